What follows belongs to an exercise in optimizing a design on an open flow for small area; a production flow would make more cautious choices. Where RTL was checked, it was by simulation tests only, not by an equivalence proof against the original. Runs are listed by start time; runs that overlapped did not see each other's results, and the first one shown may already differ from the original design. Some runs may be left out. An edit can pass the tests and still lose a function that they never use. Function not checked in runs 1 and 2: the RTL went through the layout flow alone. Power figures rest on the tool's default switching activity, not on a simulated workload.

[run.sh]
#!/bin/bash
# synth_recipe.tcl (not shown) runs the flow's synth.tcl, then flattens the netlist and writes it again
# the make line also repeats each setting of config.mk as NAME=value (left out here)
make -C /OpenROAD-flow-scripts/flow DESIGN_CONFIG=/design/flow/config.mk WORK_HOME=/design/flow/orfs CLKGATE_MAP_FILE= SYNTH_SCRIPT=/design/flow/synth_recipe.tcl finish
[design.v]
package vga_scene_pkg;
    localparam logic [2:0] GS_RUNNING   = 3'd0;
    localparam logic [2:0] GS_GAME_OVER = 3'd1;
    localparam logic [2:0] GS_WIN       = 3'd2;
    localparam logic [23:0] LIGHT_GRAY      = 24'hC0C0C0;
    localparam logic [23:0] DARK_GRAY       = 24'h404040;
    localparam logic [23:0] LAVA_RED        = 24'hFF0000;
    localparam logic [23:0] GOLD            = 24'hFFD700;
    localparam logic [23:0] GRASS_GREEN     = 24'h3CB043;
    localparam logic [23:0] LAVA_WALL_COLOR = 24'hFF4500;
    localparam int LAVA_WIDTH  = 40;
    localparam int SCREEN_H    = 480;
    localparam int SPRITE_SIZE = 16;
    localparam int MAX_COORD_W = 16;
    typedef struct packed {
        logic                   valid;
        logic [MAX_COORD_W-1:0] x0;
        logic [MAX_COORD_W-1:0] x1;
        logic [MAX_COORD_W-1:0] y0;
        logic [MAX_COORD_W-1:0] y1;
        logic [23:0]            color;
    } rect_t;
    typedef enum logic [1:0] {
        FADE_IDLE   = 2'd0,
        FADE_FADING = 2'd1,
        FADE_HELD   = 2'd2
    } fade_state_e;
endpackage
import vga_scene_pkg::*;
module vga_tint_fade #(
    parameter int FADE_SHIFT = 3
) (
    input  logic        clk,
    input  logic        rst,
    input  logic        frame_start,
    input  logic [2:0]  game_state,
    input  logic [23:0] base_color,
    output logic [23:0] tint_color
);
    localparam logic [FADE_SHIFT:0] LVL_ONE  = (FADE_SHIFT+1)'(1);
    localparam logic [FADE_SHIFT:0] LVL_FULL = (FADE_SHIFT+1)'(1 << FADE_SHIFT);
    localparam int                  BW       = FADE_SHIFT + 11;
    vga_scene_pkg::fade_state_e state_q, state_d;
    logic [FADE_SHIFT:0] level_q, level_d;
    logic                win_q, win_d;       
    logic                gs_win;
    logic                gs_end;
    logic [FADE_SHIFT:0] level_inc;
    logic [23:0]         target;
    assign gs_win    = (game_state == GS_WIN);
    assign gs_end    = (game_state == GS_GAME_OVER) || gs_win;
    assign level_inc = level_q + LVL_ONE;
    always_ff @(posedge clk) begin
        if (rst) begin
            state_q <= FADE_IDLE;
            level_q <= '0;
            win_q   <= 1'b0;
        end else begin
            state_q <= state_d;
            level_q <= level_d;
            win_q   <= win_d;
        end
    end
    always_comb begin
        state_d = state_q;
        level_d = level_q;
        win_d   = win_q;
        if (!gs_end) begin
            state_d = FADE_IDLE;
            level_d = '0;
        end else if ((state_q != FADE_IDLE) && (gs_win != win_q)) begin
            state_d = FADE_FADING;
            level_d = '0;
            win_d   = gs_win;
        end else if (frame_start) begin
            case (state_q)
                FADE_IDLE: begin
                    state_d = FADE_FADING;
                    level_d = '0;
                    win_d   = gs_win;
                end
                FADE_FADING: begin
                    level_d = level_inc;
                    if (level_inc == LVL_FULL) begin
                        state_d = FADE_HELD;
                    end
                end
                default: ;
            endcase
        end
    end
    function automatic logic [7:0] blend(input logic [7:0] b, input logic [7:0] t,
                                         input logic [FADE_SHIFT:0] lvl);
        logic signed [8:0]    diff;
        logic signed [BW-1:0] prod;
        logic signed [BW-1:0] sum;
        logic [7:0]           res;
        diff = $signed({1'b0, t}) - $signed({1'b0, b});
        prod = BW'(diff) * BW'($signed({1'b0, lvl}));
        sum  = (prod >>> FADE_SHIFT) + BW'($signed({1'b0, b}));
        if (sum[BW-1]) begin
            res = 8'd0;
        end else if (sum > BW'(255)) begin
            res = 8'hFF;
        end else begin
            res = sum[7:0];
        end
        blend = res;
    endfunction
    always_comb begin
        if (win_q) begin
            target = base_color | 24'h302000;
        end else begin
            target = {base_color[23:16] | 8'h60, 1'b0, base_color[15:9], 1'b0, base_color[7:1]};
        end
        tint_color = {blend(base_color[23:16], target[23:16], level_q),
                      blend(base_color[15:8],  target[15:8],  level_q),
                      blend(base_color[7:0],   target[7:0],   level_q)};
    end
endmodule
import vga_scene_pkg::*;
module vga_scene_renderer #(
    parameter int          NUM_RECTS    = 16,
    parameter int          COORD_W      = 10,
    parameter int          CEIL_Y       = 75,
    parameter int          FADE_SHIFT   = 3,
    parameter logic [23:0] BG_COLOR     = vga_scene_pkg::LIGHT_GRAY,
    parameter logic [23:0] PLAYER_COLOR = 24'h0000FF
) (
    input  logic                         clk,
    input  logic                         rst,
    input  logic [COORD_W-1:0]           x,
    input  logic [COORD_W-1:0]           y,
    input  logic                         active_pixels,
    input  logic                         frame_start,
    input  logic [COORD_W-1:0]           player_x,
    input  logic [COORD_W-1:0]           player_y,
    input  logic [COORD_W-1:0]           lava_x,
    input  logic [COORD_W-1:0]           lava_height,
    input  logic [2:0]                   game_state,
    input  logic                         wr_en,
    input  logic [$clog2(NUM_RECTS)-1:0] wr_idx,
    input  logic [COORD_W-1:0]           wr_x0,
    input  logic [COORD_W-1:0]           wr_x1,
    input  logic [COORD_W-1:0]           wr_y0,
    input  logic [COORD_W-1:0]           wr_y1,
    input  logic [23:0]                  wr_color,
    input  logic                         wr_valid,
    input  logic                         clear_all,
    output logic [7:0]                   VGA_R,
    output logic [7:0]                   VGA_G,
    output logic [7:0]                   VGA_B,
    output logic                         out_active
);
    logic [NUM_RECTS-1:0]   rq_valid;
    logic [MAX_COORD_W-1:0] rq_x0    [NUM_RECTS];
    logic [MAX_COORD_W-1:0] rq_x1    [NUM_RECTS];
    logic [MAX_COORD_W-1:0] rq_y0    [NUM_RECTS];
    logic [MAX_COORD_W-1:0] rq_y1    [NUM_RECTS];
    logic [23:0]            rq_color [NUM_RECTS];
    always_ff @(posedge clk) begin
        if (rst) begin
            for (int i = 0; i < NUM_RECTS; i++) begin
                rq_valid[i] <= 1'b0;
                rq_x0[i]    <= '0;
                rq_x1[i]    <= '0;
                rq_y0[i]    <= '0;
                rq_y1[i]    <= '0;
                rq_color[i] <= '0;
            end
        end else if (clear_all) begin
            rq_valid <= '0;
        end else if (wr_en && ($unsigned(wr_idx) < NUM_RECTS)) begin
            for (int i = 0; i < NUM_RECTS; i++) begin
                if (wr_idx == i) begin
                    rq_valid[i] <= wr_valid;
                    rq_x0[i]    <= MAX_COORD_W'(wr_x0);
                    rq_x1[i]    <= MAX_COORD_W'(wr_x1);
                    rq_y0[i]    <= MAX_COORD_W'(wr_y0);
                    rq_y1[i]    <= MAX_COORD_W'(wr_y1);
                    rq_color[i] <= wr_color;
                end
            end
        end
    end
    logic [MAX_COORD_W-1:0] xw, yw;
    logic [NUM_RECTS-1:0]   hit_d, hit_q;
    logic [COORD_W:0]       spr_x_end, spr_y_end, lava_x_end, lava_y_sum;
    logic                   spr_box_d, spr_box_q;
    logic                   lava_d, lava_q;
    logic                   ceil_d, ceil_q;
    logic [3:0]             px_raw, px_d, px_q, py_d, py_q;
    logic                   act1_q;
    assign xw = MAX_COORD_W'(x);
    assign yw = MAX_COORD_W'(y);
    always_comb begin
        hit_d = '0;
        for (int i = 0; i < NUM_RECTS; i++) begin
            hit_d[i] = rq_valid[i] &&
                       (xw >= rq_x0[i]) && (xw <= rq_x1[i]) &&
                       (yw >= rq_y0[i]) && (yw <= rq_y1[i]);
        end
    end
    assign spr_x_end  = {1'b0, player_x} + (COORD_W+1)'(SPRITE_SIZE);
    assign spr_y_end  = {1'b0, player_y} + (COORD_W+1)'(SPRITE_SIZE);
    assign lava_x_end = {1'b0, lava_x}   + (COORD_W+1)'(LAVA_WIDTH);
    assign lava_y_sum = {1'b0, y} + {1'b0, lava_height};
    assign spr_box_d = (x >= player_x) && ({1'b0, x} < spr_x_end) &&
                       (y >= player_y) && ({1'b0, y} < spr_y_end);
    assign lava_d    = (x >= lava_x) && ({1'b0, x} < lava_x_end) &&
                       (lava_y_sum >= (COORD_W+1)'(SCREEN_H));
    assign ceil_d    = (y < COORD_W'(CEIL_Y));
    assign px_raw = x[3:0] - player_x[3:0];
    assign py_d   = y[3:0] - player_y[3:0];
    assign px_d   = px_raw;
    always_ff @(posedge clk) begin
        if (rst) begin
            hit_q     <= '0;
            spr_box_q <= 1'b0;
            lava_q    <= 1'b0;
            ceil_q    <= 1'b0;
            px_q      <= '0;
            py_q      <= '0;
            act1_q    <= 1'b0;
        end else begin
            hit_q     <= hit_d;
            spr_box_q <= spr_box_d;
            lava_q    <= lava_d;
            ceil_q    <= ceil_d;
            px_q      <= px_d;
            py_q      <= py_d;
            act1_q    <= active_pixels;
        end
    end
    function automatic logic sprite_pixel(input logic [3:0] px, input logic [3:0] py);
        logic head;
        logic body;
        logic limbs;
        head  = (px >= 4'd5) && (px <= 4'd10) && (py <= 4'd5);
        body  = ((px == 4'd7) || (px == 4'd8)) && (py >= 4'd6) && (py <= 4'd12);
        limbs = (py >= 4'd8) &&
                (({1'b0, px} == (5'd16 - {1'b0, py})) || (px == (py - 4'd1)));
        sprite_pixel = head || body || limbs;
    endfunction
    logic [23:0] color_d, color_q;
    logic        act2_q;
    always_comb begin
        color_d = BG_COLOR;
        if (ceil_q) color_d = DARK_GRAY;
        for (int i = 0; i < NUM_RECTS; i++) begin
            if (hit_q[i]) color_d = rq_color[i];
        end
        if (lava_q) color_d = LAVA_WALL_COLOR;
        if (spr_box_q && sprite_pixel(px_q, py_q)) color_d = PLAYER_COLOR;
    end
    always_ff @(posedge clk) begin
        if (rst) begin
            color_q <= '0;
            act2_q  <= 1'b0;
        end else begin
            color_q <= color_d;
            act2_q  <= act1_q;
        end
    end
    logic [23:0] tint_w;
    logic [23:0] rgb_q;
    logic        act3_q;
    vga_tint_fade #(
        .FADE_SHIFT (FADE_SHIFT)
    ) u_tint (
        .clk         (clk),
        .rst         (rst),
        .frame_start (frame_start),
        .game_state  (game_state),
        .base_color  (color_q),
        .tint_color  (tint_w)
    );
    always_ff @(posedge clk) begin
        if (rst) begin
            rgb_q  <= '0;
            act3_q <= 1'b0;
        end else begin
            rgb_q  <= act2_q ? tint_w : 24'h0;
            act3_q <= act2_q;
        end
    end
    assign VGA_R      = rgb_q[23:16];
    assign VGA_G      = rgb_q[15:8];
    assign VGA_B      = rgb_q[7:0];
    assign out_active = act3_q;
endmodule
[config.mk]
export PLATFORM = sky130hd
export DESIGN_NAME = vga_scene_renderer
export DESIGN_NICKNAME = vga_scene_renderer
export VERILOG_FILES = /design/flow/design.v
export SDC_FILE = /design/flow/constraint.sdc
export NUM_CORES = 4
export LEC_CHECK = 0
export CAP_MARGIN = 20
export CORE_MARGIN = 2
export CORE_UTILIZATION = 40
export SLEW_MARGIN = 20
[constraint.sdc]
create_clock -name core_clock -period 8.0 [get_ports {clk}]
set_input_delay 1.6000 -clock core_clock [delete_from_list [all_inputs] [get_ports {clk}]]
set_output_delay 1.6000 -clock core_clock [all_outputs]
set_load 0.01 [all_outputs]
==> results of run 1 <==
-- report_power, final --
part           switching (mW)  total, mW  internal [mW]
combinational           0.864       1.32          0.460
sequential             0.0336       5.69           5.66
clock                    2.60       6.39           3.79
total                    3.50       13.4           9.90
-- worst reg2reg max path: cells and delay by family (launching register included) --
kind / cells / cell delay, ps
AO/OA/AOI/OAI: 10 / 2050
XOR/XNOR: 1 / 130
adder cells (fa/ha/maj): 6 / 2150
buffers and inverters: 4 / 450
flip-flops: 1 / 770
AND/OR/NAND/NOR: 7 / 1570
-- registers in the layout, indices dropped and copies added (netlist names), 2 cells and up --
name / count
rq_valid: 16
rq_y1: 160
py_q: 4
rq_x0: 160
u_tint.level_q: 4
rq_x1: 160
color_q: 24
rgb_q: 24
px_q: 4
u_tint.state_q: 2
rq_y0: 160
hit_q: 16
rq_color: 384
-- cell usage after synthesis (all sizes together), types with 9 or more instances --
cell type / instances / share of area (%)
a2111oi: 20 / 0.27
nand3b: 12 / 0.14
nor2b: 138 / 1.3
a31oi: 32 / 0.31
a41oi: 13 / 0.20
buf: 85 / 0.66
xnor2: 53 / 0.76
inv: 820 / 4.7
a211oi: 59 / 0.69
ha: 813 / 16
nand4: 52 / 0.50
nand2: 2269 / 13
and3: 24 / 0.24
o221ai: 15 / 0.20
a311oi: 9 / 0.12
dfxtp: 1125 / 34
a21o: 131 / 1.5
and2: 56 / 0.54
nor4b: 11 / 0.17
or3: 14 / 0.13
clkbuf: 469 / 2.7
fa: 57 / 1.7
nor2: 209 / 1.2
o31ai: 40 / 0.46
o21a: 58 / 0.67
a21oi: 1371 / 11
nand3: 59 / 0.45
o211ai: 55 / 0.68
nand2b: 60 / 0.57
o21bai: 12 / 0.14
a221oi: 36 / 0.48
nor3: 50 / 0.45
o221a: 16 / 0.28
o21ai: 256 / 2.0
mux2i: 9 / 0.14
a211o: 9 / 0.12
xor2: 20 / 0.27
-- cell usage in the layout, fill, tap and decap left out, drive strengths merged, types with 14 or more instances in the layout --
| master | synthesis | routed |
|---|---|---|
| nand2 | 2269 | 2269 |
| a21oi | 1371 | 1371 |
| dfxtp | 1125 | 1125 |
| inv | 820 | 829 |
| ha | 813 | 813 |
| o21ai | 256 | 256 |
| nor2 | 209 | 209 |
| clkbuf | 469 | 200 |
| clkdlybuf4s50 | 0 | 141 |
| nor2b | 138 | 138 |
| a21o | 131 | 131 |
| buf | 85 | 128 |
| nand2b | 60 | 60 |
| a211oi | 59 | 59 |
| nand3 | 59 | 59 |
| o21a | 58 | 58 |
| fa | 57 | 57 |
| and2 | 56 | 56 |
| o211ai | 55 | 55 |
| xnor2 | 53 | 53 |
| nand4 | 52 | 52 |
| nor3 | 50 | 50 |
| o31ai | 40 | 40 |
| a221oi | 36 | 36 |
| a31oi | 32 | 32 |
| and3 | 24 | 24 |
| clkinv | 0 | 23 |
| xor2 | 20 | 20 |
| a2111oi | 20 | 20 |
| conb | 2 | 18 |
| o221a | 16 | 16 |
| o221ai | 15 | 15 |
| or3 | 14 | 14 |
-- final timing paths --
kind | startpoint | endpoint | slack (ps)
max | u_tint.win_q | rgb_q[3] | 770
min reg2reg | act1_q | act2_q | 440
max reg2reg | u_tint.win_q | rgb_q[3] | 770
min | act1_q | act2_q | 440
-- area by class of cell --
type | count | share of cell area, %
sequential | 1125 | 30.8
antenna | 6 | 0.0205
tap | 2175 | 3.72
clock inverter | 43 | 0.808
multi-input combinational | 6164 | 51.6
inverter | 820 | 4.21
timing repair buffer | 269 | 3.28
clock buffer | 200 | 5.48
-- layer usage --
layer / vias up / wire (µm) / GRT usage (%)
met4: 6 / 6120 / 8.04
met5: - / 37 / 0
li1: 28400 / - / -
met3: 372 / 13000 / 3.29
met2: 1663 / 97600 / 41.1
met1: 27500 / 90800 / 31.7
-- cell families after synthesis --
group | synth area share [%]
simple gates | 19.3
flops | 34.5
fa+ha+maj | 17.3
buf+inv | 8.07
compound gates | 19.6
other cells | 0.0115
mux | 0.172
xor+xnor | 1.02
==> results.json, run 1 <==
{
  "powerDensity_nw_per_um2": 183,
  "overflow": 0,
  "worst-path-stages": 28,
  "startpoint_type": "flop",
  "cts_setup_buffers": 0,
  "numCtsBuffers": 135,
  "fin_crit_ps": 7230,
  "ys_seq_elements": 1125,
  "register_area_um2": 22500,
  "clock.fmax_mhz": 138,
  "grt_use_total_pct": 24.3,
  "ant_nets": 0,
  "postLayoutCellArea_um2": 73100,
  "endpoint_kind": "flop",
  "drive_gt1_share_pct": 5.15,
  "multi_input_area_um2": 37700,
  "layout.cells.non_filler": 10800,
  "root_buffer": "clkbuf_16",
  "cts_sinks": 1125,
  "synth_cell_types": 99,
  "nFillCells": 16100,
  "cpMostUsedCell": "ha_1",
  "critPathMaxStageDelay_ps": 770,
  "layout.nets": 9523,
  "die_height_um": 408,
  "slowest_stage": "dfxtp_1",
  "hold_viol": 0,
  "vias": 58000,
  "critPathKind": "flop to flop",
  "final_util_pct": 45.0,
  "total_power_mw": 13.4,
  "dp_slack_ps": 823,
  "firstDrtPassIters": 6,
  "async_flop_share_pct": 0,
  "whs_ps": 442,
  "io_pins": 163,
  "io_buffers": 162,
  "status": "complete, no violations",
  "cts-resized-gates": 0,
  "ys_dominant_reg_cell": "dfxtp_1",
  "grt_pass1_vias": 55100,
  "route.detailed.drc": 0,
  "hold_path.class": "flop to flop",
  "die_area_um2": 167000,
  "cts_tree": "done",
  "r2r_cells": 28,
  "worst-path-max-fanout": 19,
  "syn_inst": 8647,
  "routabilityCongestion": 0.856,
  "first_iter_violations": 4811,
  "core.rowCount": 148,
  "path_buf_inv": 4,
  "maxCapViolations": 0,
  "worstPathRequired_ps": 8640,
  "netlist_area_um2": 65300,
  "via_per_inst": 5.37,
  "core_um2": 162000,
  "antenna_found_initial": 21,
  "ir_drop_uv": 225,
  "path_delay_family": "adder cells",
  "arrival_ps": 7880,
  "grt_max_degree": 184,
  "grt_pass1_wl_mm": 320,
  "worstMarginPinSlew_ps": 1200,
  "slew_headroom_pct": 19.6,
  "avgSynthCellArea_um2": 7.55,
  "clk_pin_slew_worst_paths_ps": 60,
  "hold_path_depth": 1,
  "insertion_delay_ps": 790,
  "fin_crit_sh_pct": 90.4,
  "synth_edf_count": 0,
  "route.detailed.wl_per_inst_um": 19.2,
  "htree_levels": 4,
  "finalSetupTns_ps": 0,
  "worst_slack_ps": 765,
  "power.leakage_nw": 26.6,
  "start_util_pct": 40.2,
  "placed_cells": 10600,
  "clock_path_buffers": 3,
  "routed_wirelength_mm": 208,
  "dpl_cell_area_um2": 68400,
  "slew_viol_final": 0,
  "setup_viol": 0,
  "skew_ps": 29.4,
  "synthToLayoutAreaGrowth_pct": 11.9,
  "grt_setup_unrepaired": "no",
  "holdBufCountCts": 0,
  "ys.warnings.count": 7,
  "dpl.hpwl_mm": 133,
  "die_w_um": 408,
  "ys_seq_area_share_pct": 34.5
}
==> run 2, diff against run 1 <==
==> design.v (replaced) <==
package vga_scene_pkg;
    localparam logic [2:0] GS_RUNNING   = 3'd0;
    localparam logic [2:0] GS_GAME_OVER = 3'd1;
    localparam logic [2:0] GS_WIN       = 3'd2;
    localparam logic [23:0] LIGHT_GRAY      = 24'hC0C0C0;
    localparam logic [23:0] DARK_GRAY       = 24'h404040;
    localparam logic [23:0] LAVA_RED        = 24'hFF0000;
    localparam logic [23:0] GOLD            = 24'hFFD700;
    localparam logic [23:0] GRASS_GREEN     = 24'h3CB043;
    localparam logic [23:0] LAVA_WALL_COLOR = 24'hFF4500;
    localparam int LAVA_WIDTH  = 40;
    localparam int SCREEN_H    = 480;
    localparam int SPRITE_SIZE = 16;
    localparam int MAX_COORD_W = 16;
    typedef struct packed {
        logic                   valid;
        logic [MAX_COORD_W-1:0] x0;
        logic [MAX_COORD_W-1:0] x1;
        logic [MAX_COORD_W-1:0] y0;
        logic [MAX_COORD_W-1:0] y1;
        logic [23:0]            color;
    } rect_t;
    typedef enum logic [1:0] {
        FADE_IDLE   = 2'd0,
        FADE_FADING = 2'd1,
        FADE_HELD   = 2'd2
    } fade_state_e;
endpackage
import vga_scene_pkg::*;
module vga_tint_fade #(
    parameter int FADE_SHIFT = 3
) (
    input  logic        clk,
    input  logic        rst,
    input  logic        frame_start,
    input  logic [2:0]  game_state,
    input  logic [23:0] base_color,
    output logic [23:0] tint_color
);
    logic       fading_q, fading_d;
    logic [3:0] level_q, level_d;
    logic       win_q, win_d;       
    logic       gs_win, gs_end;
    assign gs_win = (game_state == GS_WIN);
    assign gs_end = (game_state == GS_GAME_OVER) || gs_win;
    always_ff @(posedge clk) begin
        if (rst) begin
            fading_q <= 1'b0;
            level_q  <= '0;
            win_q    <= 1'b0;
        end else begin
            fading_q <= fading_d;
            level_q  <= level_d;
            win_q    <= win_d;
        end
    end
    always_comb begin
        fading_d = fading_q;
        level_d  = level_q;
        win_d    = win_q;
        if (!gs_end) begin
            fading_d = 1'b0;
            level_d  = '0;
        end else if (fading_q && (gs_win != win_q)) begin
            level_d  = '0;
            win_d    = gs_win;
        end else if (frame_start) begin
            if (!fading_q) begin
                fading_d = 1'b1;
                level_d  = '0;
                win_d    = gs_win;
            end else if (!level_q[3]) begin
                level_d  = level_q + 4'd1;
            end
        end
    end
    logic [7:0] r_b, g_b, b_b;
    logic [7:0] r_o, g_o, b_o;
    logic [1:0] r_k;
    logic [4:0] r_kl;
    assign r_b = base_color[23:16];
    assign g_b = base_color[15:8];
    assign b_b = base_color[7:0];
    function automatic logic [7:0] halve_blend(input logic [7:0] b, input logic [3:0] lvl);
        logic [7:0]  c;
        logic [11:0] p;
        c = 8'(({1'b0, b} + 9'd1) >> 1);
        p = 12'(c) * 12'(lvl) + 12'd7;
        halve_blend = b - 8'(p >> 3);
    endfunction
    assign r_k  = win_q ? {~r_b[5], ~r_b[4]} : {~r_b[6], ~r_b[5]};
    assign r_kl = 5'(r_k) * 5'(level_q);
    assign r_o  = r_b + (win_q ? {2'b0, r_kl, 1'b0} : {1'b0, r_kl, 2'b0});
    assign g_o  = win_q ? (g_b + (g_b[5] ? 8'd0 : {2'b0, level_q, 2'b0}))
                        : halve_blend(g_b, level_q);
    assign b_o  = win_q ? b_b : halve_blend(b_b, level_q);
    assign tint_color = {r_o, g_o, b_o};
endmodule
import vga_scene_pkg::*;
module vga_scene_renderer #(
    parameter int          NUM_RECTS    = 16,
    parameter int          COORD_W      = 10,
    parameter int          CEIL_Y       = 75,
    parameter int          FADE_SHIFT   = 3,
    parameter logic [23:0] BG_COLOR     = vga_scene_pkg::LIGHT_GRAY,
    parameter logic [23:0] PLAYER_COLOR = 24'h0000FF
) (
    input  logic                         clk,
    input  logic                         rst,
    input  logic [COORD_W-1:0]           x,
    input  logic [COORD_W-1:0]           y,
    input  logic                         active_pixels,
    input  logic                         frame_start,
    input  logic [COORD_W-1:0]           player_x,
    input  logic [COORD_W-1:0]           player_y,
    input  logic [COORD_W-1:0]           lava_x,
    input  logic [COORD_W-1:0]           lava_height,
    input  logic [2:0]                   game_state,
    input  logic                         wr_en,
    input  logic [$clog2(NUM_RECTS)-1:0] wr_idx,
    input  logic [COORD_W-1:0]           wr_x0,
    input  logic [COORD_W-1:0]           wr_x1,
    input  logic [COORD_W-1:0]           wr_y0,
    input  logic [COORD_W-1:0]           wr_y1,
    input  logic [23:0]                  wr_color,
    input  logic                         wr_valid,
    input  logic                         clear_all,
    output logic [7:0]                   VGA_R,
    output logic [7:0]                   VGA_G,
    output logic [7:0]                   VGA_B,
    output logic                         out_active
);
    function automatic logic ge(input logic [COORD_W-1:0] a, input logic [COORD_W-1:0] b);
        logic c;
        c = 1'b1;
        for (int i = 0; i < COORD_W; i++) begin
            c = (a[i] & ~b[i]) | ((a[i] | ~b[i]) & c);
        end
        ge = c;
    endfunction
    logic [NUM_RECTS-1:0] rq_valid;
    logic [COORD_W-1:0]   rq_x0    [NUM_RECTS];
    logic [COORD_W-1:0]   rq_x1    [NUM_RECTS];
    logic [COORD_W-1:0]   rq_y0    [NUM_RECTS];
    logic [COORD_W-1:0]   rq_y1    [NUM_RECTS];
    logic [23:0]          rq_color [NUM_RECTS];
    logic [NUM_RECTS-1:0] wsel;
    always_comb begin
        for (int i = 0; i < NUM_RECTS; i++) begin
            wsel[i] = wr_en && !clear_all && (wr_idx == i);
        end
    end
    always_ff @(posedge clk) begin
        for (int i = 0; i < NUM_RECTS; i++) begin
            if (rst || clear_all) begin
                rq_valid[i] <= 1'b0;
            end else if (wsel[i]) begin
                rq_valid[i] <= wr_valid;
            end
        end
    end
    always_ff @(posedge clk) begin
        for (int i = 0; i < NUM_RECTS; i++) begin
            if (wsel[i]) begin
                rq_x0[i]    <= wr_x0;
                rq_x1[i]    <= wr_x1;
                rq_y0[i]    <= wr_y0;
                rq_y1[i]    <= wr_y1;
                rq_color[i] <= wr_color;
            end
        end
    end
    logic [NUM_RECTS-1:0] hit, above, sel_d, sel_q;
    logic                 spr_box, spr_pix, lava, ceil;
    logic                 s_spr_d, s_lava_d, s_none_d, s_bg_d;
    logic                 s_spr_q, s_lava_q, s_none_q, s_bg_q;
    logic                 act1_q;
    logic [COORD_W:0]     dxs, dys, dxl, lava_y_sum;
    always_comb begin
        for (int i = 0; i < NUM_RECTS; i++) begin
            hit[i] = rq_valid[i] &&
                     ge(x, rq_x0[i]) && ge(rq_x1[i], x) &&
                     ge(y, rq_y0[i]) && ge(rq_y1[i], y);
        end
    end
    always_comb begin
        above[NUM_RECTS-1] = 1'b0;
        for (int i = NUM_RECTS - 2; i >= 0; i--) begin
            above[i] = above[i+1] | hit[i+1];
        end
    end
    assign dxs        = {1'b0, x} - {1'b0, player_x};
    assign dys        = {1'b0, y} - {1'b0, player_y};
    assign dxl        = {1'b0, x} - {1'b0, lava_x};
    assign lava_y_sum = {1'b0, y} + {1'b0, lava_height};
    assign spr_box = (dxs[COORD_W:4] == '0) && (dys[COORD_W:4] == '0);
    assign lava    = (dxl < (COORD_W+1)'(LAVA_WIDTH)) &&
                     (lava_y_sum >= (COORD_W+1)'(SCREEN_H));
    assign ceil    = (y < COORD_W'(CEIL_Y));
    function automatic logic sprite_pixel(input logic [3:0] px, input logic [3:0] py);
        logic head;
        logic body;
        logic limbs;
        head  = (px >= 4'd5) && (px <= 4'd10) && (py <= 4'd5);
        body  = ((px == 4'd7) || (px == 4'd8)) && (py >= 4'd6) && (py <= 4'd12);
        limbs = (py >= 4'd8) &&
                (({1'b0, px} == (5'd16 - {1'b0, py})) || (px == (py - 4'd1)));
        sprite_pixel = head || body || limbs;
    endfunction
    assign spr_pix  = spr_box && sprite_pixel(dxs[3:0], dys[3:0]);
    assign s_spr_d  = spr_pix;
    assign s_lava_d = lava && !spr_pix;
    assign s_none_d = !spr_pix && !lava && !(|hit);
    assign s_bg_d   = s_none_d && !ceil;
    always_comb begin
        for (int i = 0; i < NUM_RECTS; i++) begin
            sel_d[i] = hit[i] && !above[i] && !spr_pix && !lava;
        end
    end
    always_ff @(posedge clk) begin
        if (rst) begin
            act1_q <= 1'b0;
        end else begin
            act1_q <= active_pixels;
        end
    end
    always_ff @(posedge clk) begin
        sel_q    <= sel_d;
        s_spr_q  <= s_spr_d;
        s_lava_q <= s_lava_d;
        s_none_q <= s_none_d;
        s_bg_q   <= s_bg_d;
    end
    logic [23:0] rect_c, color_d, color_q;
    logic        act2_q;
    always_comb begin
        rect_c = '0;
        for (int i = 0; i < NUM_RECTS; i++) begin
            rect_c = rect_c | (rq_color[i] & {24{sel_q[i]}});
        end
        color_d = rect_c
                | (PLAYER_COLOR    & {24{s_spr_q}})
                | (LAVA_WALL_COLOR & {24{s_lava_q}})
                | (DARK_GRAY       & {24{s_none_q}})
                | (BG_COLOR        & {24{s_bg_q}});
    end
    always_ff @(posedge clk) begin
        if (rst) begin
            act2_q <= 1'b0;
        end else begin
            act2_q <= act1_q;
        end
    end
    always_ff @(posedge clk) begin
        color_q <= color_d;
    end
    logic [23:0] tint_w;
    logic [23:0] rgb_q;
    logic        act3_q;
    vga_tint_fade #(
        .FADE_SHIFT (FADE_SHIFT)
    ) u_tint (
        .clk         (clk),
        .rst         (rst),
        .frame_start (frame_start),
        .game_state  (game_state),
        .base_color  (color_q),
        .tint_color  (tint_w)
    );
    always_ff @(posedge clk) begin
        if (rst) begin
            rgb_q  <= '0;
            act3_q <= 1'b0;
        end else begin
            rgb_q  <= act2_q ? tint_w : 24'h0;
            act3_q <= act2_q;
        end
    end
    assign VGA_R      = rgb_q[23:16];
    assign VGA_G      = rgb_q[15:8];
    assign VGA_B      = rgb_q[7:0];
    assign out_active = act3_q;
endmodule
==> run 2 against run 1 <==
Synthesized cell count decreased by 58%. Wire length decreased by 29%. Via count is 43% lower. Area after synthesis down 23%. Worst setup slack gained 1200 ps. Critical path depth fell by 3. Sequential share of layout area rose by 26 points. Clock-buffer cell count shrank 53. Utilization up 1.5 points.
==> results.json, run 2 <==
{
  "cts_sinks": 1117,
  "power_frac_seq_pct": 50.8,
  "ff2ff_setup_slack_ps": 1960,
  "hp-start": "act1_q",
  "p_switching_mw": 2.82,
  "cpMostUsedCell": "xnor2_1",
  "cts_tree": "done",
  "worstMarginPinSlew_ps": 1180,
  "synthToLayoutAreaGrowth_pct": 15.0,
  "die_height_um": 358,
  "async_flop_share_pct": 0,
  "combPwrFrac_pct": 6.3,
  "grt_max_degree": 58,
  "ys_seq_elements": 1117,
  "sw_frac_of_total_pct": 22.2,
  "ys_top_cells_by_count": "edfxtp_1, maj3_1, inv_1",
  "netlist_area_um2": 50100,
  "r2r_cells": 25,
  "clock_path_buffers": 3,
  "dpl.hpwl_mm": 90.5,
  "firstDrtPassIters": 8,
  "core.rowCount": 129,
  "power.leakage_nw": 19.4,
  "r2r-end": "rgb_q[15]",
  "endpoint_kind": "flop",
  "grt_pass1_vias": 32500,
  "grt_setup_unrepaired": "no",
  "synth_area_leaders": "edfxtp_1, maj3_1, dfxtp_1",
  "reg2reg_from": "color_q[10]",
  "worstPathRequired_ps": 8540,
  "ant_nets": 0,
  "overflow": 0,
  "routabilityCongestion": 0.852,
  "holdBufCountCts": 0,
  "hold_viol": 0,
  "antenna_found_initial": 8,
  "slew_headroom_pct": 21.0,
  "clkPwrFrac_pct": 42.9,
  "skew_ps": 38.5,
  "worst-path-max-fanout": 7,
  "arrival_ps": 6570,
  "synth_edf_count": 1024,
  "start_util_pct": 40.4,
  "ys_dominant_reg_cell": "edfxtp_1",
  "path_delay_family": "adder cells",
  "fin_crit_sh_pct": 75.5,
  "slew_viol_final": 0,
  "yosys.area.top_type": "edfxtp_1",
  "ir_drop_uv": 161,
  "layout.cells.non_filler": 5593,
  "synth_cell_types": 94,
  "io_pins": 163,
  "worstHoldEndpoint": "act2_q",
  "ys.warnings.count": 7,
  "routed_wirelength_mm": 147,
  "die_w_um": 358,
  "p_int_mw": 9.91,
  "syn_inst": 3654,
  "path_buf_inv": 3,
  "avgSynthCellArea_um2": 13.7,
  "root_buffer": "clkbuf_16",
  "largest_reg_flops": 384,
  "htree_levels": 3,
  "io_buffers": 162,
  "critPathKind": "flop to flop",
  "final_common_cell": "edfxtp_1",
  "layout.nets": 4134,
  "mostFrequentLayoutCells": "edfxtp_1, maj3_1, inv_1, nor2_1, clkdlybuf4s50_1",
  "finalSetupTns_ps": 0,
  "die_area_um2": 128000,
  "cts-resized-gates": 0,
  "ys_seq_area_share_pct": 65.1,
  "setup_viol": 0,
  "placed_cells": 5378,
  "hold_path.class": "flop to flop",
  "top_register": "rq_color",
  "powerDensity_nw_per_um2": 221,
  "via_per_inst": 5.87,
  "slowest_stage": "fa_1",
  "grt_pass1_wl_mm": 215,
  "hold_path_depth": 1,
  "startpoint_type": "flop",
  "route.detailed.drc": 0,
  "cts_setup_buffers": 0,
  "first_iter_violations": 3488,
  "clock.fmax_mhz": 166,
  "drive_gt1_share_pct": 7.87,
  "clk_pin_slew_worst_paths_ps": 60,
  "critPathMaxStageDelay_ps": 540,
  "synth_top_area_share_pct": 61.4,
  "numCtsBuffers": 113,
  "maxCapViolations": 0,
  "core_um2": 124000,
  "fin_crit_ps": 6040,
  "synth.most_common_cell": "edfxtp_1",
  "grt_use_total_pct": 22.7,
  "route.detailed.wl_per_inst_um": 26.3,
  "status": "complete, no violations",
  "insertion_delay_ps": 710,
  "vias": 32800
}
## run 2: per-stage QoR
| stage | area, µm² | hold WS (ps) | setup slack [ps] | util, % | power (mW) |
|---|---|---|---|---|---|
| floorplan | 50100 | 406 | 742 | - | 7.01 |
| global placement | 53800 | 437 | 1610 | 43.4 | 7.38 |
| detailed placement | 53800 | 445 | 1580 | 43.4 | 7.40 |
| CTS | 57600 | 451 | 1940 | 46.5 | 12.8 |
| global route | 57600 | 466 | 1470 | 46.5 | 13.1 |
| finish | 57600 | 443 | 1960 | 46.5 | 12.7 |
## run 2: cell families (layout without fill, tap and decap cells)
| kind of cell | count (synthesis) | after routing | synth area share (%) |
|---|---|---|---|
| and+or+nand+nor | 852 | 852 | 9.06 |
| adders and majority gates | 332 | 332 | 7.81 |
| AOI/OAI and AO/OA | 908 | 908 | 13.4 |
| muxes | 19 | 19 | 0.390 |
| other | 0 | 2 | 0 |
| xor gates and xnor gates | 70 | 70 | 1.22 |
| DFF | 1117 | 1117 | 65.1 |
| buffers and inverters | 356 | 656 | 3.01 |
## run 2: area by class of cell
| type | instances | area, µm² |
|---|---|---|
| Tap cell | 1637 | 2050 |
| Timing Repair Buffer | 251 | 2300 |
| Inverter | 192 | 721 |
| Fill cell | 10900 | 66400 |
| Sequential cell | 1117 | 32600 |
| Antenna cell | 2 | 5.00 |
| Multi-Input combinational cell | 2181 | 16100 |
| Clock inverter | 66 | 762 |
| Clock buffer | 147 | 3070 |
## run 2: how the worst max path moves through the flow
stage	end	cells past startpoint	slack, ps	start
floorplan	rq_valid[0]	6	740	clear_all
global placement	s_bg_q	13	1610	y[1]
detailed placement	s_bg_q	13	1580	y[1]
CTS	rgb_q[15]	24	1940	color_q[9]
global route	rgb_q[15]	24	1470	color_q[9]
finish	rgb_q[15]	25	1960	color_q[10]
## run 2: per-layer routing
layer / global-route usage [%] / share of wire (%) / up-vias
met4: 6.90 / 2.9 / 10
met3: 3.56 / 7.1 / 259
li1: - / - / 14600
met5: 0 / 0.047 / -
met2: 38.2 / 48 / 1352
met1: 30.3 / 42 / 16600
## run 2: power groups by stage
stage	clock, mW	combinational (mW)	sequential, mW
3_3_place_gp	0	0.790	6.59
4_1_cts	5.54	0.802	6.47
5_1_grt	5.77	0.864	6.48
2_1_floorplan	0	0.426	6.59
3_5_place_dp	0	0.800	6.60
6_report	5.46	0.801	6.47
==> run 3, diff against run 2 <==
--- a/design.v
+++ b/design.v
@@ -74,26 +74,53 @@
             end
         end
     end
+    function automatic logic [8:0] add8(input logic [7:0] a, input logic [7:0] b, input logic cin);
+        logic c;
+        c = cin;
+        for (int i = 0; i < 8; i++) begin
+            add8[i] = a[i] ^ b[i] ^ c;
+            c = (a[i] & b[i]) | ((a[i] | b[i]) & c);
+        end
+        add8[8] = c;
+    endfunction
+    function automatic logic [7:0] halve_blend(input logic [7:0] b, input logic [3:0] k);
+        logic [7:0] m, h, p0, p1, s1, p2, s2;
+        logic [8:0] t;
+        m  = {1'b0, b[7:1]};
+        t  = add8(m, 8'd0, b[0]);
+        h  = t[7:0];                                      
+        p0 = k[0] ? h : 8'd0;                             
+        p1 = k[1] ? h : 8'd0;                             
+        p2 = k[2] ? h : 8'd0;                             
+        t  = add8({1'b0, p0[7:1]}, p1, 1'b0);
+        s1 = t[7:0];                                      
+        t  = add8({1'b0, s1[7:1]}, p2, 1'b0);
+        s2 = t[7:0];                                      
+        t  = add8(m, k[3] ? h : {1'b0, s2[7:1]}, 1'b0);
+        halve_blend = t[7:0];
+    endfunction
     logic [7:0] r_b, g_b, b_b;
     logic [7:0] r_o, g_o, b_o;
+    logic [3:0] k_lvl;
     logic [1:0] r_k;
-    logic [4:0] r_kl;
+    logic [7:0] r_add, g_add;
+    logic [8:0] r_s, g_s;
     assign r_b = base_color[23:16];
     assign g_b = base_color[15:8];
     assign b_b = base_color[7:0];
-    function automatic logic [7:0] halve_blend(input logic [7:0] b, input logic [3:0] lvl);
-        logic [7:0]  c;
-        logic [11:0] p;
-        c = 8'(({1'b0, b} + 9'd1) >> 1);
-        p = 12'(c) * 12'(lvl) + 12'd7;
-        halve_blend = b - 8'(p >> 3);
-    endfunction
-    assign r_k  = win_q ? {~r_b[5], ~r_b[4]} : {~r_b[6], ~r_b[5]};
-    assign r_kl = 5'(r_k) * 5'(level_q);
-    assign r_o  = r_b + (win_q ? {2'b0, r_kl, 1'b0} : {1'b0, r_kl, 2'b0});
-    assign g_o  = win_q ? (g_b + (g_b[5] ? 8'd0 : {2'b0, level_q, 2'b0}))
-                        : halve_blend(g_b, level_q);
-    assign b_o  = win_q ? b_b : halve_blend(b_b, level_q);
+    assign k_lvl = 4'd8 - level_q;
+    assign r_k   = win_q ? {~r_b[5], ~r_b[4]} : {~r_b[6], ~r_b[5]};
+    always_comb begin
+        logic [5:0] kl;
+        kl    = (r_k[0] ? {2'b0, level_q} : 6'd0) + (r_k[1] ? {1'b0, level_q, 1'b0} : 6'd0);
+        r_add = win_q ? {1'b0, kl, 1'b0} : {kl, 2'b0};
+    end
+    assign r_s   = add8(r_b, r_add, 1'b0);
+    assign r_o   = r_s[7:0];
+    assign g_add = g_b[5] ? 8'd0 : {2'b0, level_q, 2'b0};
+    assign g_s   = add8(g_b, g_add, 1'b0);
+    assign g_o   = win_q ? g_s[7:0] : halve_blend(g_b, k_lvl);
+    assign b_o   = win_q ? b_b : halve_blend(b_b, k_lvl);
     assign tint_color = {r_o, g_o, b_o};
 endmodule
 import vga_scene_pkg::*;
@@ -130,13 +157,24 @@
     output logic [7:0]                   VGA_B,
     output logic                         out_active
 );
-    function automatic logic ge(input logic [COORD_W-1:0] a, input logic [COORD_W-1:0] b);
+    function automatic logic ge_n(input logic [COORD_W-1:0] a, input logic [COORD_W-1:0] nb);
         logic c;
         c = 1'b1;
         for (int i = 0; i < COORD_W; i++) begin
-            c = (a[i] & ~b[i]) | ((a[i] | ~b[i]) & c);
+            c = (a[i] & nb[i]) | ((a[i] | nb[i]) & c);
+        end
+        ge_n = c;
+    endfunction
+    function automatic logic [COORD_W:0] add_r(input logic [COORD_W-1:0] a,
+                                               input logic [COORD_W-1:0] b,
+                                               input logic cin);
+        logic c;
+        c = cin;
+        for (int i = 0; i < COORD_W; i++) begin
+            add_r[i] = a[i] ^ b[i] ^ c;
+            c = (a[i] & b[i]) | ((a[i] | b[i]) & c);
         end
-        ge = c;
+        add_r[COORD_W] = c;
     endfunction
     logic [NUM_RECTS-1:0] rq_valid;
     logic [COORD_W-1:0]   rq_x0    [NUM_RECTS];
@@ -162,9 +200,9 @@
     always_ff @(posedge clk) begin
         for (int i = 0; i < NUM_RECTS; i++) begin
             if (wsel[i]) begin
-                rq_x0[i]    <= wr_x0;
+                rq_x0[i]    <= ~wr_x0;
                 rq_x1[i]    <= wr_x1;
-                rq_y0[i]    <= wr_y0;
+                rq_y0[i]    <= ~wr_y0;
                 rq_y1[i]    <= wr_y1;
                 rq_color[i] <= wr_color;
             end
@@ -176,11 +214,14 @@
     logic                 s_spr_q, s_lava_q, s_none_q, s_bg_q;
     logic                 act1_q;
     logic [COORD_W:0]     dxs, dys, dxl, lava_y_sum;
+    logic [COORD_W-1:0]   nx, ny;
+    assign nx = ~x;
+    assign ny = ~y;
     always_comb begin
         for (int i = 0; i < NUM_RECTS; i++) begin
             hit[i] = rq_valid[i] &&
-                     ge(x, rq_x0[i]) && ge(rq_x1[i], x) &&
-                     ge(y, rq_y0[i]) && ge(rq_y1[i], y);
+                     ge_n(x, rq_x0[i]) && ge_n(rq_x1[i], nx) &&
+                     ge_n(y, rq_y0[i]) && ge_n(rq_y1[i], ny);
         end
     end
     always_comb begin
@@ -189,13 +230,16 @@
             above[i] = above[i+1] | hit[i+1];
         end
     end
-    assign dxs        = {1'b0, x} - {1'b0, player_x};
-    assign dys        = {1'b0, y} - {1'b0, player_y};
-    assign dxl        = {1'b0, x} - {1'b0, lava_x};
-    assign lava_y_sum = {1'b0, y} + {1'b0, lava_height};
-    assign spr_box = (dxs[COORD_W:4] == '0) && (dys[COORD_W:4] == '0);
-    assign lava    = (dxl < (COORD_W+1)'(LAVA_WIDTH)) &&
-                     (lava_y_sum >= (COORD_W+1)'(SCREEN_H));
+    assign dxs        = add_r(x, ~player_x, 1'b1);
+    assign dys        = add_r(y, ~player_y, 1'b1);
+    assign dxl        = add_r(x, ~lava_x, 1'b1);
+    assign lava_y_sum = add_r(y, lava_height, 1'b0);
+    assign spr_box = dxs[COORD_W] && (dxs[COORD_W-1:4] == '0) &&
+                     dys[COORD_W] && (dys[COORD_W-1:4] == '0);
+    assign lava    = dxl[COORD_W] && (dxl[COORD_W-1:6] == '0) &&
+                     !(dxl[5] && (dxl[4] || dxl[3])) &&
+                     (lava_y_sum[COORD_W] || lava_y_sum[9] ||
+                      (lava_y_sum[8] && lava_y_sum[7] && lava_y_sum[6] && lava_y_sum[5]));
     assign ceil    = (y < COORD_W'(CEIL_Y));
     function automatic logic sprite_pixel(input logic [3:0] px, input logic [3:0] py);
         logic head;
==> run 3 against run 2 <==
Wire length down 5.2%. Cell area down 4.9%. Critical path type is now input pin to flop. Non-clock buffer count down 9. Clock skew up 2.0 ps. Cell count down 7.4%. Largest power group unchanged. Synthesized cell count down 8.2%. Hold slack worse by 20 ps. Sequential share of layout area up 2.9 points. Critical path depth unchanged. Still clean on timing, DRC and antenna.
==> results.json, run 3 <==
{
  "status": "complete, no violations",
  "finalSetupTns_ps": 0,
  "final_util_pct": 46.3,
  "die_area_um2": 122000,
  "avgSynthCellArea_um2": 14.2,
  "routabilityCongestion": 0.831,
  "netlist_area_um2": 47800,
  "routed_wirelength_mm": 140,
  "synth_cell_types": 89,
  "worst-path-stages": 25,
  "clkPwrFrac_pct": 41.8,
  "ys_dominant_reg_cell": "edfxtp_1",
  "holdBufCountCts": 0,
  "worstMarginPinSlew_ps": 1120,
  "firstDrtPassIters": 8,
  "clock_path_buffers": 3,
  "sw_frac_of_total_pct": 22.2,
  "path_delay_family": "adder cells",
  "insertion_delay_ps": 720,
  "yosys.area.top_type": "edfxtp_1",
  "path_buf_inv": 7,
  "async_flop_share_pct": 0,
  "worst_slack_ps": 869,
  "route.detailed.drc": 0,
  "hold_path.class": "flop to flop",
  "p_int_mw": 9.60,
  "ys_seq_elements": 1117,
  "clock.fmax_mhz": 140,
  "setup_viol": 0,
  "powerDensity_nw_per_um2": 225,
  "synth_area_leaders": "edfxtp_1, dfxtp_1, fa_1",
  "start_util_pct": 40.4,
  "power_frac_seq_pct": 52.4,
  "synthToLayoutAreaGrowth_pct": 14.7,
  "grt_max_degree": 58,
  "grt_setup_unrepaired": "no",
  "critPathKind": "input pin to flop",
  "ir_drop_uv": 205,
  "cts_setup_buffers": 0,
  "ys_top_cells_by_count": "edfxtp_1, nand2_1, nor2_1",
  "r2r_cells": 20,
  "postLayoutCellArea_um2": 54800,
  "skew_ps": 40.4,
  "total_power_mw": 12.3,
  "first_iter_violations": 3386,
  "synth_edf_count": 1024,
  "cts_sinks": 1117,
  "reg2reg_from": "u_tint.level_q[0]",
  "fin_crit_ps": 7130,
  "arrival_ps": 7710,
  "fin_crit_sh_pct": 89.1,
  "ff2ff_setup_slack_ps": 1180,
  "die_w_um": 350,
  "largest_reg_flops": 384,
  "ys_seq_area_share_pct": 68.3,
  "io_buffers": 162,
  "crit_path_start": "x[0]",
  "startpoint_type": "input pin",
  "ys.warnings.count": 7,
  "slowest_stage": "nor4_1",
  "synthAdderAreaFrac_pct": 6.44,
  "r2r-end": "rgb_q[7]",
  "mostFrequentLayoutCells": "edfxtp_1, nand2_1, nor2_1, inv_1, clkdlybuf4s50_1",
  "cts_tree": "done",
  "top_register": "rq_color",
  "p_switching_mw": 2.75,
  "numCtsBuffers": 116,
  "worst-path-max-fanout": 3,
  "dpl_cell_area_um2": 51200,
  "drive_gt1_share_pct": 9.15,
  "slew_viol_final": 0,
  "nFillCells": 10300,
  "via_per_inst": 5.97,
  "dpl.hpwl_mm": 84.4,
  "synthMuxAreaShare_pct": 0.768,
  "root_buffer": "clkbuf_16",
  "grt_pass1_wl_mm": 201,
  "core_um2": 118000,
  "grt_pass1_vias": 30200,
  "maxCapViolations": 0,
  "synth_comb_area_leader": "compound AO/OA/AOI/OAI gates",
  "ant_nets": 0,
  "slew_headroom_pct": 25.0,
  "worstPathRequired_ps": 8580,
  "synth_xor_area_share_pct": 0.422,
  "dp_slack_ps": 239,
  "route.detailed.wl_per_inst_um": 27.0,
  "grt_use_total_pct": 22.6,
  "combPwrFrac_pct": 5.8,
  "final_common_cell": "edfxtp_1",
  "layout.nets": 3781,
  "htree_levels": 3,
  "syn_inst": 3355,
  "cts-resized-gates": 0,
  "synth-simple-area-share_pct": 7.70,
  "synth_top_area_share_pct": 64.4,
  "synth_compound_area_share_pct": 13.4,
  "power.leakage_nw": 18.0,
  "endpoint_kind": "flop",
  "hold_viol": 0,
  "antenna_found_initial": 8,
  "crit_end": "sel_q[1]",
  "synth.most_common_cell": "edfxtp_1",
  "die_height_um": 350,
  "vias": 30900,
  "overflow": 0,
  "critPathMaxStageDelay_ps": 630,
  "cpMostUsedCell": "fa_1",
  "io_pins": 163,
  "clk_pin_slew_worst_paths_ps": 60,
  "core.rowCount": 126
}
[run 3: layer usage]
layer	part of all wire (%)	vias up	GRT usage (%)
met3	7.5	240	3.01
met4	3.2	6	7.29
met5	0.021	-	0
met2	49	1372	38.4
met1	40	15800	29.9
li1	-	13500	-
[run 3: per-stage QoR]
step	hold WS, ps	instances
final	423	5177
after global routing	452	5176
after CTS	428	5175
after detailed placement	421	4957
after global placement	415	4957
after floorplan	406	3355
[run 3: logic make-up after synthesis]
group,Yosys count
AOI/OAI and AO/OA,877
muxes,36
DFF,1117
xor gates and xnor gates,23
adders and majority gates,223
buffers and inverters,340
and+or+nand+nor,739
[run 3: worst reg2reg max path, cell delays in order (launching register included)]
cell and delay [ps]:
dfxtp_1 310, buf_4 250, inv_1 110, ha_1 660
nand4_1 220, fa_1 480, fa_1 470, fa_1 550
inv_1 50, fa_1 390, fa_1 460, fa_1 470
fa_1 470, fa_1 540, mux2i_1 80, fa_1 400
fa_1 410, xnor2_1 160, nor2_1 50, a21oi_1 130
nor2_1 50
[run 3: how the worst min path moves through the flow]
| stage | slack, ps | cells past startpoint | to | from |
|---|---|---|---|---|
| 4_1_cts | 430 | 1 | rgb_q[16] | color_q[16] |
| 2_1_floorplan | 410 | 1 | rgb_q[16] | color_q[16] |
| 3_5_place_dp | 420 | 1 | rgb_q[16] | color_q[16] |
| 3_3_place_gp | 420 | 1 | act2_q | act1_q |
| 6_report | 420 | 1 | rgb_q[16] | color_q[16] |
| 5_1_grt | 450 | 1 | rgb_q[16] | color_q[16] |
[run 3: power by group through the flow]
stage	Clock (mW)	Sequential (mW)	Combinational, mW
final	5.16	6.47	0.718
after CTS	5.23	6.47	0.721
after global placement	0	6.59	0.707
after floorplan	0	6.59	0.378
after global routing	5.46	6.47	0.776
after detailed placement	0	6.59	0.719
[run 3: final cells by class]
| class | count | area, µm² | area share [%] |
|---|---|---|---|
| multi-input cells | 1898 | 13800 | 25.3 |
| clock inverters | 66 | 510 | 0.932 |
| clock buffers | 152 | 3080 | 5.62 |
| inverters | 165 | 622 | 1.14 |
| well taps | 1536 | 1920 | 3.51 |
| flip-flops and latches | 1117 | 32600 | 59.6 |
| diodes | 1 | 2.50 | 0.00457 |
| repair buffers | 242 | 2170 | 3.97 |
==> run 4, diff against run 3 <==
--- a/config.mk
+++ b/config.mk
@@ -8,4 +8,5 @@
 export CAP_MARGIN = 20
 export CORE_MARGIN = 2
 export CORE_UTILIZATION = 40
+export CTS_BUF_LIST = sky130_fd_sc_hd__clkbuf_4 sky130_fd_sc_hd__clkbuf_8
 export SLEW_MARGIN = 20
==> run 4 against run 3 <==
Still clean. Synthesized cell count stayed put. Utilization shrank 0.082 points. Cell count rose by 2.1%. Hold slack improved by 17 ps.
==> results.json, run 4 <==
{
  "insertion_delay_ps": 890,
  "critPathMaxStageDelay_ps": 600,
  "antenna_found_initial": 10,
  "netlist_area_um2": 47800,
  "synth_comb_area_leader": "compound AO/OA/AOI/OAI gates",
  "startpoint_type": "input pin",
  "wl_met1_mm": 57.3,
  "worstPathRequired_ps": 8740,
  "route.detailed.wl_per_inst_um": 26.6,
  "grt_setup_unrepaired": "no",
  "synth.most_common_cell": "edfxtp_1",
  "yosys.area.top_type": "edfxtp_1",
  "vias": 31100,
  "ys.warnings.count": 7,
  "arrival_ps": 7660,
  "maxCapViolations": 0,
  "routabilityCongestion": 0.831,
  "synth_compound_area_share_pct": 13.4,
  "core_um2": 118000,
  "worst_slack_ps": 1070,
  "ys_seq_area_share_pct": 68.3,
  "total_power_mw": 12.0,
  "start_util_pct": 40.4,
  "ir_drop_uv": 176,
  "wl_met3_mm": 10.5,
  "synthAdderAreaFrac_pct": 6.44,
  "multi_input_area_um2": 13800,
  "async_flop_share_pct": 0,
  "dr_wl_met2_mm": 67.5,
  "layout.nets": 3844,
  "slew_headroom_pct": 25.2,
  "dpl.hpwl_mm": 84.4,
  "grt_use_total_pct": 22.8,
  "grt_max_degree": 58,
  "synth-simple-area-share_pct": 7.70,
  "status": "complete, no violations",
  "ys_seq_elements": 1117,
  "synthToLayoutAreaGrowth_pct": 14.5,
  "synth_top_area_share_pct": 64.4,
  "holdBufCountCts": 0,
  "cts_tree": "done",
  "endpoint_kind": "flop",
  "io_pins": 163,
  "die_height_um": 350,
  "dp_slack_ps": 239,
  "htree_levels": 4,
  "cts-resized-gates": 0,
  "synthMuxAreaShare_pct": 0.768,
  "first_iter_violations": 3312,
  "ys_dominant_reg_cell": "edfxtp_1",
  "numCtsBuffers": 179,
  "highest_layer": "met5",
  "cpMostUsedCell": "fa_1",
  "fin_crit_ps": 6930,
  "ant_nets": 0,
  "path_delay_family": "adder cells",
  "drive_gt1_share_pct": 12.5,
  "largest_reg_flops": 384,
  "clock.fmax_mhz": 144,
  "core.rowCount": 126,
  "cts_sinks": 1117,
  "whs_ps": 440,
  "synth_cell_types": 89,
  "synth_area_leaders": "edfxtp_1, dfxtp_1, fa_1",
  "critPathKind": "input pin to flop",
  "final_common_cell": "edfxtp_1",
  "grt_pass1_wl_mm": 202,
  "path_buf_inv": 7,
  "synth_edf_count": 1024,
  "avgSynthCellArea_um2": 14.2,
  "mostFrequentLayoutCells": "edfxtp_1, nand2_1, clkbuf_8, nor2_1, inv_1",
  "setup_viol": 0,
  "worstMarginPinSlew_ps": 1120,
  "finalSetupTns_ps": 0,
  "syn_inst": 3355,
  "routed_wirelength_mm": 141,
  "cts_setup_buffers": 0,
  "clock_path_buffers": 3,
  "slowest_stage": "clkdlybuf4s50_1",
  "firstDrtPassIters": 6,
  "io_buffers": 162,
  "via_per_inst": 5.89,
  "ys_top_cells_by_count": "edfxtp_1, nand2_1, nor2_1",
  "die_w_um": 350,
  "overflow": 0,
  "die_area_um2": 122000,
  "powerDensity_nw_per_um2": 220,
  "power.leakage_nw": 18.1,
  "top_register": "rq_color",
  "slew_viol_final": 0,
  "skew_ps": 42.2,
  "synth_xor_area_share_pct": 0.422,
  "register_area_um2": 32600,
  "hold_viol": 0,
  "grt_pass1_vias": 30700,
  "hold_path.class": "flop to flop",
  "clk_pin_slew_worst_paths_ps": 60,
  "root_buffer": "clkbuf_8",
  "route.detailed.drc": 0,
  "fin_crit_sh_pct": 86.6,
  "nFillCells": 10400,
  "worst-path-max-fanout": 3
}
[run 4: layer usage]
layer  vias to the layer above  GRT usage [%]
met5                         -              0
met4                         6           9.39
met3                       271           4.02
met2                      1354           37.9
met1                     15800           29.4
li1                      13700              -
[run 4: final timing paths]
check / end / depth (start not counted) / slack [ps] / start
setup / recovery: sel_q[1] / 25 / 1070 / x[0]
hold / removal: rgb_q[16] / 1 / 440 / color_q[16]
setup reg to reg: rgb_q[7] / 20 / 1180 / u_tint.level_q[0]
hold reg to reg: rgb_q[16] / 1 / 440 / color_q[16]
[run 4: cell type report]
class	instances	area share (%)
clock inverter	53	0.545
inverter	165	1.14
sequential	1117	59.7
clock buffer	268	5.82
antenna	6	0.0275
multi-input combinational	1898	25.3
tap	1536	3.52
timing repair buffer	242	3.97
[run 4: metrics by stage]
step	utilization [%]	std cells	cell area (µm²)
floorplan	-	3355	47800
global placement	43.3	4957	51200
detailed placement	43.3	4957	51200
CTS	46.2	5278	54600
global route	46.2	5283	54700
finish	46.2	5285	54700
[run 4: where the power goes]
group / internal [mW] / total, mW / switching (mW)
clock: 2.57 / 4.83 / 2.25
combinational: 0.239 / 0.719 / 0.480
sequential: 6.44 / 6.47 / 0.0290
[run 4: kinds of logic after synthesis]
kind of cell,after synthesis
AO/OA/AOI/OAI,877
buffers and inverters,340
flip-flops,1117
XOR/XNOR,23
multiplexers,36
adder cells (fa/ha/maj),223
AND/OR/NAND/NOR,739
==> run 5, diff against run 4 <==
==> flow/run.sh (new file) <==
#!/bin/bash
# Layout flow: the standard ORFS flow with three changes.
#  1. Synthesis maps the logic with an area-oriented ABC script (flow/abc_map.script);
#     everything else in synthesis, including the flip-flop mapping, is unchanged.
#  2. Ports are buffered with sky130_fd_sc_hd__buf_1 instead of the default pick.
#  3. Clock tree synthesis uses small clock buffers and no dummy loads.
# Each tool's full output stays in orfs/logs/; make's output goes to flow_make.log.
set -euo pipefail
W=$(pwd)
HERE=$(cd "$(dirname "$0")" && pwd)

rm -rf "$W/orfs_scripts"
cp -r "$FLOW_HOME/scripts" "$W/orfs_scripts"
cp "$HERE/abc_map.script" "$W/orfs_scripts/abc_speed.script"

export SCRIPTS_DIR="$W/orfs_scripts"
export BUFFER_PORTS_ARGS="-buffer_cell sky130_fd_sc_hd__buf_1"
export CTS_ARGS="-sink_clustering_enable -repair_clock_nets -dont_use_dummy_load -buf_list {sky130_fd_sc_hd__clkbuf_4 sky130_fd_sc_hd__clkbuf_8}"

bash standard.sh finish > "$W/flow_make.log" 2>&1
==> flow/abc_map.script (new file) <==
strash
&get -n
&fraig -x
&put
scorr
dc2
strash
&get -n
&dch -f
&nf -a
&put
strash
&get -n
&dch -f
&nf -a
&put
==> standard.sh (new file) <==
#!/bin/bash
# synth_recipe.tcl (not shown) runs the flow's synth.tcl, then flattens the netlist and writes it again
# the make line also repeats each setting of config.mk as NAME=value (left out here)
make -C /OpenROAD-flow-scripts/flow DESIGN_CONFIG=/design/flow/config.mk WORK_HOME=/design/flow/orfs CLKGATE_MAP_FILE= SYNTH_SCRIPT=/design/flow/synth_recipe.tcl "${@:-finish}"
--- a/config.mk
+++ b/config.mk
@@ -8,5 +8,4 @@
 export CAP_MARGIN = 20
 export CORE_MARGIN = 2
 export CORE_UTILIZATION = 40
-export CTS_BUF_LIST = sky130_fd_sc_hd__clkbuf_4 sky130_fd_sc_hd__clkbuf_8
 export SLEW_MARGIN = 20
removed: run.sh
==> run 5 against run 4 <==
Cell area decreased by 7.9%. Maximum frequency is 1.7% higher. Area after synthesis down 6.3%. Die area shrank 6.3%.
==> results.json, run 5 <==
{
  "synthToLayoutAreaGrowth_pct": 12.6,
  "io_pins": 163,
  "top_register": "rq_color",
  "ys_dominant_reg_cell": "edfxtp_1",
  "cts_sinks": 1117,
  "synth_edf_count": 1024,
  "holdBufCountCts": 0,
  "gr-max-usage-layer": "met2",
  "core.rowCount": 122,
  "routabilityCongestion": 0.853,
  "antenna_found_initial": 10,
  "route.detailed.wl_per_inst_um": 26.4,
  "layout.nets": 3514,
  "setup_viol": 0,
  "die_w_um": 338,
  "dpl.hpwl_mm": 73.7,
  "final_common_cell": "edfxtp_1",
  "ys_seq_area_share_pct": 72.9,
  "grt_pass1_wl_mm": 184,
  "dp_slack_ps": 618,
  "via_per_inst": 6.04,
  "path_buf_inv": 2,
  "largest_reg_flops": 384,
  "clk_pin_slew_worst_paths_ps": 60,
  "grt_max_degree": 56,
  "synth.most_common_cell": "edfxtp_1",
  "ant_nets": 0,
  "overflow": 0,
  "grt_setup_unrepaired": "no",
  "status": "complete, no violations",
  "ys_top_cells_by_count": "edfxtp_1, o22ai_1, a21oi_1",
  "critPathMaxStageDelay_ps": 650,
  "vias": 28800,
  "worstPathRequired_ps": 8690,
  "path_cells": "clkinv_1 > ha_1 > nand4_1 > fa_1 > fa_1 > fa_1 > fa_1 > fa_1 > clkinv_1 > fa_1 > fa_1 > fa_1 > mux2i_1 > fa_1 > fa_1 > o31a_1 > a21oi_1 > nor2_1",
  "async_flop_share_pct": 0,
  "use_met1_pct": 28.4,
  "power.leakage_nw": 15.6,
  "ys_seq_elements": 1117,
  "arrival_ps": 7500,
  "maxCapViolations": 0,
  "core_um2": 111000,
  "startpoint_type": "flop",
  "slew_headroom_pct": 20.3,
  "route.detailed.drc": 0,
  "critPathKind": "flop to flop",
  "insertion_delay_ps": 890,
  "final_util_pct": 45.4,
  "numCtsBuffers": 178,
  "synth_area_leaders": "edfxtp_1, dfxtp_1, fa_1",
  "ys.warnings.count": 7,
  "gr-usage-met3_pct": 4.62,
  "routed_wirelength_mm": 126,
  "synth_cell_types": 57,
  "slowest_stage": "ha_1",
  "htree_levels": 4,
  "ir_drop_uv": 130,
  "synth_top_area_share_pct": 68.7,
  "worstMarginPinSlew_ps": 1200,
  "finalSetupTns_ps": 0,
  "start_util_pct": 40.4,
  "clock_path_buffers": 3,
  "worst-path-max-fanout": 17,
  "firstDrtPassIters": 6,
  "avgSynthCellArea_um2": 15.6,
  "io_buffers": 162,
  "cts_tree": "done",
  "nFillCells": 9842,
  "mostFrequentLayoutCells": "edfxtp_1, o22ai_1, clkbuf_8, a21oi_1, buf_1",
  "fin_crit_ps": 6810,
  "drive_gt1_share_pct": 8.71,
  "slew_viol_final": 0,
  "multi_input_area_um2": 11800,
  "cts-resized-gates": 0,
  "use_met2_pct": 35.6,
  "die_area_um2": 115000,
  "netlist_area_um2": 44700,
  "path_delay_family": "adder cells",
  "fin_crit_sh_pct": 85.2,
  "hold_viol": 0,
  "first_iter_violations": 3380,
  "yosys.area.top_type": "edfxtp_1",
  "clock.fmax_mhz": 147,
  "register_area_um2": 32600,
  "worst_slack_ps": 1190,
  "grt_use_total_pct": 21.6,
  "endpoint_kind": "flop",
  "powerDensity_nw_per_um2": 219,
  "syn_inst": 2859,
  "hold_path.class": "flop to flop",
  "grt_pass1_vias": 28600,
  "cpMostUsedCell": "fa_1",
  "skew_ps": 89.6,
  "root_buffer": "clkbuf_8",
  "die_height_um": 338,
  "cts_setup_buffers": 0
}
run 5: area by class of cell:
cell class              instances  area share, %
multi-input cells            1633           23.5
well taps                    1488           3.70
inverters                     109          0.813
repair buffers                234           2.32
flip-flops and latches       1117           64.8
diodes                          8         0.0398
clock buffers                 178           4.87
run 5: routing by layer:
| layer | share of wire [%] | wire [µm] |
|---|---|---|
| met5 | 0.017 | 21 |
| met2 | 49 | 61200 |
| met4 | 2.5 | 3140 |
| met1 | 40 | 49900 |
| met3 | 9.1 | 11400 |
run 5: stage by stage:
step / cell area [µm²] / instances / power [mW] / hold slack, ps
floorplan: 44700 / 2859 / 6.89 / 407
global placement: 47900 / 4581 / 7.22 / 437
detailed placement: 47900 / 4581 / 7.23 / 449
CTS: 50300 / 4759 / 11.1 / 424
global route: 50300 / 4765 / 11.4 / 451
finish: 50400 / 4767 / 11.0 / 409
run 5: power by group:
| group | total (mW) | leakage (nW) | switching (mW) | internal, mW |
|---|---|---|---|---|
| sequential | 6.48 | 9.98 | 0.0307 | 6.45 |
| combinational | 0.629 | 4.31 | 0.439 | 0.190 |
| clock | 3.93 | 1.28 | 1.98 | 1.95 |
run 5: cell families (layout without fill, tap and decap cells):
group / count (synthesis) / in the layout / synth area share [%]
XOR/XNOR: 17 / 17 / 0.333
buffers and inverters: 109 / 521 / 0.915
adder cells (fa/ha/maj): 125 / 125 / 4.62
other: 0 / 8 / 0
flip-flops: 1117 / 1117 / 72.9
AND/OR/NAND/NOR: 491 / 491 / 5.50
multiplexers: 18 / 18 / 0.406
AO/OA/AOI/OAI: 982 / 982 / 15.3
run 5: path summary, 6_finish.rpt:
path	startpoint	to	slack, ps	depth (start not counted)
worst min-delay path	rq_color[12][22]	color_q[22]	410	2
worst min register to register	rq_color[12][22]	color_q[22]	410	2
worst max register to register	u_tint.level_q[1]	rgb_q[15]	1190	18
worst max-delay path	u_tint.level_q[1]	rgb_q[15]	1190	18
run 5: worst reg2reg max path, stage by stage (launching register included):
cell and delay (ps):
dfxtp_1 430, clkinv_1 130, ha_1 650, nand4_1 210
fa_1 480, fa_1 460, fa_1 460, fa_1 460
fa_1 550, clkinv_1 70, fa_1 400, fa_1 460
fa_1 540, mux2i_1 80, fa_1 400, fa_1 410
o31a_1 310, a21oi_1 160, nor2_1 50
==> run 6, diff against run 5 <==
--- a/design.v
+++ b/design.v
@@ -84,20 +84,28 @@
         add8[8] = c;
     endfunction
     function automatic logic [7:0] halve_blend(input logic [7:0] b, input logic [3:0] k);
-        logic [7:0] m, h, p0, p1, s1, p2, s2;
-        logic [8:0] t;
-        m  = {1'b0, b[7:1]};
-        t  = add8(m, 8'd0, b[0]);
-        h  = t[7:0];                                      
-        p0 = k[0] ? h : 8'd0;                             
-        p1 = k[1] ? h : 8'd0;                             
-        p2 = k[2] ? h : 8'd0;                             
-        t  = add8({1'b0, p0[7:1]}, p1, 1'b0);
-        s1 = t[7:0];                                      
-        t  = add8({1'b0, s1[7:1]}, p2, 1'b0);
-        s2 = t[7:0];                                      
-        t  = add8(m, k[3] ? h : {1'b0, s2[7:1]}, 1'b0);
-        halve_blend = t[7:0];
+        logic [10:0] a, p0, p1, p2, s1, s2, s3;
+        logic       c;
+        a  = {2'b0, b[7:1], b[0] & k[2], b[0] & k[1], b[0] & k[0]};
+        p0 = {4'b0, b[7:1] & {7{k[0]}}};
+        p1 = {3'b0, b[7:1] & {7{k[1]}}, 1'b0};
+        p2 = {2'b0, b[7:1] & {7{k[2]}}, 2'b0};
+        c = 1'b0;
+        for (int i = 0; i < 11; i++) begin
+            s1[i] = p0[i] ^ p1[i] ^ c;
+            c = (p0[i] & p1[i]) | ((p0[i] | p1[i]) & c);
+        end
+        c = 1'b0;
+        for (int i = 0; i < 11; i++) begin
+            s2[i] = s1[i] ^ p2[i] ^ c;
+            c = (s1[i] & p2[i]) | ((s1[i] | p2[i]) & c);
+        end
+        c = 1'b0;
+        for (int i = 0; i < 11; i++) begin
+            s3[i] = s2[i] ^ a[i] ^ c;
+            c = (s2[i] & a[i]) | ((s2[i] | a[i]) & c);
+        end
+        halve_blend = k[3] ? b : s3[10:3];
     endfunction
     logic [7:0] r_b, g_b, b_b;
     logic [7:0] r_o, g_o, b_o;
--- a/flow/run.sh
+++ b/flow/run.sh
@@ -15,6 +15,6 @@
 
 export SCRIPTS_DIR="$W/orfs_scripts"
 export BUFFER_PORTS_ARGS="-buffer_cell sky130_fd_sc_hd__buf_1"
-export CTS_ARGS="-sink_clustering_enable -repair_clock_nets -dont_use_dummy_load -buf_list {sky130_fd_sc_hd__clkbuf_4 sky130_fd_sc_hd__clkbuf_8}"
+export CTS_ARGS="-sink_clustering_enable -sink_clustering_size 14 -sink_clustering_max_diameter 60 -repair_clock_nets -dont_use_dummy_load -buf_list {sky130_fd_sc_hd__clkbuf_4 sky130_fd_sc_hd__clkbuf_8}"
 
 bash standard.sh finish > "$W/flow_make.log" 2>&1
--- a/config.mk
+++ b/config.mk
@@ -7,5 +7,6 @@
 export LEC_CHECK = 0
 export CAP_MARGIN = 20
 export CORE_MARGIN = 2
-export CORE_UTILIZATION = 40
+export CORE_UTILIZATION = 70
+export PLACE_DENSITY = 0.8
 export SLEW_MARGIN = 20
==> run 6 against run 5 <==
Synthesized cell count shrank 0.52%. Die area fell by 43%. Critical path type unchanged. Area after synthesis down 0.51%. Clock skew shrank 26 ps. Worst setup slack lost 81 ps. Largest power group unchanged. Still clean on timing, DRC and antenna. Global-route usage increased by 15 points.
==> results.json, run 6 <==
{
  "critPathMaxStageDelay_ps": 750,
  "die_area_um2": 65600,
  "routed_wirelength_mm": 119,
  "worstMarginPinSlew_ps": 1110,
  "status": "complete, no violations",
  "nFillCells": 3688,
  "synthMuxAreaShare_pct": 0.225,
  "final_common_cell": "edfxtp_1",
  "slowest_stage": "ha_1",
  "numCtsBuffers": 90,
  "overflow": 0,
  "routabilityCongestion": 0.951,
  "cts-resized-gates": 0,
  "synthAdderAreaFrac_pct": 5.17,
  "top_register": "rq_color",
  "setup_viol": 0,
  "slew_viol_final": 0,
  "synth_xor_area_share_pct": 0.315,
  "vias": 29000,
  "synth_comb_area_leader": "compound AO/OA/AOI/OAI gates",
  "combPwrFrac_pct": 6.4,
  "ys.warnings.count": 7,
  "grt_use_total_pct": 36.5,
  "maxCapViolations": 0,
  "ant_nets": 0,
  "clkPwrFrac_pct": 27.5,
  "ys_top_cells_by_count": "edfxtp_1, o22ai_1, a21oi_1",
  "fin_crit_ps": 6890,
  "arrival_ps": 7480,
  "power.leakage_nw": 14.8,
  "clock_path_buffers": 3,
  "fin_crit_sh_pct": 86.2,
  "layout.nets": 3403,
  "avgSynthCellArea_um2": 15.6,
  "synthToLayoutAreaGrowth_pct": 8.16,
  "multi_input_area_um2": 11500,
  "mostFrequentLayoutCells": "edfxtp_1, o22ai_1, a21oi_1, nand2_1, buf_1",
  "cts_sinks": 1117,
  "synth.most_common_cell": "edfxtp_1",
  "clock.fmax_mhz": 145,
  "synth_area_leaders": "edfxtp_1, dfxtp_1, fa_1",
  "synth_top_area_share_pct": 69.1,
  "die_w_um": 256,
  "largest_reg_flops": 384,
  "slew_headroom_pct": 26.0,
  "whs_ps": 438,
  "core_um2": 63000,
  "synth_cell_types": 54,
  "dpl.hpwl_mm": 72.2,
  "reg2reg_from": "u_tint.level_q[0]",
  "route.detailed.wl_per_inst_um": 29.7,
  "hp-start": "act1_q",
  "first_iter_violations": 4853,
  "worst-path-max-fanout": 19,
  "worstHoldEndpoint": "act2_q",
  "ff2ff_setup_slack_ps": 1110,
  "critPathKind": "flop to flop",
  "insertion_delay_ps": 710,
  "path_cells": "buf_4 > clkinv_1 > ha_1 > and2_0 > ha_1 > fa_1 > clkinv_1 > fa_1 > fa_1 > fa_1 > clkinv_1 > fa_1 > fa_1 > fa_1 > clkinv_1 > fa_1 > fa_1 > clkinv_1 > fa_1 > mux2i_1 > a21oi_1",
  "skew_ps": 63.7,
  "powerDensity_nw_per_um2": 203,
  "p_switching_mw": 2.16,
  "grt_pass1_vias": 28600,
  "p_int_mw": 7.62,
  "core.rowCount": 92,
  "synth-simple-area-share_pct": 5.26,
  "route.detailed.drc": 0,
  "io_pins": 163,
  "register_area_um2": 32600,
  "antenna_found_initial": 8,
  "grt_pass1_wl_mm": 177,
  "power_frac_seq_pct": 66.1,
  "synth_compound_area_share_pct": 14.7,
  "ys_seq_elements": 1117,
  "grt_max_degree": 57,
  "ys_seq_area_share_pct": 73.3,
  "r2r-end": "rgb_q[14]",
  "worstPathRequired_ps": 8590,
  "firstDrtPassIters": 9,
  "root_buffer": "clkbuf_8",
  "cts_setup_buffers": 0,
  "drive_gt1_share_pct": 6.31,
  "r2r_cells": 21,
  "finalSetupTns_ps": 0,
  "hold_path.class": "flop to flop",
  "die_height_um": 256,
  "endpoint_kind": "flop",
  "holdBufCountCts": 0,
  "ir_drop_uv": 174,
  "grt_setup_unrepaired": "no",
  "yosys.area.top_type": "edfxtp_1",
  "ys_dominant_reg_cell": "edfxtp_1",
  "async_flop_share_pct": 0,
  "io_buffers": 162,
  "htree_levels": 3,
  "via_per_inst": 7.22,
  "synth_edf_count": 1024,
  "cts_tree": "done",
  "start_util_pct": 70.7,
  "hold_path_depth": 1,
  "clk_pin_slew_worst_paths_ps": 80,
  "cpMostUsedCell": "fa_1",
  "startpoint_type": "flop",
  "hold_viol": 0,
  "syn_inst": 2844,
  "netlist_area_um2": 44500,
  "sw_frac_of_total_pct": 22.1
}
## run 6: changes by cell type after synthesis, moves of 6 or more
cell       delta
nand3_1      +12
ha_1         -10
clkinv_1     +20
nand2b_1     -10
maj3_1       +36
o21bai_1      +6
mux2i_1       -7
a2bb2oi_1     -6
o221ai_1      +8
nand2_1       +7
nor2_1        +9
o22ai_1      -29
## run 6: critical path: cells and delay by family (launching register included)
kind | cells | cell delay (ps)
mux | 1 | 140
flops | 1 | 310
fa+ha+maj | 12 | 5230
compound gates | 1 | 80
buf+inv | 6 | 790
simple gates | 1 | 210
## run 6: cell type report
type                    count  area share, %
diodes                      6         0.0312
clock buffers              90           2.57
inverters                 129           1.01
multi-input cells        1598           23.9
flip-flops and latches   1117           67.8
well taps                 846           2.20
repair buffers            236           2.49
## run 6: worst max path at each step
stage | from | end | slack, ps
floorplan | wr_en | rq_valid[1] | 870
global placement | x[0] | s_bg_q | 740
detailed placement | x[0] | s_bg_q | 500
CTS | u_tint.level_q[0] | rgb_q[14] | 1160
global route | u_tint.level_q[0] | rgb_q[14] | 720
finish | u_tint.level_q[0] | rgb_q[14] | 1110
## run 6: power by group through the flow
stage                     registers (mW)  logic, mW  clock network (mW)
after floorplan                     6.59      0.290                   0
after global placement              6.59      0.586                   0
after detailed placement            6.60      0.607                   0
after CTS                           6.46      0.610                2.70
after global routing                6.47      0.669                2.89
final                               6.46      0.621                2.69
## run 6: logic make-up (layout without fill, tap and decap cells)
| group | Yosys count | after routing |
|---|---|---|
| buf+inv | 129 | 455 |
| flops | 1117 | 1117 |
| mux | 10 | 10 |
| simple gates | 485 | 485 |
| fa+ha+maj | 151 | 151 |
| xor+xnor | 16 | 16 |
| compound gates | 936 | 936 |
| other cells | 0 | 6 |
## run 6: through the flow
stage | cell area [µm²] | utilization [%] | total power [mW] | setup slack [ps] | cells
after floorplan | 44500 | - | 6.88 | 867 | 2844
after global placement | 46900 | 74.4 | 7.18 | 739 | 3925
after detailed placement | 46900 | 74.4 | 7.20 | 501 | 3925
after CTS | 48100 | 76.4 | 9.77 | 1160 | 4015
after global routing | 48100 | 76.4 | 10.0 | 718 | 4020
final | 48100 | 76.4 | 9.78 | 1110 | 4022
## run 6: per-layer routing
layer / global-route usage [%] / routed length (µm) / vias to the layer above
met5: 0 / 25 / -
met4: 15.1 / 5180 / 4
met3: 7.56 / 14400 / 324
met2: 58.6 / 58000 / 2089
met1: 49.7 / 41900 / 14400
li1: - / - / 12300
==> run 7, diff against run 6 <==
--- a/flow/run.sh
+++ b/flow/run.sh
@@ -15,6 +15,6 @@
 
 export SCRIPTS_DIR="$W/orfs_scripts"
 export BUFFER_PORTS_ARGS="-buffer_cell sky130_fd_sc_hd__buf_1"
-export CTS_ARGS="-sink_clustering_enable -sink_clustering_size 14 -sink_clustering_max_diameter 60 -repair_clock_nets -dont_use_dummy_load -buf_list {sky130_fd_sc_hd__clkbuf_4 sky130_fd_sc_hd__clkbuf_8}"
+export CTS_ARGS="-sink_clustering_enable -sink_clustering_size 16 -sink_clustering_max_diameter 80 -repair_clock_nets -dont_use_dummy_load -buf_list {sky130_fd_sc_hd__clkbuf_4 sky130_fd_sc_hd__clkbuf_8}"
 
 bash standard.sh finish > "$W/flow_make.log" 2>&1
--- a/config.mk
+++ b/config.mk
@@ -7,6 +7,6 @@
 export LEC_CHECK = 0
 export CAP_MARGIN = 20
 export CORE_MARGIN = 2
-export CORE_UTILIZATION = 70
-export PLACE_DENSITY = 0.8
+export CORE_UTILIZATION = 60
+export PLACE_DENSITY = 0.75
 export SLEW_MARGIN = 20
==> run 7 against run 6 <==
Combinational power fell by 2%. Via count fell by 2.3%. Global-route usage fell by 5.9 points. Maximum frequency fell by 0.91%. First-iteration DRC count fell by 11%. Cell area barely moved. Wire length fell by 1.6%. Flip-flop and latch count did not move.
==> results.json, run 7 <==
{
  "multi_input_area_um2": 11500,
  "yosys.area.top_type": "edfxtp_1",
  "gr-max-usage-layer": "met2",
  "routabilityCongestion": 0.942,
  "ir_drop_uv": 198,
  "setup_viol": 0,
  "die_area_um2": 76400,
  "power_frac_seq_pct": 66.9,
  "dpl.hpwl_mm": 70.3,
  "drive_gt1_share_pct": 5.93,
  "worst-path-max-fanout": 19,
  "cts_sinks": 1117,
  "ys_top_cells_by_count": "edfxtp_1, o22ai_1, a21oi_1",
  "grt_pass1_vias": 28000,
  "hold_path.class": "flop to flop",
  "holdBufCountCts": 0,
  "die_height_um": 276,
  "first_iter_violations": 4304,
  "hold_viol": 0,
  "fin_crit_ps": 6960,
  "reg2reg_from": "u_tint.level_q[0]",
  "ys.warnings.count": 7,
  "route.detailed.drc": 0,
  "antenna_found_initial": 9,
  "p_switching_mw": 2.14,
  "use_met1_pct": 41.5,
  "layout.nets": 3389,
  "final_common_cell": "edfxtp_1",
  "grt_max_degree": 66,
  "cpMostUsedCell": "fa_1",
  "routed_wirelength_mm": 117,
  "io_pins": 163,
  "dp_slack_ps": 476,
  "endpoint_kind": "flop",
  "worstPathRequired_ps": 8620,
  "route.detailed.wl_per_inst_um": 28.5,
  "die_w_um": 276,
  "top_register": "rq_color",
  "skew_ps": 91.8,
  "gr-usage-met3_pct": 4.99,
  "synth.most_common_cell": "edfxtp_1",
  "vias": 28400,
  "avgSynthCellArea_um2": 15.6,
  "postLayoutCellArea_um2": 48100,
  "synth_top_area_share_pct": 69.1,
  "slew_headroom_pct": 21.2,
  "grt_use_total_pct": 30.6,
  "slew_viol_final": 0,
  "mostFrequentLayoutCells": "edfxtp_1, o22ai_1, a21oi_1, nand2_1, buf_1",
  "overflow": 0,
  "worst_slack_ps": 1040,
  "numCtsBuffers": 80,
  "largest_reg_flops": 384,
  "synth_cell_types": 54,
  "fin_crit_sh_pct": 87.0,
  "ys_seq_elements": 1117,
  "io_buffers": 162,
  "grt_setup_unrepaired": "no",
  "firstDrtPassIters": 9,
  "clock_path_buffers": 3,
  "root_buffer": "clkbuf_8",
  "clock.fmax_mhz": 144,
  "core_um2": 73200,
  "path_buf_inv": 6,
  "use_met2_pct": 50.6,
  "worstMarginPinSlew_ps": 1180,
  "combPwrFrac_pct": 6.3,
  "netlist_area_um2": 44500,
  "status": "complete, no violations",
  "sw_frac_of_total_pct": 22.2,
  "path_delay_family": "adder cells",
  "path_cells": "buf_4 > clkinv_1 > ha_1 > and2_0 > ha_1 > fa_1 > clkinv_1 > fa_1 > fa_1 > clkinv_1 > fa_1 > fa_1 > fa_1 > fa_1 > clkinv_1 > fa_1 > fa_1 > clkinv_1 > fa_1 > mux2i_1 > a21oi_1",
  "p_int_mw": 7.51,
  "startpoint_type": "flop",
  "grt_pass1_wl_mm": 174,
  "dpl_cell_area_um2": 47000,
  "critPathMaxStageDelay_ps": 780,
  "ys_seq_area_share_pct": 73.3,
  "async_flop_share_pct": 0,
  "cts_setup_buffers": 0,
  "clkPwrFrac_pct": 26.7,
  "hp-start": "rq_color[7][23]",
  "powerDensity_nw_per_um2": 201,
  "synthToLayoutAreaGrowth_pct": 8.09,
  "core.rowCount": 99,
  "nFillCells": 5068,
  "finalSetupTns_ps": 0,
  "slowest_stage": "ha_1",
  "syn_inst": 2844,
  "insertion_delay_ps": 740,
  "clk_pin_slew_worst_paths_ps": 100,
  "via_per_inst": 6.88,
  "synth_area_leaders": "edfxtp_1, dfxtp_1, fa_1",
  "register_area_um2": 32600,
  "htree_levels": 3,
  "ant_nets": 0,
  "critPathKind": "flop to flop",
  "cts-resized-gates": 0,
  "start_util_pct": 60.8,
  "arrival_ps": 7570,
  "crit_path_start": "u_tint.level_q[0]",
  "maxCapViolations": 0,
  "synth_edf_count": 1024,
  "ys_dominant_reg_cell": "edfxtp_1",
  "power.leakage_nw": 14.7,
  "cts_tree": "done"
}
-- run 7: cell counts after synthesis --
Identical to the previous run, type by type.
-- run 7: final timing paths --
kind,end,cells after the start,slack (ps)
worst max register to register,rgb_q[14],21,1040
worst min-delay path,color_q[23],2,440
worst max-delay path,rgb_q[14],21,1040
worst min register to register,color_q[23],2,440
-- run 7: layout make-up --
cell class,count,area share [%]
sequential,1117,67.8
tap,959,2.49
inverter,129,1.01
timing repair buffer,232,2.40
clock buffer,80,2.29
antenna,10,0.0520
multi-input combinational,1598,23.9
-- run 7: cell families after synthesis --
kind of cell             after synthesis  synth area share, %
XOR/XNOR                              16                0.315
adder cells (fa/ha/maj)              151                 5.17
AND/OR/NAND/NOR                      485                 5.26
AO/OA/AOI/OAI                        936                 14.7
flip-flops                          1117                 73.3
buffers and inverters                129                 1.09
multiplexers                          10                0.225
-- run 7: worst register-to-register path, stage by stage (launching register included) --
cell and delay (ps):
dfxtp_1 320, buf_4 230, clkinv_1 300, ha_1 780
and2_0 230, ha_1 180, fa_1 190, clkinv_1 80
fa_1 450, fa_1 550, clkinv_1 70, fa_1 410
fa_1 470, fa_1 470, fa_1 550, clkinv_1 70
fa_1 380, fa_1 400, clkinv_1 70, fa_1 400
mux2i_1 140, a21oi_1 90
-- run 7: power groups by stage --
stage | logic [mW] | registers [mW] | clock network [mW]
finish | 0.610 | 6.46 | 2.58
global route | 0.662 | 6.47 | 2.79
CTS | 0.603 | 6.46 | 2.60
detailed placement | 0.600 | 6.60 | 0
global placement | 0.584 | 6.59 | 0
floorplan | 0.290 | 6.59 | 0
-- run 7: stage by stage --
| step | hold WS [ps] | util, % | total power [mW] | cells |
|---|---|---|---|---|
| floorplan | 407 | - | 6.88 | 2844 |
| global placement | 419 | 64.2 | 7.17 | 4035 |
| detailed placement | 427 | 64.2 | 7.20 | 4035 |
| CTS | 439 | 65.7 | 9.67 | 4115 |
| global route | 468 | 65.7 | 9.92 | 4119 |
| finish | 441 | 65.7 | 9.65 | 4125 |
-- run 7: layer usage --
layer | wire, µm | part of all wire [%]
met1 | 43300 | 37
met2 | 56900 | 48
met3 | 13300 | 11
met4 | 4010 | 3.4
met5 | 16 | 0.014
==> run 8, diff against run 7 <==
--- a/flow/run.sh
+++ b/flow/run.sh
@@ -15,6 +15,6 @@
 
 export SCRIPTS_DIR="$W/orfs_scripts"
 export BUFFER_PORTS_ARGS="-buffer_cell sky130_fd_sc_hd__buf_1"
-export CTS_ARGS="-sink_clustering_enable -sink_clustering_size 16 -sink_clustering_max_diameter 80 -repair_clock_nets -dont_use_dummy_load -buf_list {sky130_fd_sc_hd__clkbuf_4 sky130_fd_sc_hd__clkbuf_8}"
+export CTS_ARGS="-sink_clustering_enable -sink_clustering_size 30 -sink_clustering_max_diameter 60 -repair_clock_nets -dont_use_dummy_load -buf_list {sky130_fd_sc_hd__clkbuf_8 sky130_fd_sc_hd__clkbuf_16}"
 
 bash standard.sh finish > "$W/flow_make.log" 2>&1
==> run 8 against run 7 <==
Still clean on timing, DRC and antenna. Synthesized cell count did not move. Area after synthesis did not move. Sequential share of layout area fell by 0.56 points. Clock power rose by 17%. Cell area rose by 0.84%. Global-route usage fell by 0.20 points. Highest routed layer unchanged.
==> results.json, run 8 <==
{
  "slew_viol_final": 0,
  "placed_cells": 4035,
  "avgSynthCellArea_um2": 15.6,
  "synth_top_area_share_pct": 69.1,
  "cts_tree": "done",
  "root_buffer": "clkbuf_16",
  "core.rowCount": 99,
  "grt_pass1_vias": 27900,
  "worstMarginPinSlew_ps": 1170,
  "layout.cells.non_filler": 4106,
  "async_flop_share_pct": 0,
  "nFillCells": 4986,
  "io_pins": 163,
  "antenna_found_initial": 12,
  "dpl_cell_area_um2": 47000,
  "arrival_ps": 7460,
  "routabilityCongestion": 0.942,
  "synth_xor_area_share_pct": 0.315,
  "vias": 28500,
  "synthToLayoutAreaGrowth_pct": 8.99,
  "r2r_cells": 21,
  "insertion_delay_ps": 690,
  "fin_crit_ps": 6950,
  "dpl.hpwl_mm": 70.3,
  "power.leakage_nw": 14.9,
  "hold_viol": 0,
  "slew_headroom_pct": 21.9,
  "overflow": 0,
  "die_height_um": 276,
  "syn_inst": 2844,
  "use_met2_pct": 50.2,
  "ys_seq_area_share_pct": 73.3,
  "final_common_cell": "edfxtp_1",
  "route.detailed.drc": 0,
  "synth_compound_area_share_pct": 14.7,
  "via_per_inst": 6.94,
  "path_buf_inv": 6,
  "reg2reg_from": "u_tint.level_q[0]",
  "largest_reg_flops": 384,
  "yosys.area.top_type": "edfxtp_1",
  "netlist_area_um2": 44500,
  "setup_viol": 0,
  "path_delay_family": "adder cells",
  "finalSetupTns_ps": 0,
  "powerDensity_nw_per_um2": 208,
  "ys_seq_elements": 1117,
  "grt_pass1_wl_mm": 174,
  "drive_gt1_share_pct": 5.33,
  "synth-simple-area-share_pct": 5.26,
  "die_w_um": 276,
  "grt_use_total_pct": 30.4,
  "clk_pin_slew_worst_paths_ps": 110,
  "htree_levels": 2,
  "synth_comb_area_leader": "compound AO/OA/AOI/OAI gates",
  "cts-resized-gates": 0,
  "cts_sinks": 1117,
  "critPathKind": "flop to flop",
  "worst-path-stages": 21,
  "r2r-end": "rgb_q[14]",
  "grt_setup_unrepaired": "no",
  "layout.nets": 3369,
  "grt_max_degree": 66,
  "use_met1_pct": 41.4,
  "start_util_pct": 60.8,
  "ys_dominant_reg_cell": "edfxtp_1",
  "route.detailed.wl_per_inst_um": 28.5,
  "mostFrequentLayoutCells": "edfxtp_1, o22ai_1, a21oi_1, nand2_1, buf_1",
  "ir_drop_uv": 180,
  "gr-max-usage-layer": "met2",
  "numCtsBuffers": 60,
  "firstDrtPassIters": 7,
  "hold_path.class": "flop to flop",
  "status": "complete, no violations",
  "gr-usage-met3_pct": 5.15,
  "ff2ff_setup_slack_ps": 1050,
  "worstPathRequired_ps": 8520,
  "startpoint_type": "flop",
  "crit_path_start": "u_tint.level_q[0]",
  "total_power_mw": 10.1,
  "maxCapViolations": 0,
  "top_register": "rq_color",
  "ant_nets": 0,
  "synth_edf_count": 1024,
  "hold_path_depth": 1,
  "fin_crit_sh_pct": 86.8,
  "synth.most_common_cell": "edfxtp_1",
  "postLayoutCellArea_um2": 48500,
  "worst-path-max-fanout": 19,
  "ys_top_cells_by_count": "edfxtp_1, o22ai_1, a21oi_1",
  "core_um2": 73200,
  "endpoint_kind": "flop",
  "die_area_um2": 76400,
  "skew_ps": 64.3,
  "critPathMaxStageDelay_ps": 780,
  "cpMostUsedCell": "fa_1",
  "clock_path_buffers": 3,
  "holdBufCountCts": 0,
  "cts_setup_buffers": 0,
  "slowest_stage": "ha_1",
  "io_buffers": 162,
  "synthAdderAreaFrac_pct": 5.17,
  "ys.warnings.count": 7,
  "crit_end": "rgb_q[14]",
  "first_iter_violations": 4501,
  "synth_area_leaders": "edfxtp_1, dfxtp_1, fa_1",
  "clock.fmax_mhz": 144,
  "path_cells": "buf_4 > clkinv_1 > ha_1 > and2_0 > ha_1 > fa_1 > clkinv_1 > fa_1 > fa_1 > clkinv_1 > fa_1 > fa_1 > fa_1 > fa_1 > clkinv_1 > fa_1 > fa_1 > clkinv_1 > fa_1 > mux2i_1 > a21oi_1",
  "synthMuxAreaShare_pct": 0.225,
  "routed_wirelength_mm": 117,
  "synth_cell_types": 54
}
-- run 8: cell counts after synthesis --
Identical to the previous run, type by type.
-- run 8: cell families after synthesis --
group / Yosys count
xor+xnor: 16
mux: 10
flops: 1117
compound gates: 936
buf+inv: 129
fa+ha+maj: 151
simple gates: 485
-- run 8: stage by stage --
| stage | utilization, % | setup slack (ps) | hold slack, ps |
|---|---|---|---|
| 5_1_grt | 66.2 | 620 | 484 |
| 2_1_floorplan | - | 867 | 407 |
| 4_1_cts | 66.2 | 1050 | 473 |
| 6_report | 66.3 | 1050 | 470 |
| 3_3_place_gp | 64.2 | 786 | 419 |
| 3_5_place_dp | 64.2 | 476 | 427 |
-- run 8: report_power, final --
part | internal, mW | leakage (nW) | switching (mW) | total [mW]
clock network | 1.33 | 0.739 | 1.69 | 3.01
logic | 0.184 | 4.17 | 0.425 | 0.609
registers | 6.43 | 9.98 | 0.0321 | 6.46
total | 7.94 | 14.9 | 2.14 | 10.1
-- run 8: worst min-delay path by stage --
stage / from / end
after global routing: rq_color[14][6] / color_q[6]
final: color_q[16] / rgb_q[16]
after floorplan: color_q[16] / rgb_q[16]
after detailed placement: color_q[16] / rgb_q[16]
after global placement: act1_q / act2_q
after CTS: color_q[16] / rgb_q[16]
-- run 8: final cells by class --
| type | instances | area (µm²) | share of cell area [%] |
|---|---|---|---|
| well taps | 959 | 1200 | 2.47 |
| repair buffers | 232 | 1150 | 2.38 |
| diodes | 11 | 27.5 | 0.0567 |
| clock buffers | 60 | 1500 | 3.10 |
| multi-input cells | 1598 | 11500 | 23.7 |
| inverters | 129 | 484 | 0.998 |
| flip-flops and latches | 1117 | 32600 | 67.3 |
-- run 8: routing by layer --
layer / vias to the layer above / part of all wire, %
li1: 12200 / -
met4: 6 / 3.6
met2: 1711 / 48
met1: 14300 / 38
met3: 225 / 11
met5: - / 0.034
==> run 9, diff against run 8 <==
--- a/design.v
+++ b/design.v
@@ -123,12 +123,12 @@
         kl    = (r_k[0] ? {2'b0, level_q} : 6'd0) + (r_k[1] ? {1'b0, level_q, 1'b0} : 6'd0);
         r_add = win_q ? {1'b0, kl, 1'b0} : {kl, 2'b0};
     end
-    assign r_s   = add8(r_b, r_add, 1'b0);
-    assign r_o   = r_s[7:0];
+    assign r_s   = add8({1'b0, r_b[6:0]}, {1'b0, r_add[6:0]}, 1'b0);
+    assign r_o   = {r_b[7], r_s[6:0]};
     assign g_add = g_b[5] ? 8'd0 : {2'b0, level_q, 2'b0};
-    assign g_s   = add8(g_b, g_add, 1'b0);
-    assign g_o   = win_q ? g_s[7:0] : halve_blend(g_b, k_lvl);
-    assign b_o   = win_q ? b_b : halve_blend(b_b, k_lvl);
+    assign g_s   = add8({2'b0, g_b[5:0]}, {2'b0, g_add[5:0]}, 1'b0);
+    assign g_o   = win_q ? {g_b[7:6], g_s[5:0]} : halve_blend(g_b, k_lvl);
+    assign b_o   = halve_blend(b_b, win_q ? 4'd8 : k_lvl);
     assign tint_color = {r_o, g_o, b_o};
 endmodule
 import vga_scene_pkg::*;
@@ -173,6 +173,14 @@
         end
         ge_n = c;
     endfunction
+    function automatic logic gt_n(input logic [COORD_W-1:0] a, input logic [COORD_W-1:0] nb);
+        logic c;
+        c = 1'b0;
+        for (int i = 0; i < COORD_W; i++) begin
+            c = (a[i] & nb[i]) | ((a[i] | nb[i]) & c);
+        end
+        gt_n = c;
+    endfunction
     function automatic logic [COORD_W:0] add_r(input logic [COORD_W-1:0] a,
                                                input logic [COORD_W-1:0] b,
                                                input logic cin);
@@ -209,9 +217,9 @@
         for (int i = 0; i < NUM_RECTS; i++) begin
             if (wsel[i]) begin
                 rq_x0[i]    <= ~wr_x0;
-                rq_x1[i]    <= wr_x1;
+                rq_x1[i]    <= ~wr_x1;
                 rq_y0[i]    <= ~wr_y0;
-                rq_y1[i]    <= wr_y1;
+                rq_y1[i]    <= ~wr_y1;
                 rq_color[i] <= wr_color;
             end
         end
@@ -222,14 +230,11 @@
     logic                 s_spr_q, s_lava_q, s_none_q, s_bg_q;
     logic                 act1_q;
     logic [COORD_W:0]     dxs, dys, dxl, lava_y_sum;
-    logic [COORD_W-1:0]   nx, ny;
-    assign nx = ~x;
-    assign ny = ~y;
     always_comb begin
         for (int i = 0; i < NUM_RECTS; i++) begin
             hit[i] = rq_valid[i] &&
-                     ge_n(x, rq_x0[i]) && ge_n(rq_x1[i], nx) &&
-                     ge_n(y, rq_y0[i]) && ge_n(rq_y1[i], ny);
+                     ge_n(x, rq_x0[i]) && !gt_n(x, rq_x1[i]) &&
+                     ge_n(y, rq_y0[i]) && !gt_n(y, rq_y1[i]);
         end
     end
     always_comb begin
--- a/flow/run.sh
+++ b/flow/run.sh
@@ -15,6 +15,6 @@
 
 export SCRIPTS_DIR="$W/orfs_scripts"
 export BUFFER_PORTS_ARGS="-buffer_cell sky130_fd_sc_hd__buf_1"
-export CTS_ARGS="-sink_clustering_enable -sink_clustering_size 30 -sink_clustering_max_diameter 60 -repair_clock_nets -dont_use_dummy_load -buf_list {sky130_fd_sc_hd__clkbuf_8 sky130_fd_sc_hd__clkbuf_16}"
+export CTS_ARGS="-sink_clustering_enable -sink_clustering_size 16 -sink_clustering_max_diameter 80 -repair_clock_nets -dont_use_dummy_load -buf_list {sky130_fd_sc_hd__clkbuf_4 sky130_fd_sc_hd__clkbuf_8}"
 
 bash standard.sh finish > "$W/flow_make.log" 2>&1
==> run 9 against run 8 <==
Via count up 1.7%. Still clean on timing, DRC and antenna. Cell count decreased by 0.54%. Die area down 0.69%. Critical path type unchanged. Critical endpoint is now rgb_q[6].
==> results.json, run 9 <==
{
  "worst-path-max-fanout": 11,
  "route.detailed.wl_per_inst_um": 29.6,
  "io_buffers": 162,
  "slew_headroom_pct": 22.2,
  "cts_tree": "done",
  "start_util_pct": 60.6,
  "holdBufCountCts": 0,
  "antenna_found_initial": 12,
  "clock.fmax_mhz": 142,
  "ys_seq_area_share_pct": 73.8,
  "synth_edf_count": 1024,
  "powerDensity_nw_per_um2": 202,
  "synth_cell_types": 53,
  "startpoint_type": "flop",
  "fin_crit_ps": 7050,
  "dpl.hpwl_mm": 72.7,
  "grt_use_total_pct": 31.9,
  "firstDrtPassIters": 9,
  "ys_seq_elements": 1117,
  "power.leakage_nw": 14.5,
  "ys_dominant_reg_cell": "edfxtp_1",
  "syn_inst": 2822,
  "io_pins": 163,
  "layout.nets": 3347,
  "hold_viol": 0,
  "r2r_cells": 22,
  "numCtsBuffers": 80,
  "core_um2": 73000,
  "hold_path.class": "flop to flop",
  "critPathKind": "flop to flop",
  "drive_gt1_share_pct": 5.71,
  "root_buffer": "clkbuf_8",
  "ir_drop_uv": 101,
  "grt_setup_unrepaired": "no",
  "final_common_cell": "edfxtp_1",
  "finalSetupTns_ps": 0,
  "die_area_um2": 75800,
  "async_flop_share_pct": 0,
  "netlist_area_um2": 44200,
  "first_iter_violations": 4396,
  "wl_met3_mm": 12.9,
  "dr_wl_met2_mm": 58.4,
  "largest_reg_flops": 384,
  "synth.most_common_cell": "edfxtp_1",
  "top_register": "rq_color",
  "mostFrequentLayoutCells": "edfxtp_1, o22ai_1, a21oi_1, a22oi_1, o21ai_0",
  "hold_path_depth": 1,
  "maxCapViolations": 0,
  "synth_top_area_share_pct": 69.6,
  "route.detailed.drc": 0,
  "overflow": 0,
  "nFillCells": 5094,
  "htree_levels": 3,
  "die_w_um": 275,
  "worstMarginPinSlew_ps": 1170,
  "vias": 29000,
  "routed_wirelength_mm": 121,
  "wl_met1_mm": 44.5,
  "clk_pin_slew_worst_paths_ps": 90,
  "cts_setup_buffers": 0,
  "die_height_um": 275,
  "ys.warnings.count": 7,
  "synthToLayoutAreaGrowth_pct": 7.90,
  "cts_sinks": 1117,
  "ys_top_cells_by_count": "edfxtp_1, o22ai_1, a21oi_1",
  "fin_crit_sh_pct": 88.2,
  "avgSynthCellArea_um2": 15.7,
  "total_power_mw": 9.63,
  "worstPathRequired_ps": 8540,
  "setup_viol": 0,
  "highest_layer": "met5",
  "dp_slack_ps": 962,
  "yosys.area.top_type": "edfxtp_1",
  "synth_area_leaders": "edfxtp_1, dfxtp_1, fa_1",
  "ant_nets": 0,
  "via_per_inst": 7.09,
  "insertion_delay_ps": 710,
  "cts-resized-gates": 0,
  "routabilityCongestion": 0.911,
  "grt_max_degree": 68,
  "status": "complete, no violations",
  "grt_pass1_vias": 28500,
  "ff2ff_setup_slack_ps": 950,
  "worst_slack_ps": 948,
  "arrival_ps": 7590,
  "core.rowCount": 99,
  "clock_path_buffers": 3,
  "slew_viol_final": 0,
  "skew_ps": 54.0,
  "grt_pass1_wl_mm": 177,
  "endpoint_kind": "flop"
}
-- run 9: cell types whose count changed in the layout (fill, tap and decap cells not counted), moves of 15 or more --
cell and delta:
nor2b_1 -18, a2bb2oi_1 -15, o22ai_1 +20, clkbuf_8 +80, clkbuf_16 -60, buf_4 -18
a22oi_1 +45, a21oi_1 +43, a31oi_1 -15, maj3_1 -57, nand2_1 -36, o211ai_1 +24
nand2b_1 -31, o21ai_0 +30
-- run 9: layer usage --
layer,up-vias,global-route usage (%)
met1,14700,42.7
met4,8,13.1
met5,-,0
li1,12300,-
met3,263,6.41
met2,1735,51.7
-- run 9: area by class of cell --
class | count | area, µm² | area share, %
repair buffers | 214 | 1040 | 2.19
flip-flops and latches | 1117 | 32600 | 68.4
diodes | 9 | 22.5 | 0.0472
multi-input cells | 1571 | 11200 | 23.5
clock buffers | 80 | 1100 | 2.31
inverters | 134 | 503 | 1.05
well taps | 959 | 1200 | 2.52
-- run 9: metrics by stage --
step	hold slack (ps)	util [%]	cells	area (µm²)
floorplan	407	-	2822	44200
global placement	423	63.8	3994	46500
detailed placement	455	63.8	3994	46500
CTS	462	65.3	4074	47600
global route	503	65.3	4077	47700
finish	459	65.4	4084	47700
-- run 9: kinds of logic after synthesis --
kind of cell	Yosys count	share of synthesized area, %
xor gates and xnor gates	13	0.258
DFF	1117	73.8
adders and majority gates	92	3.84
and+or+nand+nor	402	4.39
muxes	11	0.249
AOI/OAI and AO/OA	1053	16.3
buffers and inverters	134	1.14
-- run 9: where the power goes --
part | internal [mW] | switching, mW
clock | 0.900 | 1.66
combinational | 0.174 | 0.427
sequential | 6.43 | 0.0337
total | 7.50 | 2.12
-- run 9: worst paths after layout --
| kind | startpoint | to |
|---|---|---|
| min reg2reg | color_q[16] | rgb_q[16] |
| max reg2reg | u_tint.level_q[0] | rgb_q[6] |
| min | color_q[16] | rgb_q[16] |
| max | u_tint.level_q[0] | rgb_q[6] |
-- run 9: critical path, cell delays in order, from the launching register on --
cell and delay [ps]:
dfxtp_1 540, clkinv_1 350, ha_1 580, nor2b_1 180
buf_4 170, and2_0 140, ha_1 180, fa_1 180
clkinv_1 80, fa_1 460, fa_1 560, clkinv_1 70
fa_1 400, fa_1 460, fa_1 460, fa_1 560
clkinv_1 80, fa_1 390, fa_1 410, clkinv_1 70
fa_1 400, mux2i_1 160, nor2_1 50
==> run 10, diff against run 9 <==
--- a/config.mk
+++ b/config.mk
@@ -7,6 +7,6 @@
 export LEC_CHECK = 0
 export CAP_MARGIN = 20
 export CORE_MARGIN = 2
-export CORE_UTILIZATION = 60
-export PLACE_DENSITY = 0.75
+export CORE_UTILIZATION = 50
+export PLACE_DENSITY = 0.65
 export SLEW_MARGIN = 20
==> run 10 against run 9 <==
Via count fell by 2.2%. Hold slack got worse by 2.2 ps. Global-route usage fell by 4.8 points. Combinational power barely moved. Total power rose by 0.40%. Maximum frequency fell by 0.99%. Non-clock buffer count fell by 3. Synthesized cell count did not move.
==> results.json, run 10 <==
{
  "status": "complete, no violations",
  "combPwrFrac_pct": 6.2,
  "routed_wirelength_mm": 124,
  "clock.fmax_mhz": 140,
  "largest_reg_flops": 384,
  "cts_setup_buffers": 0,
  "antenna_found_initial": 12,
  "power.leakage_nw": 14.5,
  "yosys.area.top_type": "edfxtp_1",
  "routabilityCongestion": 0.915,
  "firstDrtPassIters": 8,
  "ys_seq_area_share_pct": 73.8,
  "fin_crit_sh_pct": 89.0,
  "ff2ff_setup_slack_ps": 880,
  "startpoint_type": "flop",
  "io_pins": 163,
  "clk_pin_slew_worst_paths_ps": 100,
  "nFillCells": 7095,
  "root_buffer": "clkbuf_8",
  "die_height_um": 301,
  "drive_gt1_share_pct": 5.75,
  "maxCapViolations": 0,
  "worst-path-max-fanout": 11,
  "synth.most_common_cell": "edfxtp_1",
  "grt_max_degree": 68,
  "holdBufCountCts": 0,
  "io_buffers": 162,
  "cts_sinks": 1117,
  "grt_pass1_vias": 27700,
  "die_area_um2": 90800,
  "skew_ps": 46.3,
  "route.detailed.wl_per_inst_um": 29.0,
  "p_int_mw": 7.50,
  "dpl.hpwl_mm": 74.1,
  "power_frac_seq_pct": 66.9,
  "synth_cell_types": 53,
  "setup_viol": 0,
  "ys.warnings.count": 7,
  "slew_headroom_pct": 23.7,
  "insertion_delay_ps": 740,
  "hold_path_depth": 1,
  "overflow": 0,
  "final_common_cell": "edfxtp_1",
  "critPathKind": "flop to flop",
  "first_iter_violations": 3647,
  "top_register": "rq_color",
  "layout.nets": 3344,
  "worstHoldEndpoint": "act2_q",
  "die_w_um": 301,
  "ir_drop_uv": 136,
  "synth_edf_count": 1024,
  "synth_area_leaders": "edfxtp_1, dfxtp_1, fa_1",
  "netlist_area_um2": 44200,
  "mostFrequentLayoutCells": "edfxtp_1, o22ai_1, a21oi_1, a22oi_1, o21ai_0",
  "worstPathRequired_ps": 8570,
  "vias": 28300,
  "numCtsBuffers": 80,
  "start_util_pct": 50.2,
  "avgSynthCellArea_um2": 15.7,
  "core.rowCount": 109,
  "async_flop_share_pct": 0,
  "endpoint_kind": "flop",
  "worstMarginPinSlew_ps": 1140,
  "whs_ps": 457,
  "reg2reg_from": "u_tint.level_q[0]",
  "powerDensity_nw_per_um2": 202,
  "hold_viol": 0,
  "hp-start": "act1_q",
  "arrival_ps": 7690,
  "syn_inst": 2822,
  "ant_nets": 0,
  "clock_path_buffers": 3,
  "slew_viol_final": 0,
  "synthToLayoutAreaGrowth_pct": 8.37,
  "r2r_cells": 22,
  "grt_setup_unrepaired": "no",
  "clkPwrFrac_pct": 26.9,
  "fin_crit_ps": 7120,
  "grt_pass1_wl_mm": 180,
  "ys_dominant_reg_cell": "edfxtp_1",
  "via_per_inst": 6.61,
  "r2r-end": "rgb_q[6]",
  "grt_use_total_pct": 27.1,
  "route.detailed.drc": 0,
  "hold_path.class": "flop to flop",
  "core_um2": 88000,
  "ys_top_cells_by_count": "edfxtp_1, o22ai_1, a21oi_1",
  "htree_levels": 3,
  "p_switching_mw": 2.16,
  "sw_frac_of_total_pct": 22.4,
  "cts-resized-gates": 0,
  "finalSetupTns_ps": 0,
  "ys_seq_elements": 1117,
  "synth_top_area_share_pct": 69.6,
  "cts_tree": "done"
}
==> run 10: cell counts after synthesis <==
Identical to the previous run, type by type.
==> run 10: worst max-delay path, stage by stage, from the launching register on <==
cell and delay (ps):
dfxtp_1 600, clkinv_1 360, ha_1 590, nor2b_1 180
buf_4 170, and2_0 140, ha_1 190, fa_1 180
clkinv_1 80, fa_1 460, fa_1 460, fa_1 470
fa_1 550, clkinv_1 70, fa_1 390, fa_1 550
clkinv_1 80, fa_1 400, fa_1 410, clkinv_1 70
fa_1 410, mux2i_1 140, nor2_1 50
==> run 10: layout make-up <==
class / count / area [µm²] / share of cell area (%)
diodes: 5 / 12.5 / 0.0261
clock buffers: 80 / 1100 / 2.30
inverters: 134 / 503 / 1.05
multi-input cells: 1571 / 11200 / 23.4
flip-flops and latches: 1117 / 32600 / 68.1
well taps: 1165 / 1460 / 3.04
repair buffers: 211 / 1000 / 2.09
==> run 10: power by group through the flow <==
stage	registers, mW	logic, mW	clock network, mW
after floorplan	6.59	0.270	0
after global placement	6.59	0.585	0
after detailed placement	6.60	0.601	0
after CTS	6.46	0.603	2.64
after global routing	6.47	0.659	2.83
final	6.46	0.601	2.60
==> run 10: per-layer routing <==
layer	global-route usage (%)	part of all wire, %	wire (µm)	up-vias
met5	0	0.066	82	-
met3	4.42	9.4	11700	199
li1	-	-	-	12300
met1	37.4	39	48300	14500
met4	6.97	2.7	3330	12
met2	45.0	49	60700	1411
==> run 10: kinds of logic (layout without fill, tap and decap cells) <==
family | Yosys count | in the layout | synth area share (%)
DFF | 1117 | 1117 | 73.8
AOI/OAI and AO/OA | 1053 | 1053 | 16.3
and+or+nand+nor | 402 | 402 | 4.39
buffers and inverters | 134 | 425 | 1.14
adders and majority gates | 92 | 92 | 3.84
xor gates and xnor gates | 13 | 13 | 0.258
muxes | 11 | 11 | 0.249
other | 0 | 5 | 0
==> run 10: per-stage QoR <==
step	cell area (µm²)	instances	power [mW]	utilization, %	setup slack (ps)
global route	47900	4279	9.96	54.4	502
detailed placement	46800	4198	7.20	53.2	885
finish	47900	4283	9.67	54.4	877
global placement	46800	4198	7.18	53.2	960
CTS	47900	4278	9.71	54.4	869
floorplan	44200	2822	6.86	-	867
==> run 10: how the worst max path moves through the flow <==
stage / from / depth (start not counted) / end
2_1_floorplan: wr_en / 5 / rq_valid[1]
3_3_place_gp: y[0] / 20 / s_bg_q
3_5_place_dp: y[0] / 20 / sel_q[0]
4_1_cts: u_tint.level_q[0] / 22 / rgb_q[6]
5_1_grt: u_tint.level_q[0] / 22 / rgb_q[6]
6_report: u_tint.level_q[0] / 22 / rgb_q[6]
==> run 11, diff against run 10 <==
--- a/config.mk
+++ b/config.mk
@@ -8,5 +8,6 @@
 export CAP_MARGIN = 20
 export CORE_MARGIN = 2
 export CORE_UTILIZATION = 50
+export GPL_TIMING_DRIVEN = 0
 export PLACE_DENSITY = 0.65
 export SLEW_MARGIN = 20
==> run 11 against run 10 <==
Still clean on timing, DRC and antenna. Combinational power rose by 5.7%. Area after synthesis did not move. First-iteration DRC count rose by 16%. Cell count rose by 1.5%. Critical endpoint unchanged.
==> results.json, run 11 <==
{
  "status": "complete, no violations",
  "route.detailed.wl_per_inst_um": 27.9,
  "ff2ff_setup_slack_ps": 510,
  "critPathMaxStageDelay_ps": 630,
  "worstMarginPinSlew_ps": 1150,
  "grt_pass1_wl_mm": 178,
  "synth.most_common_cell": "edfxtp_1",
  "holdBufCountCts": 0,
  "use_met2_pct": 44.6,
  "synth_cell_types": 53,
  "yosys.area.top_type": "edfxtp_1",
  "placed_cells": 4263,
  "ys.warnings.count": 7,
  "setup_viol": 0,
  "gr-usage-met3_pct": 4.32,
  "critPathKind": "flop to flop",
  "use_met1_pct": 36.2,
  "start_util_pct": 50.2,
  "endpoint_kind": "flop",
  "worst-path-max-fanout": 11,
  "synth_top_area_share_pct": 69.6,
  "powerDensity_nw_per_um2": 195,
  "hp-start": "act1_q",
  "io_pins": 163,
  "slew_headroom_pct": 21.1,
  "grt_max_degree": 44,
  "io_buffers": 162,
  "hold_path_depth": 1,
  "worstHoldEndpoint": "act2_q",
  "overflow": 0,
  "arrival_ps": 8060,
  "cpMostUsedCell": "fa_1",
  "synth_area_leaders": "edfxtp_1, dfxtp_1, fa_1",
  "hold_path.class": "flop to flop",
  "maxCapViolations": 0,
  "grt_use_total_pct": 26.5,
  "layout.cells.non_filler": 4346,
  "route.detailed.drc": 0,
  "mostFrequentLayoutCells": "edfxtp_1, o22ai_1, a21oi_1, a22oi_1, o21ai_0",
  "htree_levels": 3,
  "cts_setup_buffers": 0,
  "grt_setup_unrepaired": "no",
  "slew_viol_final": 0,
  "ys_seq_area_share_pct": 73.8,
  "firstDrtPassIters": 9,
  "skew_ps": 55.1,
  "ir_drop_uv": 135,
  "crit_path_start": "u_tint.level_q[0]",
  "path_cells": "clkinv_1 > ha_1 > nor2b_1 > and2_0 > ha_1 > fa_1 > clkinv_1 > fa_1 > fa_1 > fa_1 > fa_1 > clkinv_1 > fa_1 > fa_1 > clkinv_1 > fa_1 > fa_1 > clkinv_1 > fa_1 > mux2i_1 > nor2_1",
  "dpl.hpwl_mm": 79.4,
  "gr-max-usage-layer": "met2",
  "clk_pin_slew_worst_paths_ps": 90,
  "cts-resized-gates": 0,
  "layout.nets": 3409,
  "fin_crit_ps": 7490,
  "startpoint_type": "flop",
  "r2r_cells": 21,
  "die_height_um": 301,
  "ys_top_cells_by_count": "edfxtp_1, o22ai_1, a21oi_1",
  "insertion_delay_ps": 730,
  "drive_gt1_share_pct": 7.80,
  "root_buffer": "clkbuf_8",
  "numCtsBuffers": 80,
  "die_area_um2": 90800,
  "final_util_pct": 56.5,
  "slowest_stage": "ha_1",
  "top_register": "rq_color",
  "synth_edf_count": 1024,
  "final_common_cell": "edfxtp_1",
  "first_iter_violations": 4239,
  "ys_dominant_reg_cell": "edfxtp_1",
  "grt_pass1_vias": 28200,
  "reg2reg_from": "u_tint.level_q[0]",
  "via_per_inst": 6.63,
  "die_w_um": 301,
  "r2r-end": "rgb_q[6]",
  "async_flop_share_pct": 0,
  "ant_nets": 0,
  "largest_reg_flops": 384,
  "finalSetupTns_ps": 0,
  "antenna_found_initial": 7,
  "hold_viol": 0,
  "nFillCells": 6843,
  "clock.fmax_mhz": 134,
  "clock_path_buffers": 3,
  "fin_crit_sh_pct": 93.6,
  "ys_seq_elements": 1117,
  "netlist_area_um2": 44200,
  "routed_wirelength_mm": 121,
  "cts_sinks": 1117,
  "core.rowCount": 109,
  "power.leakage_nw": 15.2,
  "core_um2": 88000,
  "synthToLayoutAreaGrowth_pct": 12.4,
  "avgSynthCellArea_um2": 15.7,
  "syn_inst": 2822,
  "vias": 28800,
  "cts_tree": "done",
  "routabilityCongestion": 0.888,
  "whs_ps": 469,
  "worstPathRequired_ps": 8570
}
run 11: cell counts after synthesis:
No cell type changed its count.
run 11: where the power goes:
part	switching (mW)	leakage (nW)	internal, mW
combinational	0.434	4.65	0.201
clock	1.69	0.575	0.900
sequential	0.0321	9.98	6.43
total	2.15	15.2	7.53
run 11: kinds of logic (layout without fill, tap and decap cells):
group / count (synthesis) / count (layout) / synth area share, %
fa+ha+maj: 92 / 92 / 3.84
simple gates: 402 / 402 / 4.39
compound gates: 1053 / 1053 / 16.3
mux: 11 / 11 / 0.249
xor+xnor: 13 / 13 / 0.258
other cells: 0 / 3 / 0
flops: 1117 / 1117 / 73.8
buf+inv: 134 / 490 / 1.14
run 11: cell type report:
type / instances / area, µm² / area share [%]
Antenna cell: 3 / 7.51 / 0.0151
Inverter: 134 / 503 / 1.01
Tap cell: 1165 / 1460 / 2.93
Clock buffer: 80 / 1100 / 2.22
Multi-Input combinational cell: 1571 / 11200 / 22.5
Sequential cell: 1117 / 32600 / 65.7
Timing Repair Buffer: 276 / 2790 / 5.62
run 11: worst max-delay path by stage:
stage / endpoint / slack, ps / cells after the start
2_1_floorplan: rq_valid[1] / 870 / 5
6_report: rgb_q[6] / 510 / 21
3_3_place_gp: rq_valid[1] / -4070 / 6
3_5_place_dp: s_bg_q / 460 / 18
4_1_cts: rgb_q[6] / 490 / 21
5_1_grt: rgb_q[6] / 6 / 21
run 11: routing by layer:
metal / vias up / part of all wire (%)
met5: - / 0.043
met4: 8 / 2.6
met3: 187 / 9.1
met2: 1456 / 49
met1: 14700 / 39
li1: 12400 / -
run 11: critical path, delay by kind of cell (launching register included):
kind          cells  cell delay [ps]
fa+ha+maj        12             5090
buf+inv           5              740
flops             1              620
mux               1              150
simple gates      3              760
run 11: through the flow:
step           power (mW)  setup slack [ps]  instance area (µm²)
4_1_cts              9.72               487                49700
2_1_floorplan        6.86               867                44200
6_report             9.68               512                49700
3_5_place_dp         7.23               456                48600
3_3_place_gp         7.18             -4070                46300
5_1_grt              9.99              5.98                49700
==> run 12, diff against run 11 <==
--- a/flow/run.sh
+++ b/flow/run.sh
@@ -15,6 +15,6 @@
 
 export SCRIPTS_DIR="$W/orfs_scripts"
 export BUFFER_PORTS_ARGS="-buffer_cell sky130_fd_sc_hd__buf_1"
-export CTS_ARGS="-sink_clustering_enable -sink_clustering_size 16 -sink_clustering_max_diameter 80 -repair_clock_nets -dont_use_dummy_load -buf_list {sky130_fd_sc_hd__clkbuf_4 sky130_fd_sc_hd__clkbuf_8}"
+export CTS_ARGS="-sink_clustering_enable -sink_clustering_size 20 -sink_clustering_max_diameter 40 -repair_clock_nets -dont_use_dummy_load -buf_list {sky130_fd_sc_hd__clkbuf_4 sky130_fd_sc_hd__clkbuf_8}"
 
 bash standard.sh finish > "$W/flow_make.log" 2>&1
--- a/config.mk
+++ b/config.mk
@@ -8,6 +8,5 @@
 export CAP_MARGIN = 20
 export CORE_MARGIN = 2
 export CORE_UTILIZATION = 50
-export GPL_TIMING_DRIVEN = 0
 export PLACE_DENSITY = 0.65
 export SLEW_MARGIN = 20
==> run 12 against run 11 <==
Flip-flop and latch count did not move. First-iteration DRC count decreased by 17%. Highest routed layer unchanged. Still clean. Clock power rose by 31%.
==> results.json, run 12 <==
{
  "status": "complete, no violations",
  "gr-usage-met3_pct": 5.55,
  "grt_max_degree": 68,
  "htree_levels": 4,
  "synth_top_area_share_pct": 69.6,
  "routabilityCongestion": 0.915,
  "critPathKind": "flop to flop",
  "gr-max-usage-layer": "met2",
  "routed_wirelength_mm": 125,
  "avgSynthCellArea_um2": 15.7,
  "synth_cell_types": 53,
  "worstMarginPinSlew_ps": 1120,
  "finalSetupTns_ps": 0,
  "route.detailed.wl_per_inst_um": 28.7,
  "numCtsBuffers": 140,
  "skew_ps": 63.0,
  "overflow": 0,
  "largest_reg_flops": 384,
  "via_per_inst": 6.61,
  "placed_cells": 4198,
  "die_w_um": 301,
  "grt_pass1_wl_mm": 181,
  "ys_top_cells_by_count": "edfxtp_1, o22ai_1, a21oi_1",
  "synth_edf_count": 1024,
  "async_flop_share_pct": 0,
  "die_height_um": 301,
  "firstDrtPassIters": 6,
  "yosys.area.top_type": "edfxtp_1",
  "drive_gt1_share_pct": 7.53,
  "setup_viol": 0,
  "slew_viol_final": 0,
  "core.rowCount": 109,
  "io_pins": 163,
  "ys.warnings.count": 7,
  "maxCapViolations": 0,
  "grt_setup_unrepaired": "no",
  "antenna_found_initial": 11,
  "dp_slack_ps": 885,
  "die_area_um2": 90800,
  "vias": 28700,
  "start_util_pct": 50.2,
  "fin_crit_sh_pct": 88.4,
  "layout.nets": 3404,
  "clk_pin_slew_worst_paths_ps": 90,
  "ys_seq_elements": 1117,
  "grt_pass1_vias": 28200,
  "final_common_cell": "edfxtp_1",
  "clock_path_buffers": 3,
  "top_register": "rq_color",
  "synthToLayoutAreaGrowth_pct": 10.2,
  "worstPathRequired_ps": 8690,
  "synth.most_common_cell": "edfxtp_1",
  "dpl.hpwl_mm": 74.1,
  "use_met2_pct": 45.0,
  "hold_path.class": "flop to flop",
  "ir_drop_uv": 146,
  "cts-resized-gates": 0,
  "first_iter_violations": 3504,
  "cts_setup_buffers": 0,
  "syn_inst": 2822,
  "holdBufCountCts": 0,
  "worst-path-max-fanout": 11,
  "route.detailed.drc": 0,
  "layout.cells.non_filler": 4343,
  "insertion_delay_ps": 830,
  "power.leakage_nw": 14.9,
  "netlist_area_um2": 44200,
  "mostFrequentLayoutCells": "edfxtp_1, o22ai_1, a21oi_1, a22oi_1, o21ai_0",
  "root_buffer": "clkbuf_8",
  "synth_area_leaders": "edfxtp_1, dfxtp_1, fa_1",
  "cts_sinks": 1117,
  "worst_slack_ps": 927,
  "hold_viol": 0,
  "grt_use_total_pct": 27.4,
  "ys_dominant_reg_cell": "edfxtp_1",
  "powerDensity_nw_per_um2": 215,
  "arrival_ps": 7760,
  "fin_crit_ps": 7070,
  "ant_nets": 0,
  "clock.fmax_mhz": 141,
  "ys_seq_area_share_pct": 73.8,
  "slew_headroom_pct": 24.9,
  "cts_tree": "done",
  "total_power_mw": 10.5,
  "core_um2": 88000,
  "endpoint_kind": "flop",
  "use_met1_pct": 36.9,
  "startpoint_type": "flop",
  "io_buffers": 162
}
-- run 12: kinds of logic after synthesis --
group | count (synthesis) | share of synthesized area [%]
DFF | 1117 | 73.8
AOI/OAI and AO/OA | 1053 | 16.3
and+or+nand+nor | 402 | 4.39
buffers and inverters | 134 | 1.14
adders and majority gates | 92 | 3.84
xor gates and xnor gates | 13 | 0.258
muxes | 11 | 0.249
-- run 12: final timing paths --
check / cells past startpoint / slack [ps] / startpoint / to
worst min register to register: 1 / 450 / act1_q / act2_q
worst max-delay path: 22 / 930 / u_tint.level_q[0] / rgb_q[6]
worst max register to register: 22 / 930 / u_tint.level_q[0] / rgb_q[6]
worst min-delay path: 1 / 450 / act1_q / act2_q
-- run 12: final cells by class --
type                       instances  area [µm²]
clock buffer                     140        1930
sequential                      1117       32600
multi-input combinational       1571       11200
timing repair buffer             211        1000
tap                             1165        1460
inverter                         134         503
antenna                            5        12.5
fill                            7021       39200
-- run 12: worst max-delay path, cell delays in order (launching register included) --
cell and delay, ps:
dfxtp_1 570, clkinv_1 340, ha_1 580, nor2b_1 190
buf_4 180, and2_0 140, ha_1 190, fa_1 180
clkinv_1 80, fa_1 460, fa_1 460, fa_1 560
clkinv_1 70, fa_1 400, fa_1 460, fa_1 550
clkinv_1 80, fa_1 400, fa_1 410, clkinv_1 70
fa_1 410, mux2i_1 140, nor2_1 50
-- run 12: power breakdown --
group / leakage, nW / switching, mW / internal [mW]
Clock: 1.01 / 1.84 / 1.55
Sequential: 9.98 / 0.0334 / 6.44
Combinational: 3.90 / 0.428 / 0.173
-- run 12: per-stage QoR --
stage               hold slack [ps]  cell area [µm²]  utilization, %
floorplan                       407            44200               -
global placement                432            46800            53.2
detailed placement              447            46800            53.2
CTS                             450            48700            55.4
global route                    463            48700            55.4
finish                          447            48700            55.4
-- run 12: metal layers --
metal  up-vias  routed length (µm)  share of wire, %
met5         -                  80             0.064
met1     14700               48700                39
met4        12                3140               2.5
met3       205               11800               9.5
met2      1423               60800                49
li1      12400                   -                 -

[re-timing with driven ports]
In the flow no input, the clock included, has a driving cell. The finished layouts below were timed again as built, in two steps.
Step 1 sets driving cells, clkbuf_16 on the clock port and buf_2 on the other inputs (assumed; they add their load-dependent delay and slew).
Step 2 adds t to the input delays and takes it off the output delays; t is the mean of the earliest and latest rising clock arrival at the registers after step 1. Input paths then give back, and output paths get back, about the clock's delay inside the block.
Three values: no drivers, after step 1, after step 2; two values: the first two.
| run | t (ns) | slack for setup (ns) | worst hold slack (ns) | worst slew at a driven data input, ns |
|---|---|---|---|---|
| run 1 | 0.859 | 0.765 / 0.765 / 0.765 | 0.442 / 0.442 / 0.442 | 0.17 |
| run 2 | 0.757 | 1.963 / 1.963 / 1.607 | 0.443 / 0.443 / 0.443 | 0.15 |
| run 3 | 0.780 | 0.869 / 0.924 / 0.144 | 0.423 / 0.423 / 0.423 | 0.12 |
| run 4 | 0.943 | 1.073 / 1.127 / 0.184 | 0.440 / 0.440 / 0.440 | 0.11 |
| run 5 | 0.900 | 1.188 / 1.188 / 0.551 | 0.409 / 0.409 / 0.409 | 0.17 |
| run 6 | 0.748 | 1.106 / 1.106 / 0.551 | 0.438 / 0.438 / 0.438 | 0.10 |
| run 7 | 0.756 | 1.043 / 1.043 / 0.527 | 0.441 / 0.441 / 0.441 | 0.13 |
| run 8 | 0.730 | 1.053 / 1.053 / 0.511 | 0.470 / 0.470 / 0.470 | 0.11 |
| run 9 | 0.751 | 0.948 / 0.948 / 0.874 | 0.459 / 0.459 / 0.459 | 0.13 |
| run 10 | 0.770 | 0.877 / 0.877 / 0.842 | 0.457 / 0.457 / 0.457 | 0.16 |
| run 11 | 0.754 | 0.512 / 0.512 / 0.372 | 0.469 / 0.469 / 0.469 | 0.13 |
| run 12 | 0.875 | 0.927 / 0.927 / 0.859 | 0.447 / 0.447 / 0.447 | 0.17 |
After both steps setup and hold are still met in every run listed. For run 4, which loses most, drivers alone change the setup slack by +0.054 ns; drivers and shift together by -0.889 ns.
